Source: an optimization exercise on an open RTL-to-GDS flow (aim: few clock cycles). Production flows keep margins and buffers that such runs may drop. Function was checked by simulation only, so behaviour that the tests miss may differ from the original. Runs are listed by start time; runs that overlapped did not see each other's results, and the first one shown may already differ from the original design. The series may have gaps, and a smaller design here may also do less where the tests do not look. Power is estimated from default activity; no workload was simulated.

$ cat design.v
`default_nettype none
package dcache_pkg;
    localparam int c_DEF_INDEX_WIDTH  = 4;
    localparam int c_DEF_OFFSET_WIDTH = 2;
    localparam int c_WORD_LSB = 2;
    typedef enum logic [1:0] {
        S_IDLE = 2'd0,
        S_WB   = 2'd1,
        S_FILL = 2'd2
    } state_t;
    function automatic int index_lsb(input int offset_width);
        index_lsb = c_WORD_LSB + offset_width;
    endfunction
    function automatic int tag_lsb(input int offset_width, input int index_width);
        tag_lsb = c_WORD_LSB + offset_width + index_width;
    endfunction
endpackage
`default_nettype wire
`default_nettype none
module dcache_array
#(
    parameter int INDEX_WIDTH  = dcache_pkg::c_DEF_INDEX_WIDTH,
    parameter int OFFSET_WIDTH = dcache_pkg::c_DEF_OFFSET_WIDTH,
    parameter int TAG_WIDTH    = 32 - dcache_pkg::c_WORD_LSB - dcache_pkg::c_DEF_OFFSET_WIDTH - dcache_pkg::c_DEF_INDEX_WIDTH
) (
    input  logic                          clk,
    input  logic                          inval_all,
    input  logic [INDEX_WIDTH-1:0]        rd_index,
    output logic                          rd_valid,
    output logic                          rd_dirty,
    output logic [TAG_WIDTH-1:0]          rd_tag,
    output logic [32*(1<<OFFSET_WIDTH)-1:0] rd_line,
    input  logic                          inst_en,
    input  logic [TAG_WIDTH-1:0]          inst_tag,
    input  logic                          inst_dirty,
    input  logic                          st_en,
    input  logic [OFFSET_WIDTH-1:0]       st_word,
    input  logic [31:0]                   st_data,
    input  logic                          fill_en,
    input  logic [INDEX_WIDTH-1:0]        fill_index,
    input  logic [OFFSET_WIDTH-1:0]       fill_word,
    input  logic [31:0]                   fill_data
);
    localparam int c_LINES = 1 << INDEX_WIDTH;
    localparam int c_WORDS = 1 << OFFSET_WIDTH;
    logic [c_LINES-1:0]   r_valid;
    logic [c_LINES-1:0]   r_dirty;
    logic [TAG_WIDTH-1:0] r_tag  [c_LINES];
    logic [31:0]          r_data [c_LINES][c_WORDS];
    assign rd_valid = r_valid[rd_index];
    assign rd_dirty = r_dirty[rd_index];
    assign rd_tag   = r_tag[rd_index];
    always_comb begin
        for (int w = 0; w < c_WORDS; w++) begin
            rd_line[32*w +: 32] = r_data[rd_index][w];
        end
    end
    always_ff @(posedge clk) begin
        if (inval_all) begin
            r_valid <= '0;
            r_dirty <= '0;
        end else begin
            if (inst_en) begin
                r_valid[rd_index] <= 1'b1;
                r_dirty[rd_index] <= inst_dirty;
            end else if (st_en) begin
                r_dirty[rd_index] <= 1'b1;
            end
        end
    end
    always_ff @(posedge clk) begin
        if (inst_en) begin
            r_tag[rd_index] <= inst_tag;
        end
    end
    always_ff @(posedge clk) begin
        for (int l = 0; l < c_LINES; l++) begin
            for (int w = 0; w < c_WORDS; w++) begin
                if (st_en && rd_index == INDEX_WIDTH'(l) && st_word == OFFSET_WIDTH'(w)) begin
                    r_data[l][w] <= st_data;
                end else if (fill_en && fill_index == INDEX_WIDTH'(l) && fill_word == OFFSET_WIDTH'(w)) begin
                    r_data[l][w] <= fill_data;
                end
            end
        end
    end
endmodule
`default_nettype wire
`default_nettype none
module dcache_wb
#(
    parameter int INDEX_WIDTH  = dcache_pkg::c_DEF_INDEX_WIDTH,
    parameter int OFFSET_WIDTH = dcache_pkg::c_DEF_OFFSET_WIDTH
) (
    input  logic        clk,
    input  logic        rst,
    input  logic        cpu_cs,
    input  logic        cpu_we,
    input  logic [31:0] cpu_addr,
    input  logic [31:0] cpu_din,
    output logic [31:0] cpu_dout,
    output logic        cpu_stall,
    output logic        mem_cs,
    output logic        mem_we,
    output logic [31:0] mem_addr,
    output logic [31:0] mem_din,
    input  logic [31:0] mem_dout,
    input  logic        mem_ack,
    output logic [31:0] hit_cnt,
    output logic [31:0] miss_cnt
);
    localparam int TAG_WIDTH   = 32 - dcache_pkg::c_WORD_LSB - OFFSET_WIDTH - INDEX_WIDTH;
    localparam int c_INDEX_LSB = dcache_pkg::index_lsb(OFFSET_WIDTH);
    localparam int c_TAG_LSB   = dcache_pkg::tag_lsb(OFFSET_WIDTH, INDEX_WIDTH);
    localparam int c_WORDS     = 1 << OFFSET_WIDTH;
    logic [TAG_WIDTH-1:0]    w_cpu_tag;
    logic [INDEX_WIDTH-1:0]  w_cpu_index;
    logic [OFFSET_WIDTH-1:0] w_cpu_word;
    assign w_cpu_tag   = cpu_addr[31:c_TAG_LSB];
    assign w_cpu_index = cpu_addr[c_TAG_LSB-1:c_INDEX_LSB];
    assign w_cpu_word  = cpu_addr[c_INDEX_LSB-1:dcache_pkg::c_WORD_LSB];
    logic                        r_busy;
    logic [OFFSET_WIDTH:0]       r_step;
    logic [INDEX_WIDTH-1:0]      r_idx;
    logic [TAG_WIDTH-1:0]        r_ftag;
    logic [TAG_WIDTH-1:0]        r_vtag;
    logic [OFFSET_WIDTH-1:0]     r_crit;
    logic                        r_wb;
    logic [c_WORDS-1:0]          r_pend;
    logic [32*c_WORDS-1:0]       r_vdata;
    logic                        w_rd_valid;
    logic                        w_rd_dirty;
    logic [TAG_WIDTH-1:0]        w_rd_tag;
    logic [32*c_WORDS-1:0]       w_rd_line;
    logic                        w_inst_en;
    logic                        w_st_en;
    logic                        w_fill_en;
    logic [INDEX_WIDTH-1:0]      w_fill_index;
    logic [OFFSET_WIDTH-1:0]     w_fill_word;
    dcache_array #(
        .INDEX_WIDTH  (INDEX_WIDTH),
        .OFFSET_WIDTH (OFFSET_WIDTH),
        .TAG_WIDTH    (TAG_WIDTH)
    ) u_array (
        .clk        (clk),
        .inval_all  (rst),
        .rd_index   (w_cpu_index),
        .rd_valid   (w_rd_valid),
        .rd_dirty   (w_rd_dirty),
        .rd_tag     (w_rd_tag),
        .rd_line    (w_rd_line),
        .inst_en    (w_inst_en),
        .inst_tag   (w_cpu_tag),
        .inst_dirty (cpu_we),
        .st_en      (w_st_en),
        .st_word    (w_cpu_word),
        .st_data    (cpu_din),
        .fill_en    (w_fill_en),
        .fill_index (w_fill_index),
        .fill_word  (w_fill_word),
        .fill_data  (mem_dout)
    );
    logic                    w_res_hit;
    logic                    w_on_fill;
    logic                    w_wpend;
    logic                    w_rd_phase;
    logic [OFFSET_WIDTH-1:0] w_rd_word;
    logic                    w_fwd;
    logic                    w_accept;
    logic                    w_done;
    logic                    w_last;
    assign w_res_hit  = w_rd_valid & (w_rd_tag == w_cpu_tag);
    assign w_on_fill  = r_busy & (w_cpu_index == r_idx);
    assign w_wpend    = w_on_fill & r_pend[w_cpu_word];
    assign w_rd_phase = r_busy & ~r_step[OFFSET_WIDTH];
    assign w_rd_word  = r_crit + r_step[OFFSET_WIDTH-1:0];
    assign w_fwd      = mem_ack & w_rd_phase & (w_rd_word == w_cpu_word);
    assign w_accept   = cpu_cs & ~w_res_hit & ~r_busy;
    assign w_done     = cpu_cs & ((w_res_hit & (cpu_we | ~w_wpend | w_fwd)) |
                                  (w_accept & (cpu_we | mem_ack)));
    assign w_last     = r_busy & mem_ack &
                        (&r_step[OFFSET_WIDTH-1:0]) & (r_step[OFFSET_WIDTH] | ~r_wb);
    assign cpu_stall = cpu_cs & ~w_done;
    assign cpu_dout  = (w_accept | w_wpend) ? mem_dout : w_rd_line[32*w_cpu_word +: 32];
    assign w_inst_en    = w_accept & ~rst;
    assign w_st_en      = cpu_cs & cpu_we & w_done & ~rst;
    assign w_fill_en    = mem_ack & ~rst & (w_accept | (w_rd_phase & r_pend[w_rd_word]));
    assign w_fill_index = r_busy ? r_idx : w_cpu_index;
    assign w_fill_word  = r_busy ? w_rd_word : w_cpu_word;
    assign mem_cs   = r_busy | w_accept;
    assign mem_we   = r_busy & r_step[OFFSET_WIDTH];
    assign mem_addr = ~r_busy ? {cpu_addr[31:dcache_pkg::c_WORD_LSB], 2'b00} :
                      r_step[OFFSET_WIDTH] ? {r_vtag, r_idx, r_step[OFFSET_WIDTH-1:0], 2'b00} :
                                             {r_ftag, r_idx, w_rd_word, 2'b00};
    assign mem_din  = r_vdata[32*r_step[OFFSET_WIDTH-1:0] +: 32];
    always_ff @(posedge clk) begin
        if (rst) begin
            r_busy <= 1'b0;
        end else if (w_accept) begin
            r_busy <= 1'b1;
        end else if (w_last) begin
            r_busy <= 1'b0;
        end
    end
    always_ff @(posedge clk) begin
        if (w_accept) begin
            r_step  <= mem_ack ? (OFFSET_WIDTH+1)'(1) : '0;
            r_idx   <= w_cpu_index;
            r_ftag  <= w_cpu_tag;
            r_crit  <= w_cpu_word;
            r_wb    <= w_rd_valid & w_rd_dirty;
            r_vtag  <= w_rd_tag;
            r_vdata <= w_rd_line;
            for (int w = 0; w < c_WORDS; w++) begin
                r_pend[w] <= ~((cpu_we | mem_ack) && w_cpu_word == OFFSET_WIDTH'(w));
            end
        end else if (r_busy) begin
            if (mem_ack) begin
                r_step <= r_step + 1'b1;
            end
            for (int w = 0; w < c_WORDS; w++) begin
                if ((mem_ack && w_rd_phase && w_rd_word == OFFSET_WIDTH'(w)) ||
                    (w_st_en && w_on_fill && w_res_hit && w_cpu_word == OFFSET_WIDTH'(w))) begin
                    r_pend[w] <= 1'b0;
                end
            end
        end
    end
    assign hit_cnt  = 32'h0;
    assign miss_cnt = 32'h0;
endmodule
`default_nettype wire
$ cat run.sh
#!/bin/bash
# synth_recipe.tcl (not shown) runs the flow's synth.tcl, then flattens the netlist and writes it again
# the make line also repeats each setting of config.mk as NAME=value (left out here)
make -C /OpenROAD-flow-scripts/flow DESIGN_CONFIG=/design/flow/config.mk WORK_HOME=/design/flow/orfs CLKGATE_MAP_FILE= SYNTH_SCRIPT=/design/flow/synth_recipe.tcl finish
$ cat config.mk
export PLATFORM = sky130hd
export DESIGN_NAME = dcache_wb
export DESIGN_NICKNAME = dcache_wb
export VERILOG_FILES = /design/flow/design.v
export SDC_FILE = /design/flow/constraint.sdc
export NUM_CORES = 4
export LEC_CHECK = 0
export CAP_MARGIN = 20
export CORE_MARGIN = 2
export CORE_UTILIZATION = 40
export SLEW_MARGIN = 20
$ cat constraint.sdc
create_clock -name core_clock -period 9.0 [get_ports {clk}]
set_input_delay 1.8000 -clock core_clock [delete_from_list [all_inputs] [get_ports {clk}]]
set_output_delay 1.8000 -clock core_clock [all_outputs]
set_load 0.01 [all_outputs]
==> results.txt, run 1 <==
STATUS
--------------------------------------------------------------------------------
Run status                                              timing/DRC/antenna clean

TIMING
--------------------------------------------------------------------------------
Min Clock Period, post-route                                             8.89 ns
Final Max Slew Viols                                                           0
Post-route fraction of the period consumed by the critical path            0.987
Maximum clock frequency                                                  113 MHz
Final clock skew                                                       0.0898 ns
Setup repair after global routing missed its margin                        false
Max_slew headroom                                                          0.179
Final TNS setup                                                             0 ns
Final hold vios                                                                0
Final setup fails                                                              0
Slew at the pin with the worst max-slew slack                            1.23 ns

CLOCKING
--------------------------------------------------------------------------------
CTS resizes                                                                    0
Clock tree from TritonCTS                                                   done
Clock Path Buffers                                                             4
Skew-Pair Late Insertion Delay                                           0.95 ns
Hold Buf Count CTS                                                             0
Number of buffers created by CTS                                             302
Number of H-tree levels                                                        5
Number of clock sinks                                                       2655
Root cell of the clock tree                                            clkbuf_16
Post-CTS Setup Inserts                                                         0
Clock transition at the registers of the reported paths                  0.05 ns

ROUTING
--------------------------------------------------------------------------------
Number of vias after detailed routing                                      84300
Routed len/inst                                                          40.3 µm
Detailed-router iteration count before antenna repair                          6
Number of remaining DRC errors                                                 0
Detailed-route wire length                                                505 mm
Initial DRC Count                                                          13500
ANT nets after route                                                           0
Via-to-Cell Ratio                                                           6.73

WORST SETUP PATH
--------------------------------------------------------------------------------
Kind of launch point of the worst setup path                          input port
Arr. time, crit path                                                     7.09 ns
Peak fanout along the critical path                                           62
Data required time of the critical path                                  7.20 ns
Worst Setup End Kind                                                primary output
Classification of the worst setup path                                 in -> out

PWR
--------------------------------------------------------------------------------
Seq pwr share                                                              0.489
Total power divided by cell area                                      195 nW/µm²
Internal power component                                                0.0213 W
Worst supply voltage drop on vdd                                        0.168 mV
Switching power share of the total                                         0.242
Relative contribution of the clock network to total power                  0.425
Leakage power total                                                      45.9 nW
Logic gate share of total power                                            0.086
Net Sw Power                                                           0.00680 W

FINISH
--------------------------------------------------------------------------------
Share of cells above drive strength 1                                      0.391
Most common cell after layout, fill and taps aside                      edfxtp_1
Most frequent cells in the layout                                   edfxtp_1 (2622), mux2_2 (2041), buf_4 (422)
Fill cells                                                                 27600
Non-Filler Cell Area, Final                                           144000 µm²
Final standard cell count with taps included and fillers excluded          12500
Net count of the finished layout                                            8240
Growth of design area from synthesis to finish                             13.5%

SYNTH
--------------------------------------------------------------------------------
Fraction of the mapped netlist area in compound gates                     0.0838
Top_reg_cell synth                                                      edfxtp_1
Fraction of registers with async set or reset after synthesis                  0
Seq cells post-synth                                                        2655
Mean area per synthesized cell                                          15.6 µm²
Mux cell area share after synthesis                                        0.221
Count of synthesis-stage warnings from yosys                                   3
Largest family of logic cells by synthesized area                   multiplexers
Synthesized-area fraction occupied by xor and xnor cells                 0.00269
Simple-gate share of the synthesized area                                 0.0248
Area share of fa/ha/maj cells after synthesis                           0.000690
Post-synth EDFFs                                                            2622
Sequential cell area fraction in the yosys report                          0.625
Netlist area before placement                                         127000 µm²
Number of instances in the synthesized netlist                              8153
Synth unique cells                                                            69

GRT
--------------------------------------------------------------------------------
Vias in the first global route                                             81200
Maximum number of pins on one net before global-route repair                  79
Total overflow reported by the global router                                   0
Number of antenna violations at the first check in global routing             20
Wire length of the first global-routing pass                              686 mm
Overall fraction of global-route tracks in use                             0.305

FLOORPLAN
--------------------------------------------------------------------------------
Die span in y                                                             567 µm
Number of placed I/O pins                                                    264
Starting utilization of the core area                                      0.402
Core Rows                                                                    206
Die width                                                                 567 µm
Die ar.                                                               322000 µm²
Core Footprint                                                        315000 µm²

PLACE
--------------------------------------------------------------------------------
Routability congestion estimate from global placement                      0.897
Port buffer count                                                            195
Dpl cells                                                                  12000
DP HPWL                                                                   288 mm
Post-place instance area                                              135000 µm²

MIN PATH
--------------------------------------------------------------------------------
Class of the most critical hold timing path                           reg -> reg

RUN
--------------------------------------------------------------------------------
Max Cap Viol                                                                   0

-- cell families after synthesis --
kind of cell / Yosys count
other cells: 1
compound gates: 1372
fa+ha+maj: 7
xor+xnor: 39
buf+inv: 1094
simple gates: 611
mux: 2374
flops: 2655
-- critical path, cell delays in order --
cell and delay (ns):
clkbuf_8 0.55, inv_1 0.27, ha_1 0.45, and3_4 0.44
buf_12 0.37, a22oi_1 0.21, nand3_1 0.09, a21oi_1 0.73
nand4_1 0.47, mux4_2 0.62, mux2_2 0.31, clkdlybuf4s50_1 0.49
-- layout make-up --
type	instances	area, µm²	share of cell area
diodes	8	20.0	0.000139
clock buffers	380	7890	0.0548
clock inverters	159	1500	0.0104
inverters	38	143	0.000990
multi-input cells	4469	43800	0.304
flip-flops and latches	2655	79400	0.551
well taps	4160	5200	0.0361
repair buffers	666	6040	0.0420
-- per-layer routing --
metal	track usage	vias up	share of wire
li1	-	32500	-
met1	0.403	44200	0.37
met2	0.464	6244	0.44
met3	0.0755	1326	0.12
met4	0.162	12	0.063
met5	0.00327	-	0.00044
-- power by group through the flow --
stage	combinational, W	sequential, W	clock (W)
after floorplan	0.00140	0.0140	0
after global placement	0.00232	0.0140	0
after detailed placement	0.00236	0.0140	0
after CTS	0.00237	0.0138	0.0120
after global routing	0.00253	0.0138	0.0125
final	0.00242	0.0138	0.0120
-- Yosys cell counts (all sizes together) (18+ instances only) --
library cell	number	share of area
a211oi	18	0.0011
a21oi	138	0.0054
a221oi	288	0.020
a222oi	24	0.0019
a22o	293	0.020
a22oi	409	0.024
a31oi	22	0.0011
and3	32	0.0016
buf	401	0.021
clkbuf	655	0.019
dfxtp	33	0.0052
edfxtp	2622	0.62
inv	36	0.0011
mux2	2099	0.19
mux2i	142	0.011
mux4	133	0.024
nand2	130	0.0038
nand3	208	0.0082
nand4	43	0.0021
nor2	147	0.0065
o21ai	36	0.0014
o22ai	72	0.0035
xnor2	23	0.0016
-- path summary, 6_finish.rpt --
path / start / end / slack (ns) / cells after the start
setup reg to reg: u_array.r_tag[11][19] / u_array.r_data[43][8] / 3.52 / 12
hold reg to reg: u_array.r_valid[0] / u_array.r_valid[0] / 0.48 / 2
hold / removal: u_array.r_valid[0] / u_array.r_valid[0] / 0.48 / 2
setup / recovery: cpu_addr[4] / cpu_dout[18] / 0.11 / 12
-- flip-flops by register name, indices dropped and copies added, names as in the netlist, 2 cells and up --
name	flops
r_crit	2
r_ftag	24
r_idx	4
r_pend	4
r_step	3
r_vdata	128
r_vtag	24
u_array.r_data	2048
u_array.r_dirty	16
u_array.r_tag	384
u_array.r_valid	16
-- per-stage QoR --
step           setup slack, ns  hold WS [ns]  utilization  total power [W]
3_3_place_gp             0.407         0.443        0.426           0.0163
3_5_place_dp             0.418         0.463        0.426           0.0164
6_report                 0.113         0.476        0.457           0.0281
5_1_grt                 0.0389         0.494        0.457           0.0288
2_1_floorplan             1.70         0.432            -           0.0154
4_1_cts                  0.421         0.475        0.456           0.0282
Testbench counts, summed over its fixed seeds: cycles 138,165.
==> run 2: changes to the inputs <==
==> design.v (replaced) <==
`default_nettype none
package dcache_pkg;
    localparam int c_DEF_INDEX_WIDTH  = 4;
    localparam int c_DEF_OFFSET_WIDTH = 2;
    localparam int c_WORD_LSB = 2;
    localparam int c_MISSQ_WIDTH  = 3;
    localparam int c_VICBUF_WIDTH = 6;
    typedef enum logic [1:0] {
        S_IDLE = 2'd0,
        S_WB   = 2'd1,
        S_FILL = 2'd2
    } state_t;
    function automatic int index_lsb(input int offset_width);
        index_lsb = c_WORD_LSB + offset_width;
    endfunction
    function automatic int tag_lsb(input int offset_width, input int index_width);
        tag_lsb = c_WORD_LSB + offset_width + index_width;
    endfunction
endpackage
`default_nettype wire
`default_nettype none
module dcache_array
#(
    parameter int INDEX_WIDTH  = dcache_pkg::c_DEF_INDEX_WIDTH,
    parameter int OFFSET_WIDTH = dcache_pkg::c_DEF_OFFSET_WIDTH,
    parameter int TAG_WIDTH    = 32 - dcache_pkg::c_WORD_LSB - dcache_pkg::c_DEF_OFFSET_WIDTH - dcache_pkg::c_DEF_INDEX_WIDTH
) (
    input  logic                            clk,
    input  logic                            inval_all,
    input  logic [INDEX_WIDTH-1:0]          rd_index,
    output logic                            rd_valid,
    output logic                            rd_dirty,
    output logic [TAG_WIDTH-1:0]            rd_tag,
    output logic [32*(1<<OFFSET_WIDTH)-1:0] rd_line,
    output logic [(1<<OFFSET_WIDTH)-1:0]    rd_pend,
    input  logic                            inst_en,
    input  logic [TAG_WIDTH-1:0]            inst_tag,
    input  logic                            inst_dirty,
    input  logic [(1<<OFFSET_WIDTH)-1:0]    inst_pend,
    input  logic                            inst_line_en,
    input  logic [32*(1<<OFFSET_WIDTH)-1:0] inst_line,
    input  logic                            st_en,
    input  logic [OFFSET_WIDTH-1:0]         st_word,
    input  logic [31:0]                     st_data,
    input  logic                            fill_en,
    input  logic [INDEX_WIDTH-1:0]          fill_index,
    input  logic [OFFSET_WIDTH-1:0]         fill_word,
    input  logic [31:0]                     fill_data,
    output logic                            fill_pend
);
    localparam int c_LINES = 1 << INDEX_WIDTH;
    localparam int c_WORDS = 1 << OFFSET_WIDTH;
    logic [c_LINES-1:0]   r_valid;
    logic [c_LINES-1:0]   r_dirty;
    logic [c_WORDS-1:0]   r_pend [c_LINES];
    logic [TAG_WIDTH-1:0] r_tag  [c_LINES];
    logic [31:0]          r_data [c_LINES][c_WORDS];
    assign rd_valid  = r_valid[rd_index];
    assign rd_dirty  = r_dirty[rd_index];
    assign rd_tag    = r_tag[rd_index];
    assign rd_pend   = r_pend[rd_index];
    assign fill_pend = r_pend[fill_index][fill_word];
    always_comb begin
        for (int w = 0; w < c_WORDS; w++) begin
            rd_line[32*w +: 32] = r_data[rd_index][w];
        end
    end
    always_ff @(posedge clk) begin
        if (inval_all) begin
            r_valid <= '0;
            r_dirty <= '0;
        end else begin
            if (inst_en) begin
                r_valid[rd_index] <= 1'b1;
                r_dirty[rd_index] <= inst_dirty;
            end else if (st_en) begin
                r_dirty[rd_index] <= 1'b1;
            end
        end
    end
    always_ff @(posedge clk) begin
        for (int l = 0; l < c_LINES; l++) begin
            if (inval_all) begin
                r_pend[l] <= '0;
            end else if (inst_en && rd_index == INDEX_WIDTH'(l)) begin
                r_pend[l] <= inst_pend;
            end else begin
                for (int w = 0; w < c_WORDS; w++) begin
                    if ((st_en && rd_index == INDEX_WIDTH'(l) && st_word == OFFSET_WIDTH'(w)) ||
                        (fill_en && fill_index == INDEX_WIDTH'(l) && fill_word == OFFSET_WIDTH'(w))) begin
                        r_pend[l][w] <= 1'b0;
                    end
                end
            end
        end
    end
    always_ff @(posedge clk) begin
        if (inst_en) begin
            r_tag[rd_index] <= inst_tag;
        end
    end
    always_ff @(posedge clk) begin
        for (int l = 0; l < c_LINES; l++) begin
            for (int w = 0; w < c_WORDS; w++) begin
                if (st_en && rd_index == INDEX_WIDTH'(l) && st_word == OFFSET_WIDTH'(w)) begin
                    r_data[l][w] <= st_data;
                end else if (inst_line_en && rd_index == INDEX_WIDTH'(l)) begin
                    r_data[l][w] <= inst_line[32*w +: 32];
                end else if (fill_en && fill_index == INDEX_WIDTH'(l) && fill_word == OFFSET_WIDTH'(w)) begin
                    r_data[l][w] <= fill_data;
                end
            end
        end
    end
endmodule
`default_nettype wire
`default_nettype none
module dcache_wb
#(
    parameter int INDEX_WIDTH  = dcache_pkg::c_DEF_INDEX_WIDTH,
    parameter int OFFSET_WIDTH = dcache_pkg::c_DEF_OFFSET_WIDTH
) (
    input  logic        clk,
    input  logic        rst,
    input  logic        cpu_cs,
    input  logic        cpu_we,
    input  logic [31:0] cpu_addr,
    input  logic [31:0] cpu_din,
    output logic [31:0] cpu_dout,
    output logic        cpu_stall,
    output logic        mem_cs,
    output logic        mem_we,
    output logic [31:0] mem_addr,
    output logic [31:0] mem_din,
    input  logic [31:0] mem_dout,
    input  logic        mem_ack,
    output logic [31:0] hit_cnt,
    output logic [31:0] miss_cnt
);
    localparam int TAG_WIDTH   = 32 - dcache_pkg::c_WORD_LSB - OFFSET_WIDTH - INDEX_WIDTH;
    localparam int LINE_WIDTH  = TAG_WIDTH + INDEX_WIDTH;
    localparam int c_INDEX_LSB = dcache_pkg::index_lsb(OFFSET_WIDTH);
    localparam int c_TAG_LSB   = dcache_pkg::tag_lsb(OFFSET_WIDTH, INDEX_WIDTH);
    localparam int c_WORDS     = 1 << OFFSET_WIDTH;
    localparam int c_QW        = dcache_pkg::c_MISSQ_WIDTH;
    localparam int c_Q         = 1 << c_QW;
    localparam int c_SW        = dcache_pkg::c_VICBUF_WIDTH;
    localparam int c_S         = 1 << c_SW;
    logic [TAG_WIDTH-1:0]    w_cpu_tag;
    logic [INDEX_WIDTH-1:0]  w_cpu_index;
    logic [OFFSET_WIDTH-1:0] w_cpu_word;
    logic [LINE_WIDTH-1:0]   w_cpu_line;
    assign w_cpu_tag   = cpu_addr[31:c_TAG_LSB];
    assign w_cpu_index = cpu_addr[c_TAG_LSB-1:c_INDEX_LSB];
    assign w_cpu_word  = cpu_addr[c_INDEX_LSB-1:dcache_pkg::c_WORD_LSB];
    assign w_cpu_line  = cpu_addr[31:c_INDEX_LSB];
    logic [c_QW:0]           r_cnt;
    logic [c_QW-1:0]         r_head;
    logic [c_QW-1:0]         r_tail;
    logic [OFFSET_WIDTH:0]   r_step;
    logic [INDEX_WIDTH-1:0]  r_q_idx  [c_Q];
    logic [TAG_WIDTH-1:0]    r_q_tag  [c_Q];
    logic [OFFSET_WIDTH-1:0] r_q_crit [c_Q];
    logic                    r_q_wb   [c_Q];
    logic [c_SW-1:0]         r_q_slot [c_Q];
    logic [INDEX_WIDTH-1:0]  r_h_idx;
    logic [TAG_WIDTH-1:0]    r_h_tag;
    logic [OFFSET_WIDTH-1:0] r_h_crit;
    logic                    r_h_wb;
    logic [c_SW-1:0]         r_h_slot;
    logic [LINE_WIDTH-1:0]   r_h_vline;
    logic [32*c_WORDS-1:0]   r_h_vdata;
    logic [c_S-1:0]          r_s_live;
    logic [c_S-1:0]          r_s_wb;
    logic [LINE_WIDTH-1:0]   r_s_line [c_S];
    logic [32*c_WORDS-1:0]   r_s_data [c_S];
    logic [c_SW-1:0]         r_s_ptr;
    logic                    w_rd_valid;
    logic                    w_rd_dirty;
    logic [TAG_WIDTH-1:0]    w_rd_tag;
    logic [32*c_WORDS-1:0]   w_rd_line;
    logic [c_WORDS-1:0]      w_rd_pend;
    logic                    w_inst_en;
    logic [c_WORDS-1:0]      w_inst_pend;
    logic                    w_inst_line_en;
    logic [32*c_WORDS-1:0]   w_inst_line;
    logic                    w_st_en;
    logic                    w_fill_en;
    logic [INDEX_WIDTH-1:0]  w_fill_index;
    logic [OFFSET_WIDTH-1:0] w_fill_word;
    logic                    w_fill_pend;
    dcache_array #(
        .INDEX_WIDTH  (INDEX_WIDTH),
        .OFFSET_WIDTH (OFFSET_WIDTH),
        .TAG_WIDTH    (TAG_WIDTH)
    ) u_array (
        .clk          (clk),
        .inval_all    (rst),
        .rd_index     (w_cpu_index),
        .rd_valid     (w_rd_valid),
        .rd_dirty     (w_rd_dirty),
        .rd_tag       (w_rd_tag),
        .rd_line      (w_rd_line),
        .rd_pend      (w_rd_pend),
        .inst_en      (w_inst_en),
        .inst_tag     (w_cpu_tag),
        .inst_dirty   (cpu_we),
        .inst_pend    (w_inst_pend),
        .inst_line_en (w_inst_line_en),
        .inst_line    (w_inst_line),
        .st_en        (w_st_en),
        .st_word      (w_cpu_word),
        .st_data      (cpu_din),
        .fill_en      (w_fill_en),
        .fill_index   (w_fill_index),
        .fill_word    (w_fill_word),
        .fill_data    (mem_dout),
        .fill_pend    (w_fill_pend)
    );
    logic                    w_busy;
    logic                    w_rd_phase;
    logic [INDEX_WIDTH-1:0]  w_h_idx;
    logic [OFFSET_WIDTH-1:0] w_rd_word;
    logic [c_SW-1:0]         w_h_slot;
    logic                    w_last;
    assign w_busy     = (r_cnt != '0);
    assign w_rd_phase = w_busy & ~r_step[OFFSET_WIDTH];
    assign w_h_idx    = r_h_idx;
    assign w_rd_word  = r_h_crit + r_step[OFFSET_WIDTH-1:0];
    assign w_h_slot   = r_h_slot;
    assign w_last     = w_busy & mem_ack & (&r_step[OFFSET_WIDTH-1:0]) &
                        (r_step[OFFSET_WIDTH] | ~r_h_wb);
    logic                    w_res_hit;
    logic                    w_wpend;
    logic                    w_fwd;
    logic                    w_idx_busy;
    logic                    w_accept;
    logic                    w_done;
    logic [c_S-1:0]          w_s_match;
    logic                    w_s_hit;
    always_comb begin
        w_idx_busy = 1'b0;
        for (int q = 0; q < c_Q; q++) begin
            if (c_QW'(q - int'(r_head)) < r_cnt[c_QW-1:0] || r_cnt[c_QW]) begin
                if (r_q_idx[q] == w_cpu_index) w_idx_busy = 1'b1;
            end
        end
    end
    always_comb begin
        w_inst_line = '0;
        for (int s = 0; s < c_S; s++) begin
            w_s_match[s] = r_s_live[s] & (r_s_line[s] == w_cpu_line);
            if (w_s_match[s]) w_inst_line = w_inst_line | r_s_data[s];
        end
    end
    assign w_s_hit = |w_s_match;
    assign w_res_hit = w_rd_valid & (w_rd_tag == w_cpu_tag);
    assign w_wpend   = w_rd_pend[w_cpu_word];
    assign w_fwd     = mem_ack & w_rd_phase & (w_h_idx == w_cpu_index) & (w_rd_word == w_cpu_word);
    assign w_accept  = cpu_cs & ~w_res_hit & ~r_cnt[c_QW] & ~w_idx_busy &
                       ~(w_rd_valid & r_s_wb[r_s_ptr]);
    assign w_done    = cpu_cs & ((w_res_hit & (cpu_we | ~w_wpend | w_fwd)) |
                                 (w_accept & (cpu_we | (~w_busy & mem_ack))));
    assign cpu_stall = cpu_cs & ~w_done;
    assign cpu_dout  = (~w_res_hit | w_wpend) ? mem_dout : w_rd_line[32*w_cpu_word +: 32];
    always_comb begin
        for (int w = 0; w < c_WORDS; w++) begin
            w_inst_pend[w] = ~w_s_hit &
                             ~((cpu_we | (~w_busy & mem_ack)) && w_cpu_word == OFFSET_WIDTH'(w));
        end
    end
    assign w_inst_en      = w_accept & ~rst;
    assign w_inst_line_en = w_accept & w_s_hit & ~rst;
    assign w_st_en        = cpu_cs & cpu_we & w_done & ~rst;
    assign w_fill_index   = w_busy ? w_h_idx : w_cpu_index;
    assign w_fill_word    = w_busy ? w_rd_word : w_cpu_word;
    assign w_fill_en      = mem_ack & ~rst &
                            (w_busy ? (w_rd_phase & w_fill_pend) : (w_accept & ~w_s_hit));
    assign mem_cs   = w_busy | (cpu_cs & ~w_res_hit);
    assign mem_we   = w_busy & r_step[OFFSET_WIDTH];
    assign mem_addr = ~w_busy ? {cpu_addr[31:dcache_pkg::c_WORD_LSB], 2'b00} :
                      r_step[OFFSET_WIDTH] ? {r_h_vline, r_step[OFFSET_WIDTH-1:0], 2'b00} :
                                             {r_h_tag, r_h_idx, w_rd_word, 2'b00};
    assign mem_din  = r_h_vdata[32*r_step[OFFSET_WIDTH-1:0] +: 32];
    always_ff @(posedge clk) begin
        if (rst) begin
            r_cnt  <= '0;
            r_head <= '0;
            r_tail <= '0;
            r_step <= '0;
        end else begin
            r_cnt <= r_cnt + (c_QW+1)'(w_accept) - (c_QW+1)'(w_last);
            if (w_accept) begin
                r_tail <= r_tail + 1'b1;
            end
            if (w_last) begin
                r_head <= r_head + 1'b1;
                r_step <= '0;
            end else if (w_busy) begin
                if (mem_ack) r_step <= r_step + 1'b1;
            end else if (w_accept && mem_ack) begin
                r_step <= (OFFSET_WIDTH+1)'(1);
            end
        end
    end
    always_ff @(posedge clk) begin
        if (w_accept) begin
            r_q_idx[r_tail]  <= w_cpu_index;
            r_q_tag[r_tail]  <= w_cpu_tag;
            r_q_crit[r_tail] <= w_cpu_word;
            r_q_wb[r_tail]   <= w_rd_valid & w_rd_dirty;
            r_q_slot[r_tail] <= r_s_ptr;
        end
    end
    logic [c_QW-1:0] w_next_head;
    assign w_next_head = r_head + 1'b1;
    always_ff @(posedge clk) begin
        if ((w_last && r_cnt == (c_QW+1)'(1)) || !w_busy) begin
            if (w_accept) begin
                r_h_idx   <= w_cpu_index;
                r_h_tag   <= w_cpu_tag;
                r_h_crit  <= w_cpu_word;
                r_h_wb    <= w_rd_valid & w_rd_dirty;
                r_h_slot  <= r_s_ptr;
                r_h_vline <= {w_rd_tag, w_cpu_index};
                r_h_vdata <= w_rd_line;
            end
        end else if (w_last) begin
            r_h_idx   <= r_q_idx[w_next_head];
            r_h_tag   <= r_q_tag[w_next_head];
            r_h_crit  <= r_q_crit[w_next_head];
            r_h_wb    <= r_q_wb[w_next_head];
            r_h_slot  <= r_q_slot[w_next_head];
            r_h_vline <= r_s_line[r_q_slot[w_next_head]];
            r_h_vdata <= r_s_data[r_q_slot[w_next_head]];
        end
    end
    always_ff @(posedge clk) begin
        if (rst) begin
            r_s_live <= '0;
            r_s_wb   <= '0;
        end else begin
            for (int s = 0; s < c_S; s++) begin
                if (w_accept && w_rd_valid && r_s_ptr == c_SW'(s)) begin
                    r_s_live[s] <= 1'b1;
                    r_s_wb[s]   <= w_rd_dirty;
                end else begin
                    if (w_accept && w_s_match[s]) r_s_live[s] <= 1'b0;
                    if (w_last && w_h_slot == c_SW'(s)) r_s_wb[s] <= 1'b0;
                end
            end
        end
    end
    always_ff @(posedge clk) begin
        if (rst) begin
            r_s_ptr <= '0;
        end else if (w_accept && w_rd_valid) begin
            r_s_ptr <= r_s_ptr + 1'b1;
        end
    end
    always_ff @(posedge clk) begin
        if (w_accept && w_rd_valid) begin
            r_s_line[r_s_ptr] <= {w_rd_tag, w_cpu_index};
            r_s_data[r_s_ptr] <= w_rd_line;
        end
    end
    assign hit_cnt  = 32'h0;
    assign miss_cnt = 32'h0;
endmodule
`default_nettype wire
==> results.txt, run 2 <==
SYNTH
-----------------------------------------------------------
Count of synthesis-stage warnings from yosys              4

STATUS
-----------------------------------------------------------
First Error                                    ERROR: TCL interpreter returned an error: Source files actually used in the design:
Exit stage                                     synthesis (1_2_yosys)
Run status                                     did not finish

Testbench counts for the RTL of run 2, summed over its fixed seeds: cycles 134,756.
==> run 3: changes to the inputs <==
==> design.v (replaced) <==
`default_nettype none
package dcache_pkg;
    localparam int c_DEF_INDEX_WIDTH  = 4;
    localparam int c_DEF_OFFSET_WIDTH = 2;
    localparam int c_WORD_LSB = 2;
    localparam int c_MISSQ_WIDTH = 3;
    localparam int c_SPARE_WAYS = 3;
    localparam int c_SPARE_SEL_WIDTH = 2;
    function automatic int index_lsb(input int offset_width);
        index_lsb = c_WORD_LSB + offset_width;
    endfunction
    function automatic int tag_lsb(input int offset_width, input int index_width);
        tag_lsb = c_WORD_LSB + offset_width + index_width;
    endfunction
endpackage
`default_nettype wire
`default_nettype none
module dcache_array
#(
    parameter int INDEX_WIDTH  = dcache_pkg::c_DEF_INDEX_WIDTH,
    parameter int OFFSET_WIDTH = dcache_pkg::c_DEF_OFFSET_WIDTH,
    parameter int SPARE_WAYS   = dcache_pkg::c_SPARE_WAYS,
    parameter int SW_WIDTH     = dcache_pkg::c_SPARE_SEL_WIDTH,
    parameter int TAG_WIDTH    = 32 - dcache_pkg::c_WORD_LSB - dcache_pkg::c_DEF_OFFSET_WIDTH - dcache_pkg::c_DEF_INDEX_WIDTH
) (
    input  logic                               clk,
    input  logic                               inval_all,
    input  logic [INDEX_WIDTH-1:0]             rd_index,
    output logic                               rd_valid,
    output logic                               rd_dirty,
    output logic [TAG_WIDTH-1:0]               rd_tag,
    output logic [32*(1<<OFFSET_WIDTH)-1:0]    rd_line,
    output logic [(1<<OFFSET_WIDTH)-1:0]       rd_pend,
    output logic [SPARE_WAYS-1:0]              rd_s_held,
    output logic [TAG_WIDTH*SPARE_WAYS-1:0]    rd_s_tags,
    output logic [32*(1<<OFFSET_WIDTH)*SPARE_WAYS-1:0] rd_s_lines,
    input  logic [SW_WIDTH-1:0]                wb_way,
    input  logic [INDEX_WIDTH-1:0]             wb_index,
    input  logic [OFFSET_WIDTH-1:0]            wb_word,
    output logic [31:0]                        wb_data,
    input  logic                               inst_en,
    input  logic [TAG_WIDTH-1:0]               inst_tag,
    input  logic                               inst_dirty,
    input  logic [(1<<OFFSET_WIDTH)-1:0]       inst_pend,
    input  logic                               inst_swap,
    input  logic [SW_WIDTH-1:0]                inst_swap_way,
    input  logic [SW_WIDTH-1:0]                inst_vic_way,
    input  logic                               st_en,
    input  logic [OFFSET_WIDTH-1:0]            st_word,
    input  logic [31:0]                        st_data,
    input  logic                               fill_en,
    input  logic [INDEX_WIDTH-1:0]             fill_index,
    input  logic [OFFSET_WIDTH-1:0]            fill_word,
    input  logic [31:0]                        fill_data,
    output logic                               fill_pend
);
    localparam int c_LINES = 1 << INDEX_WIDTH;
    localparam int c_WORDS = 1 << OFFSET_WIDTH;
    localparam int c_LBITS = 32 * c_WORDS;
    logic [c_LINES-1:0]   r_valid;
    logic [c_LINES-1:0]   r_dirty;
    logic [c_WORDS-1:0]   r_pend   [c_LINES];
    logic [TAG_WIDTH-1:0] r_tag    [c_LINES];
    logic [31:0]          r_data   [c_LINES][c_WORDS];
    logic [SPARE_WAYS-1:0] r_s_held [c_LINES];
    logic [TAG_WIDTH-1:0] r_s_tag  [SPARE_WAYS][c_LINES];
    logic [c_LBITS-1:0]   r_s_data [SPARE_WAYS][c_LINES];
    logic [c_LBITS-1:0]   w_swap_line;
    assign rd_valid  = r_valid[rd_index];
    assign rd_dirty  = r_dirty[rd_index];
    assign rd_tag    = r_tag[rd_index];
    assign rd_pend   = r_pend[rd_index];
    assign rd_s_held = r_s_held[rd_index];
    assign fill_pend = r_pend[fill_index][fill_word];
    assign wb_data   = r_s_data[wb_way][wb_index][32*wb_word +: 32];
    always_comb begin
        for (int w = 0; w < c_WORDS; w++) begin
            rd_line[32*w +: 32] = r_data[rd_index][w];
        end
        for (int k = 0; k < SPARE_WAYS; k++) begin
            rd_s_tags[TAG_WIDTH*k +: TAG_WIDTH] = r_s_tag[k][rd_index];
            rd_s_lines[c_LBITS*k +: c_LBITS]    = r_s_data[k][rd_index];
        end
    end
    assign w_swap_line = rd_s_lines[c_LBITS*inst_swap_way +: c_LBITS];
    always_ff @(posedge clk) begin
        if (inval_all) begin
            r_valid <= '0;
            r_dirty <= '0;
        end else begin
            if (inst_en) begin
                r_valid[rd_index] <= 1'b1;
                r_dirty[rd_index] <= inst_dirty;
            end else if (st_en) begin
                r_dirty[rd_index] <= 1'b1;
            end
        end
    end
    always_ff @(posedge clk) begin
        for (int l = 0; l < c_LINES; l++) begin
            if (inval_all) begin
                r_pend[l]   <= '0;
                r_s_held[l] <= '0;
            end else if (inst_en && rd_index == INDEX_WIDTH'(l)) begin
                r_pend[l] <= inst_pend;
                for (int k = 0; k < SPARE_WAYS; k++) begin
                    if (rd_valid && inst_vic_way == SW_WIDTH'(k)) begin
                        r_s_held[l][k] <= 1'b1;
                    end else if (inst_swap && inst_swap_way == SW_WIDTH'(k)) begin
                        r_s_held[l][k] <= 1'b0;
                    end
                end
            end else begin
                for (int w = 0; w < c_WORDS; w++) begin
                    if ((st_en && rd_index == INDEX_WIDTH'(l) && st_word == OFFSET_WIDTH'(w)) ||
                        (fill_en && fill_index == INDEX_WIDTH'(l) && fill_word == OFFSET_WIDTH'(w))) begin
                        r_pend[l][w] <= 1'b0;
                    end
                end
            end
        end
    end
    always_ff @(posedge clk) begin
        if (inst_en) begin
            r_tag[rd_index] <= inst_tag;
        end
    end
    always_ff @(posedge clk) begin
        for (int l = 0; l < c_LINES; l++) begin
            for (int w = 0; w < c_WORDS; w++) begin
                if (st_en && rd_index == INDEX_WIDTH'(l) && st_word == OFFSET_WIDTH'(w)) begin
                    r_data[l][w] <= st_data;
                end else if (inst_en && inst_swap && rd_index == INDEX_WIDTH'(l)) begin
                    r_data[l][w] <= w_swap_line[32*w +: 32];
                end else if (fill_en && fill_index == INDEX_WIDTH'(l) && fill_word == OFFSET_WIDTH'(w)) begin
                    r_data[l][w] <= fill_data;
                end
            end
        end
    end
    always_ff @(posedge clk) begin
        if (inst_en && rd_valid) begin
            r_s_tag[inst_vic_way][rd_index]  <= rd_tag;
            r_s_data[inst_vic_way][rd_index] <= rd_line;
        end
    end
endmodule
`default_nettype wire
`default_nettype none
module dcache_wb
#(
    parameter int INDEX_WIDTH  = dcache_pkg::c_DEF_INDEX_WIDTH,
    parameter int OFFSET_WIDTH = dcache_pkg::c_DEF_OFFSET_WIDTH
) (
    input  logic        clk,
    input  logic        rst,
    input  logic        cpu_cs,
    input  logic        cpu_we,
    input  logic [31:0] cpu_addr,
    input  logic [31:0] cpu_din,
    output logic [31:0] cpu_dout,
    output logic        cpu_stall,
    output logic        mem_cs,
    output logic        mem_we,
    output logic [31:0] mem_addr,
    output logic [31:0] mem_din,
    input  logic [31:0] mem_dout,
    input  logic        mem_ack,
    output logic [31:0] hit_cnt,
    output logic [31:0] miss_cnt
);
    localparam int TAG_WIDTH   = 32 - dcache_pkg::c_WORD_LSB - OFFSET_WIDTH - INDEX_WIDTH;
    localparam int c_INDEX_LSB = dcache_pkg::index_lsb(OFFSET_WIDTH);
    localparam int c_TAG_LSB   = dcache_pkg::tag_lsb(OFFSET_WIDTH, INDEX_WIDTH);
    localparam int c_LINES     = 1 << INDEX_WIDTH;
    localparam int c_WORDS     = 1 << OFFSET_WIDTH;
    localparam int c_QW        = dcache_pkg::c_MISSQ_WIDTH;
    localparam int c_Q         = 1 << c_QW;
    localparam int c_K         = dcache_pkg::c_SPARE_WAYS;
    localparam int c_WW        = dcache_pkg::c_SPARE_SEL_WIDTH;
    logic [TAG_WIDTH-1:0]    w_cpu_tag;
    logic [INDEX_WIDTH-1:0]  w_cpu_index;
    logic [OFFSET_WIDTH-1:0] w_cpu_word;
    assign w_cpu_tag   = cpu_addr[31:c_TAG_LSB];
    assign w_cpu_index = cpu_addr[c_TAG_LSB-1:c_INDEX_LSB];
    assign w_cpu_word  = cpu_addr[c_INDEX_LSB-1:dcache_pkg::c_WORD_LSB];
    logic [c_WW-1:0]         r_rr [c_LINES];
    logic [c_QW:0]           r_cnt;
    logic [c_QW-1:0]         r_head;
    logic [c_QW-1:0]         r_tail;
    logic [OFFSET_WIDTH:0]   r_step;
    logic [INDEX_WIDTH-1:0]  r_q_idx   [c_Q];
    logic [TAG_WIDTH-1:0]    r_q_tag   [c_Q];
    logic [OFFSET_WIDTH-1:0] r_q_crit  [c_Q];
    logic                    r_q_wb    [c_Q];
    logic [c_WW-1:0]         r_q_vway  [c_Q];
    logic [TAG_WIDTH-1:0]    r_q_vtag  [c_Q];
    logic [INDEX_WIDTH-1:0]  r_h_idx;
    logic [TAG_WIDTH-1:0]    r_h_tag;
    logic [OFFSET_WIDTH-1:0] r_h_crit;
    logic                    r_h_wb;
    logic [c_WW-1:0]         r_h_vway;
    logic [TAG_WIDTH-1:0]    r_h_vtag;
    logic                        w_rd_valid;
    logic                        w_rd_dirty;
    logic [TAG_WIDTH-1:0]        w_rd_tag;
    logic [32*c_WORDS-1:0]       w_rd_line;
    logic [c_WORDS-1:0]          w_rd_pend;
    logic [c_K-1:0]              w_rd_s_held;
    logic [TAG_WIDTH*c_K-1:0]    w_rd_s_tags;
    logic [32*c_WORDS*c_K-1:0]   w_rd_s_lines;
    logic [31:0]                 w_wb_data;
    logic                        w_inst_en;
    logic [c_WORDS-1:0]          w_inst_pend;
    logic [c_WW-1:0]             w_vic_way;
    logic                        w_st_en;
    logic                        w_fill_en;
    logic [INDEX_WIDTH-1:0]      w_fill_index;
    logic [OFFSET_WIDTH-1:0]     w_fill_word;
    logic                        w_fill_pend;
    logic                        w_s_hit;
    logic [c_WW-1:0]             w_s_way;
    dcache_array #(
        .INDEX_WIDTH  (INDEX_WIDTH),
        .OFFSET_WIDTH (OFFSET_WIDTH),
        .SPARE_WAYS   (c_K),
        .SW_WIDTH     (c_WW),
        .TAG_WIDTH    (TAG_WIDTH)
    ) u_array (
        .clk           (clk),
        .inval_all     (rst),
        .rd_index      (w_cpu_index),
        .rd_valid      (w_rd_valid),
        .rd_dirty      (w_rd_dirty),
        .rd_tag        (w_rd_tag),
        .rd_line       (w_rd_line),
        .rd_pend       (w_rd_pend),
        .rd_s_held     (w_rd_s_held),
        .rd_s_tags     (w_rd_s_tags),
        .rd_s_lines    (w_rd_s_lines),
        .wb_way        (r_h_vway),
        .wb_index      (r_h_idx),
        .wb_word       (r_step[OFFSET_WIDTH-1:0]),
        .wb_data       (w_wb_data),
        .inst_en       (w_inst_en),
        .inst_tag      (w_cpu_tag),
        .inst_dirty    (cpu_we),
        .inst_pend     (w_inst_pend),
        .inst_swap     (w_s_hit),
        .inst_swap_way (w_s_way),
        .inst_vic_way  (w_vic_way),
        .st_en         (w_st_en),
        .st_word       (w_cpu_word),
        .st_data       (cpu_din),
        .fill_en       (w_fill_en),
        .fill_index    (w_fill_index),
        .fill_word     (w_fill_word),
        .fill_data     (mem_dout),
        .fill_pend     (w_fill_pend)
    );
    logic [c_K-1:0]          w_s_match;
    logic [c_WW-1:0]         w_rd_rr;
    always_comb begin
        w_s_way = '0;
        for (int k = 0; k < c_K; k++) begin
            w_s_match[k] = w_rd_s_held[k] & (w_rd_s_tags[TAG_WIDTH*k +: TAG_WIDTH] == w_cpu_tag);
            if (w_s_match[k]) w_s_way = w_s_way | c_WW'(k);
        end
    end
    assign w_s_hit   = |w_s_match;
    assign w_rd_rr   = r_rr[w_cpu_index];
    assign w_vic_way = w_s_hit ? w_s_way : w_rd_rr;
    logic                    w_busy;
    logic                    w_rd_phase;
    logic [OFFSET_WIDTH-1:0] w_rd_word;
    logic                    w_last;
    assign w_busy     = (r_cnt != '0);
    assign w_rd_phase = w_busy & ~r_step[OFFSET_WIDTH];
    assign w_rd_word  = r_h_crit + r_step[OFFSET_WIDTH-1:0];
    assign w_last     = w_busy & mem_ack & (&r_step[OFFSET_WIDTH-1:0]) &
                        (r_step[OFFSET_WIDTH] | ~r_h_wb);
    logic                    w_res_hit;
    logic                    w_wpend;
    logic                    w_fwd;
    logic                    w_idx_busy;
    logic                    w_accept;
    logic                    w_done;
    always_comb begin
        w_idx_busy = 1'b0;
        for (int q = 0; q < c_Q; q++) begin
            if (c_QW'(q - int'(r_head)) < r_cnt[c_QW-1:0] || r_cnt[c_QW]) begin
                if (r_q_idx[q] == w_cpu_index) w_idx_busy = 1'b1;
            end
        end
    end
    assign w_res_hit = w_rd_valid & (w_rd_tag == w_cpu_tag);
    assign w_wpend   = w_rd_pend[w_cpu_word];
    assign w_fwd     = mem_ack & w_rd_phase & (r_h_idx == w_cpu_index) & (w_rd_word == w_cpu_word);
    assign w_accept  = cpu_cs & ~w_res_hit & ~r_cnt[c_QW] & ~w_idx_busy;
    assign w_done    = cpu_cs & ((w_res_hit & (cpu_we | ~w_wpend | w_fwd)) |
                                 (w_accept & cpu_we));
    assign cpu_stall = cpu_cs & ~w_done;
    assign cpu_dout  = w_wpend ? mem_dout : w_rd_line[32*w_cpu_word +: 32];
    always_comb begin
        for (int w = 0; w < c_WORDS; w++) begin
            w_inst_pend[w] = ~w_s_hit &
                             ~((cpu_we | (~w_busy & mem_ack)) && w_cpu_word == OFFSET_WIDTH'(w));
        end
    end
    assign w_inst_en    = w_accept & ~rst;
    assign w_st_en      = cpu_cs & cpu_we & w_done & ~rst;
    assign w_fill_index = w_busy ? r_h_idx : w_cpu_index;
    assign w_fill_word  = w_busy ? w_rd_word : w_cpu_word;
    assign w_fill_en    = mem_ack & ~rst &
                          (w_busy ? (w_rd_phase & w_fill_pend) : (w_accept & ~w_s_hit));
    always_ff @(posedge clk) begin
        for (int l = 0; l < c_LINES; l++) begin
            if (rst) begin
                r_rr[l] <= '0;
            end else if (w_accept && !w_s_hit && w_rd_valid && w_cpu_index == INDEX_WIDTH'(l)) begin
                r_rr[l] <= (w_rd_rr == c_WW'(c_K-1)) ? '0 : w_rd_rr + 1'b1;
            end
        end
    end
    assign mem_cs   = w_busy | (cpu_cs & ~w_res_hit);
    assign mem_we   = w_busy & r_step[OFFSET_WIDTH];
    assign mem_addr = ~w_busy ? {cpu_addr[31:dcache_pkg::c_WORD_LSB], 2'b00} :
                      r_step[OFFSET_WIDTH] ? {r_h_vtag, r_h_idx, r_step[OFFSET_WIDTH-1:0], 2'b00} :
                                             {r_h_tag, r_h_idx, w_rd_word, 2'b00};
    assign mem_din  = w_wb_data;
    always_ff @(posedge clk) begin
        if (rst) begin
            r_cnt  <= '0;
            r_head <= '0;
            r_tail <= '0;
            r_step <= '0;
        end else begin
            r_cnt <= r_cnt + (c_QW+1)'(w_accept) - (c_QW+1)'(w_last);
            if (w_accept) begin
                r_tail <= r_tail + 1'b1;
            end
            if (w_last) begin
                r_head <= r_head + 1'b1;
                r_step <= '0;
            end else if (w_busy) begin
                if (mem_ack) r_step <= r_step + 1'b1;
            end else if (w_accept && mem_ack) begin
                r_step <= (OFFSET_WIDTH+1)'(1);
            end
        end
    end
    always_ff @(posedge clk) begin
        if (w_accept) begin
            r_q_idx[r_tail]  <= w_cpu_index;
            r_q_tag[r_tail]  <= w_cpu_tag;
            r_q_crit[r_tail] <= w_cpu_word;
            r_q_wb[r_tail]   <= w_rd_valid & w_rd_dirty;
            r_q_vway[r_tail] <= w_vic_way;
            r_q_vtag[r_tail] <= w_rd_tag;
        end
    end
    logic [c_QW-1:0] w_next_head;
    assign w_next_head = r_head + 1'b1;
    always_ff @(posedge clk) begin
        if ((w_last && r_cnt == (c_QW+1)'(1)) || !w_busy) begin
            if (w_accept) begin
                r_h_idx  <= w_cpu_index;
                r_h_tag  <= w_cpu_tag;
                r_h_crit <= w_cpu_word;
                r_h_wb   <= w_rd_valid & w_rd_dirty;
                r_h_vway <= w_vic_way;
                r_h_vtag <= w_rd_tag;
            end
        end else if (w_last) begin
            r_h_idx  <= r_q_idx[w_next_head];
            r_h_tag  <= r_q_tag[w_next_head];
            r_h_crit <= r_q_crit[w_next_head];
            r_h_wb   <= r_q_wb[w_next_head];
            r_h_vway <= r_q_vway[w_next_head];
            r_h_vtag <= r_q_vtag[w_next_head];
        end
    end
    assign hit_cnt  = 32'h0;
    assign miss_cnt = 32'h0;
endmodule
`default_nettype wire
--- a/config.mk
+++ b/config.mk
@@ -8,4 +8,7 @@
 export CAP_MARGIN = 20
 export CORE_MARGIN = 2
-export CORE_UTILIZATION = 40
+export CORE_UTILIZATION = 30
+export PLACE_DENSITY = 0.38
+export SETUP_SLACK_MARGIN = 0.2
 export SLEW_MARGIN = 20
+export SYNTH_MEMORY_MAX_BITS = 65536
==> results.txt, run 3 <==
STATUS
--------------------------------------------------------------------------------
Run status                                              timing/DRC/antenna clean

SYNTH
--------------------------------------------------------------------------------
Sequential cell area fraction in the yosys report                          0.636
Post-synth EDFFs                                                           10200
Netlist area before placement                                         489000 µm²
Leading post-synthesis cells by instance count                      edfxtp_1 (10200), o21ai_0 (3423), mux4_2 (2372), a21oi_1 (2305), nor2_1 (2173)
Number of instances in the synthesized netlist                             33900
Count of synthesis-stage warnings from yosys                                   6
Seq cells post-synth                                                       10400
Area share of the leading cell type in the synthesized netlist             0.629
Fraction of registers with async set or reset after synthesis                  0
Mean area per synthesized cell                                          14.4 µm²
Synth unique cells                                                           113
Most common cell in the synthesized netlist                             edfxtp_1
Top_reg_cell synth                                                      edfxtp_1
Cell type with the largest total area after synthesis                   edfxtp_1
Area contributors post-synth                                        edfxtp_1 (63%), mux4_2 (11%), o21ai_0 (3.5%)

GRT
--------------------------------------------------------------------------------
Total overflow reported by the global router                                   0
Wire length of the first global-routing pass                             3530 mm
Maximum number of pins on one net before global-route repair                 103
Number of antenna violations at the first check in global routing            326
Vias in the first global route                                            343000
Overall fraction of global-route tracks in use                             0.322

ROUTING
--------------------------------------------------------------------------------
Number of remaining DRC errors                                                 0
Routed len/inst                                                          47.7 µm
Via-to-Cell Ratio                                                           6.39
Initial DRC Count                                                          64200
ANT nets after route                                                           0
Detailed-router iteration count before antenna repair                          6
Detailed-route wire length                                               2740 mm
Number of vias after detailed routing                                     367000

CLOCKING
--------------------------------------------------------------------------------
Post-CTS Setup Inserts                                                         0
Root cell of the clock tree                                            clkbuf_16
Skew-Pair Late Insertion Delay                                           1.38 ns
Number of buffers created by CTS                                            1333
Number of clock sinks                                                      10400
Clock transition at the registers of the reported paths                  0.05 ns
Clock Path Buffers                                                             6
Clock tree from TritonCTS                                                   done
Number of H-tree levels                                                        7

FLOORPLAN
--------------------------------------------------------------------------------
Core Footprint                                                       1630000 µm²
Number of placed I/O pins                                                    264
Core Rows                                                                    469
Starting utilization of the core area                                      0.300
Die ar.                                                              1640000 µm²
Die span in y                                                            1.28 mm
Die width                                                                1.28 mm

FINISH
--------------------------------------------------------------------------------
Most common cell after layout, fill and taps aside                      edfxtp_1
Area used by multi-input combinational logic                          167000 µm²
Registers with the highest flip-flop counts                         u_array.r_s_data x6144, u_array.r_data x2048, u_array.r_s_tag x1152
Growth of design area from synthesis to finish                             18.3%
Final design utilization                                                   0.355
Biggest register                                                    u_array.r_s_data
Fill cells                                                                155000
Final standard cell count with taps included and fillers excluded          57500
Most frequent cells in the layout                                   edfxtp_1 (10200), o21ai_0 (3356), mux4_2 (2372)
Share of cells above drive strength 1                                      0.223
Area used by sequential logic in the layout                           311000 µm²
Net count of the finished layout                                           34900
Number of flip-flops in the largest register                                6144

PLACE
--------------------------------------------------------------------------------
Dpl cells                                                                  55100
Routability congestion estimate from global placement                      0.915
Port buffer count                                                            195
DP HPWL                                                                  1700 mm

TIMING
--------------------------------------------------------------------------------
Post-route fraction of the period consumed by the critical path            0.978
Setup repair after global routing missed its margin                        false
Final hold vios                                                                0
Min Clock Period, post-route                                             8.80 ns
Final clock skew                                                        0.140 ns
Slew at the pin with the worst max-slew slack                            1.25 ns
Maximum clock frequency                                                  114 MHz
Final setup fails                                                              0
Final Max Slew Viols                                                           0
Hold Worst Slack                                                        0.462 ns
Max_slew headroom                                                          0.159

WORST SETUP PATH
--------------------------------------------------------------------------------
Arr. time, crit path                                                     7.00 ns
Peak fanout along the critical path                                           39
Maximum single-stage delay on the critical path                          0.71 ns
Kind of launch point of the worst setup path                          input port
Cell with the largest stage delay on the worst path                       mux4_2
Number of buffers and inverters on the critical path                           6
Cells along the critical path                                       buf_16 > inv_16 > ha_4 > inv_1 > nor2_4 > buf_12 > buf_4 > a22o_1 > a221oi_1 > nand3_2 > mux4_2 > mux2_2 > clkdlybuf4s50_1
Delay-heaviest family, CP                                           buffers and inverters
Worst Setup End Kind                                                primary output
Classification of the worst setup path                                 in -> out
Data required time of the critical path                                  7.20 ns

RUN
--------------------------------------------------------------------------------
Max Cap Viol                                                                   0

MIN PATH
--------------------------------------------------------------------------------
Class of the most critical hold timing path                           reg -> reg

PWR
--------------------------------------------------------------------------------
Total power divided by cell area                                      247 nW/µm²
Leakage power total                                                       185 nW
Worst supply voltage drop on vdd                                        0.204 mV

-- run 3: worst paths after layout --
| kind | start | slack (ns) | end | cells past startpoint |
|---|---|---|---|---|
| setup / recovery | cpu_addr[4] | 0.20 | cpu_dout[10] | 13 |
| hold / removal | u_array.r_dirty[5] | 0.46 | u_array.r_dirty[5] | 2 |
| setup reg to reg | r_head[0] | 1.71 | r_q_vtag[0][19] | 15 |
| hold reg to reg | u_array.r_dirty[5] | 0.46 | u_array.r_dirty[5] | 2 |
-- run 3: timing repair --
action                                  CTS  global route
resized for setup                         0             1
endpoints found under the setup margin    0             1
hold buffers                              0             0
endpoints found under the hold margin     0             0
-- run 3: cells by family (layout without fill, tap and decap cells) --
group | after synthesis | count (layout) | synth area share
simple gates | 5643 | 5643 | 0.0515
mux | 4395 | 4395 | 0.152
other cells | 1 | 206 | 0.00000767
fa+ha+maj | 28 | 28 | 0.000731
flops | 10400 | 10400 | 0.636
compound gates | 9906 | 9906 | 0.126
buf+inv | 3324 | 5071 | 0.0305
xor+xnor | 134 | 134 | 0.00240
-- run 3: worst register-to-register path, stage by stage (launching register included) --
cell and delay [ns]:
dfxtp_4 0.81, ha_1 0.39, xor2_4 0.15, buf_4 0.53
inv_1 0.48, ha_1 0.43, a2111oi_1 0.08, a2111oi_1 0.38
and3_1 0.42, nand4_1 0.15, buf_4 0.27, nor2_2 0.15
buf_4 0.22, clkinv_1 0.52, nor4_4 0.98, buf_4 0.84
-- run 3: cell type report --
cell class	count	area share
well taps	21700	0.0468
flip-flops and latches	10400	0.538
inverters	59	0.000482
diodes	140	0.000605
repair buffers	2737	0.0566
multi-input cells	20200	0.289
clock inverters	599	0.00772
clock buffers	1676	0.0610
-- run 3: where the power goes --
part	internal (W)	leakage, nW	switching (W)	total (W)
logic	0.0136	71.8	0.0227	0.0364
registers	0.0549	93.6	0.000309	0.0552
clock network	0.0294	19.5	0.0219	0.0513
total	0.0979	185	0.0449	0.143
-- run 3: through the flow --
| step | power, W | setup TNS [ns] | setup slack (ns) | instance area [µm²] |
|---|---|---|---|---|
| final | 0.143 | 0 | 0.195 | 579000 |
| after global routing | 0.146 | 0 | 0.236 | 579000 |
| after CTS | 0.143 | 0 | 0.232 | 578000 |
| after detailed placement | 0.0922 | 0 | 0.0736 | 539000 |
| after global placement | 0.0922 | -143.09 | -0.259 | 538000 |
| after floorplan | 0.0757 | -9253.85 | -1.78 | 491000 |
-- run 3: layer usage --
metal  up-vias  global-route usage  wire length [µm]
met5         -                   0               438
met2     26300               0.482           1190000
met1    197000               0.448           1130000
met4        72               0.150            149000
met3      5299              0.0661            269000
li1     138000                   -                 -
Testbench counts for the RTL of run 3, summed over its fixed seeds: cycles 134,573.
==> run 4: changes to the inputs <==
--- a/design.v
+++ b/design.v
@@ -4,7 +4,7 @@
     localparam int c_DEF_OFFSET_WIDTH = 2;
     localparam int c_WORD_LSB = 2;
-    localparam int c_MISSQ_WIDTH = 3;
-    localparam int c_SPARE_WAYS = 3;
-    localparam int c_SPARE_SEL_WIDTH = 2;
+    localparam int c_MISSQ_WIDTH = 2;
+    localparam int c_SPARE_WAYS = 1;
+    localparam int c_SPARE_SEL_WIDTH = 1;
     function automatic int index_lsb(input int offset_width);
         index_lsb = c_WORD_LSB + offset_width;
@@ -35,8 +35,4 @@
     output logic [TAG_WIDTH*SPARE_WAYS-1:0]    rd_s_tags,
     output logic [32*(1<<OFFSET_WIDTH)*SPARE_WAYS-1:0] rd_s_lines,
-    input  logic [SW_WIDTH-1:0]                wb_way,
-    input  logic [INDEX_WIDTH-1:0]             wb_index,
-    input  logic [OFFSET_WIDTH-1:0]            wb_word,
-    output logic [31:0]                        wb_data,
     input  logic                               inst_en,
     input  logic [TAG_WIDTH-1:0]               inst_tag,
@@ -73,5 +69,4 @@
     assign rd_s_held = r_s_held[rd_index];
     assign fill_pend = r_pend[fill_index][fill_word];
-    assign wb_data   = r_s_data[wb_way][wb_index][32*wb_word +: 32];
     always_comb begin
         for (int w = 0; w < c_WORDS; w++) begin
@@ -194,12 +189,12 @@
     logic [OFFSET_WIDTH-1:0] r_q_crit  [c_Q];
     logic                    r_q_wb    [c_Q];
-    logic [c_WW-1:0]         r_q_vway  [c_Q];
     logic [TAG_WIDTH-1:0]    r_q_vtag  [c_Q];
+    logic [32*c_WORDS-1:0]   r_q_vdata [c_Q];
     logic [INDEX_WIDTH-1:0]  r_h_idx;
     logic [TAG_WIDTH-1:0]    r_h_tag;
     logic [OFFSET_WIDTH-1:0] r_h_crit;
     logic                    r_h_wb;
-    logic [c_WW-1:0]         r_h_vway;
     logic [TAG_WIDTH-1:0]    r_h_vtag;
+    logic [32*c_WORDS-1:0]   r_h_vdata;
     logic                        w_rd_valid;
     logic                        w_rd_dirty;
@@ -210,5 +205,4 @@
     logic [TAG_WIDTH*c_K-1:0]    w_rd_s_tags;
     logic [32*c_WORDS*c_K-1:0]   w_rd_s_lines;
-    logic [31:0]                 w_wb_data;
     logic                        w_inst_en;
     logic [c_WORDS-1:0]          w_inst_pend;
@@ -239,8 +233,4 @@
         .rd_s_tags     (w_rd_s_tags),
         .rd_s_lines    (w_rd_s_lines),
-        .wb_way        (r_h_vway),
-        .wb_index      (r_h_idx),
-        .wb_word       (r_step[OFFSET_WIDTH-1:0]),
-        .wb_data       (w_wb_data),
         .inst_en       (w_inst_en),
         .inst_tag      (w_cpu_tag),
@@ -328,5 +318,5 @@
                       r_step[OFFSET_WIDTH] ? {r_h_vtag, r_h_idx, r_step[OFFSET_WIDTH-1:0], 2'b00} :
                                              {r_h_tag, r_h_idx, w_rd_word, 2'b00};
-    assign mem_din  = w_wb_data;
+    assign mem_din  = r_h_vdata[32*r_step[OFFSET_WIDTH-1:0] +: 32];
     always_ff @(posedge clk) begin
         if (rst) begin
@@ -356,6 +346,6 @@
             r_q_crit[r_tail] <= w_cpu_word;
             r_q_wb[r_tail]   <= w_rd_valid & w_rd_dirty;
-            r_q_vway[r_tail] <= w_vic_way;
-            r_q_vtag[r_tail] <= w_rd_tag;
+            r_q_vtag[r_tail]  <= w_rd_tag;
+            r_q_vdata[r_tail] <= w_rd_line;
         end
     end
@@ -369,6 +359,6 @@
                 r_h_crit <= w_cpu_word;
                 r_h_wb   <= w_rd_valid & w_rd_dirty;
-                r_h_vway <= w_vic_way;
-                r_h_vtag <= w_rd_tag;
+                r_h_vtag  <= w_rd_tag;
+                r_h_vdata <= w_rd_line;
             end
         end else if (w_last) begin
@@ -377,6 +367,6 @@
             r_h_crit <= r_q_crit[w_next_head];
             r_h_wb   <= r_q_wb[w_next_head];
-            r_h_vway <= r_q_vway[w_next_head];
-            r_h_vtag <= r_q_vtag[w_next_head];
+            r_h_vtag  <= r_q_vtag[w_next_head];
+            r_h_vdata <= r_q_vdata[w_next_head];
         end
     end
--- a/config.mk
+++ b/config.mk
@@ -8,6 +8,6 @@
 export CAP_MARGIN = 20
 export CORE_MARGIN = 2
-export CORE_UTILIZATION = 30
-export PLACE_DENSITY = 0.38
+export CORE_UTILIZATION = 28
+export PLACE_DENSITY = 0.33
 export SETUP_SLACK_MARGIN = 0.2
 export SLEW_MARGIN = 20
==> results.txt, run 4 <==
PLACE
--------------------------------------------------------------------------------
Post-place setup slack                                                  0.294 ns
Routability congestion estimate from global placement                      0.901
DP HPWL                                                                   886 mm
Port buffer count                                                            195

TIMING
--------------------------------------------------------------------------------
Final setup fails                                                              0
Slew at the pin with the worst max-slew slack                            1.29 ns
Final hold vios                                                                0
Max_slew headroom                                                          0.135
Final TNS setup                                                             0 ns
Maximum clock frequency                                                  113 MHz
Final Max Slew Viols                                                           0
Setup repair after global routing missed its margin                        false
Post-route fraction of the period consumed by the critical path            0.984
Min Clock Period, post-route                                             8.85 ns
Hold Worst Slack                                                        0.463 ns
Final worst slack                                                       0.148 ns
Final clock skew                                                        0.118 ns

FINISH
--------------------------------------------------------------------------------
Fill cells                                                                 94700
Area used by multi-input combinational logic                           92900 µm²
Most common cell after layout, fill and taps aside                      edfxtp_1
Registers with the highest flip-flop counts                         u_array.r_data x2048, u_array.r_s_data x2048, r_q_vdata x512
Area used by sequential logic in the layout                           176000 µm²
Most frequent cells in the layout                                   edfxtp_1 (5779), mux2_2 (2833), mux4_2 (1024)
Net count of the finished layout                                           17600
Share of cells above drive strength 1                                      0.354
Growth of design area from synthesis to finish                             17.0%

STATUS
--------------------------------------------------------------------------------
Run status                                              timing/DRC/antenna clean

SYNTH
--------------------------------------------------------------------------------
Seq cells post-synth                                                        5901
Most common cell in the synthesized netlist                             edfxtp_1
Fraction of registers with async set or reset after synthesis                  0
Mean area per synthesized cell                                          16.2 µm²
Count of synthesis-stage warnings from yosys                                   6
Netlist area before placement                                         276000 µm²
Synth unique cells                                                            92
Area share of the leading cell type in the synthesized netlist             0.628
Leading post-synthesis cells by instance count                      edfxtp_1 (5779), mux2_2 (2833), clkbuf_1 (1252), mux4_2 (1024), mux2i_1 (977)
Post-synth EDFFs                                                            5779
Sequential cell area fraction in the yosys report                          0.637
Number of instances in the synthesized netlist                             17000
Area contributors post-synth                                        edfxtp_1 (63%), mux2_2 (12%), mux4_2 (8.3%)
Cell type with the largest total area after synthesis                   edfxtp_1
Top_reg_cell synth                                                      edfxtp_1

GRT
--------------------------------------------------------------------------------
Maximum number of pins on one net before global-route repair                  89
Overall fraction of global-route tracks in use                             0.276
Global routing met2 resource utilization                                   0.428
Number of antenna violations at the first check in global routing            153
Busiest metal layer after global routing                                    met2
Wire length of the first global-routing pass                             1840 mm
Vias in the first global route                                            174000
Total overflow reported by the global router                                   0
Met3 track utilization from global routing                                0.0360
GR Util met1                                                               0.403

CLOCKING
--------------------------------------------------------------------------------
Number of buffers created by CTS                                             747
Clock tree from TritonCTS                                                   done
Hold Buf Count CTS                                                             0
Root cell of the clock tree                                            clkbuf_16
Clock Path Buffers                                                             5
Post-CTS Setup Inserts                                                         0
Skew-Pair Late Insertion Delay                                           1.18 ns
Number of H-tree levels                                                        6
Clock transition at the registers of the reported paths                  0.06 ns
CTS resizes                                                                    0
Number of clock sinks                                                       5901

WORST SETUP PATH
--------------------------------------------------------------------------------
Worst Setup End Kind                                                primary output
Classification of the worst setup path                                 in -> out
Arr. time, crit path                                                     7.05 ns
Kind of launch point of the worst setup path                          input port
Data required time of the critical path                                  7.20 ns
Peak fanout along the critical path                                           34

FLOORPLAN
--------------------------------------------------------------------------------
Number of placed I/O pins                                                    264
Starting utilization of the core area                                      0.281
Die ar.                                                               995000 µm²
Die span in y                                                             997 µm
Core Footprint                                                        983000 µm²
Core Rows                                                                    364
Die width                                                                 997 µm

MIN PATH
--------------------------------------------------------------------------------
Class of the most critical hold timing path                           reg -> reg

ROUTING
--------------------------------------------------------------------------------
Number of remaining DRC errors                                                 0
Initial DRC Count                                                          21800
Detailed-router iteration count before antenna repair                          6
Via-to-Cell Ratio                                                           5.67
ANT nets after route                                                           0
Number of vias after detailed routing                                     176000
Detailed-route wire length                                               1420 mm
Routed len/inst                                                          45.6 µm

PWR
--------------------------------------------------------------------------------
Total power divided by cell area                                      220 nW/µm²
Leakage power total                                                       102 nW
Worst supply voltage drop on vdd                                        0.200 mV

RUN
--------------------------------------------------------------------------------
Max Cap Viol                                                                   0

run 4: cell count changes after synthesis, moves of 493 or more:
| cell | delta |
|---|---|
| nand2_1 | -1398 |
| clkbuf_1 | -528 |
| nor2_1 | -1576 |
| o21ai_0 | -3277 |
| edfxtp_1 | -4462 |
| mux2_2 | +2252 |
| a21oi_1 | -1662 |
| buf_1 | -493 |
| mux4_2 | -1348 |
| nand2b_1 | -515 |
run 4: cells by family (layout without fill, tap and decap cells):
family	after synthesis	in the layout	synth area share
and+or+nand+nor	1813	1813	0.0309
xor gates and xnor gates	77	77	0.00244
muxes	4885	4885	0.236
other	1	102	0.0000136
DFF	5901	5901	0.637
AOI/OAI and AO/OA	2386	2386	0.0596
buffers and inverters	1952	2864	0.0328
adders and majority gates	18	18	0.000842
run 4: area by class of cell:
type / count / share of cell area
multi-input combinational: 9245 / 0.288
antenna: 36 / 0.000279
tap: 13000 / 0.0503
clock inverter: 349 / 0.00785
sequential: 5901 / 0.545
inverter: 87 / 0.00132
clock buffer: 960 / 0.0609
timing repair buffer: 1468 / 0.0471
run 4: metrics by stage:
step,util,total power (W),cells,instance area (µm²)
after detailed placement,0.306,0.0432,29700,301000
after global placement,0.306,0.0433,29700,301000
after global routing,0.329,0.0734,31000,323000
after CTS,0.329,0.0720,31000,323000
after floorplan,-,0.0375,17100,277000
final,0.329,0.0712,31000,323000
run 4: worst max-delay path, stage by stage:
cell	delay, ns
buf_16	0.23
inv_2	0.27
ha_1	0.29
inv_1	0.47
nor2_4	0.28
nor2_4	0.86
buf_4	0.74
a21oi_1	0.15
nand3_1	0.47
mux4_2	0.49
mux2_2	0.25
clkdlybuf4s50_1	0.55
run 4: layer usage:
layer,vias up,routed length (µm)
met5,-,99
met4,14,50000
met3,1684,79300
met2,7373,634000
met1,97600,652000
li1,69300,-
run 4: power breakdown:
part | total (W) | leakage [nW] | switching (W) | internal [W]
registers | 0.0323 | 53.2 | 0.000380 | 0.0320
logic | 0.0103 | 37.9 | 0.00713 | 0.00313
clock network | 0.0286 | 10.8 | 0.0126 | 0.0160
run 4: final timing paths:
path	from	endpoint	slack, ns	depth (start not counted)
min	u_array.r_dirty[15]	u_array.r_dirty[15]	0.46	2
max	cpu_addr[4]	cpu_dout[11]	0.15	12
min reg2reg	u_array.r_dirty[15]	u_array.r_dirty[15]	0.46	2
max reg2reg	u_array.r_tag[10][12]	u_array.r_data[12][10]	2.79	14
Testbench counts for the RTL of run 4, summed over its fixed seeds: cycles 135,873.
==> run 5: changes to the inputs <==
--- a/design.v
+++ b/design.v
@@ -5,5 +5,5 @@
     localparam int c_WORD_LSB = 2;
     localparam int c_MISSQ_WIDTH = 2;
-    localparam int c_SPARE_WAYS = 1;
+    localparam int c_SPARE_WAYS = 2;
     localparam int c_SPARE_SEL_WIDTH = 1;
     function automatic int index_lsb(input int offset_width);
==> results.txt, run 5 <==
FINISH
--------------------------------------------------------------------------------
Number of flip-flops in the largest register                                4096
Registers with the highest flip-flop counts                         u_array.r_s_data x4096, u_array.r_data x2048, u_array.r_s_tag x768
Most common cell after layout, fill and taps aside                      edfxtp_1
Growth of design area from synthesis to finish                             18.9%
Most frequent cells in the layout                                   edfxtp_1 (8211), mux2i_1 (2336), nand2_1 (1821)
Final design utilization                                                   0.334
Share of cells above drive strength 1                                      0.227
Net count of the finished layout                                           23500
Biggest register                                                    u_array.r_s_data

ROUTING
--------------------------------------------------------------------------------
Number of remaining DRC errors                                                 0
Initial DRC Count                                                          31400
Detailed-route wire length                                               1800 mm
Routed len/inst                                                          43.4 µm
Number of vias after detailed routing                                     230000
Detailed-router iteration count before antenna repair                          8
ANT nets after route                                                           0
Via-to-Cell Ratio                                                           5.54

WORST SETUP PATH
--------------------------------------------------------------------------------
Arr. time, crit path                                                     6.88 ns
Peak fanout along the critical path                                           18
R2R cell count                                                                15
Data required time of the critical path                                  7.20 ns
Classification of the worst setup path                                 in -> out
Kind of launch point of the worst setup path                          input port
Worst Setup End Kind                                                primary output

PWR
--------------------------------------------------------------------------------
Leakage power total                                                       134 nW
Net Sw Power                                                            0.0270 W
Relative contribution of the clock network to total power                  0.420
Seq pwr share                                                              0.455
Worst supply voltage drop on vdd                                        0.199 mV
Total power divided by cell area                                      229 nW/µm²
Internal power component                                                0.0724 W
Overall power consumption                                               0.0994 W
Switching power share of the total                                         0.272
Logic gate share of total power                                            0.125

TIMING
--------------------------------------------------------------------------------
Max_slew headroom                                                          0.176
Final hold vios                                                                0
Final setup fails                                                              0
Final worst slack                                                       0.325 ns
Hold Worst Slack                                                        0.448 ns
Min Clock Period, post-route                                             8.68 ns
Slew at the pin with the worst max-slew slack                            1.24 ns
Final clock skew                                                        0.102 ns
Final Max Slew Viols                                                           0
Maximum clock frequency                                                  115 MHz
Post-route fraction of the period consumed by the critical path            0.964
Setup repair after global routing missed its margin                        false
Final TNS setup                                                             0 ns

SYNTH
--------------------------------------------------------------------------------
Seq cells post-synth                                                        8365
Most common cell in the synthesized netlist                             edfxtp_1
Top_reg_cell synth                                                      edfxtp_1
Number of instances in the synthesized netlist                             22500
Area contributors post-synth                                        edfxtp_1 (68%), mux4_2 (11%), mux2i_1 (6.4%)
Synth unique cells                                                            89
Cell type with the largest total area after synthesis                   edfxtp_1
Leading post-synthesis cells by instance count                      edfxtp_1 (8211), mux2i_1 (2341), nand2_1 (1828), mux4_2 (1761), clkbuf_1 (1499)
Netlist area before placement                                         365000 µm²
Count of synthesis-stage warnings from yosys                                   6
Post-synth EDFFs                                                            8211
Fraction of registers with async set or reset after synthesis                  0
Area share of the leading cell type in the synthesized netlist             0.675
Mean area per synthesized cell                                          16.2 µm²
Sequential cell area fraction in the yosys report                          0.684

PLACE
--------------------------------------------------------------------------------
Routability congestion estimate from global placement                      0.849
Post-place setup slack                                                  0.385 ns
DP HPWL                                                                  1120 mm
Port buffer count                                                            195

FLOORPLAN
--------------------------------------------------------------------------------
Die width                                                                1.15 mm
Core Footprint                                                       1300000 µm²
Die ar.                                                              1310000 µm²
Starting utilization of the core area                                      0.281
Number of placed I/O pins                                                    264
Core Rows                                                                    419
Die span in y                                                            1.15 mm

GRT
--------------------------------------------------------------------------------
Maximum number of pins on one net before global-route repair                  94
Vias in the first global route                                            225000
Overall fraction of global-route tracks in use                             0.266
Total overflow reported by the global router                                   0
Wire length of the first global-routing pass                             2340 mm
Number of antenna violations at the first check in global routing            197

CLOCKING
--------------------------------------------------------------------------------
Clock Path Buffers                                                             6
Hold Buf Count CTS                                                             0
Number of clock sinks                                                       8365
Skew-Pair Late Insertion Delay                                           1.30 ns
CTS resizes                                                                    0
Clock transition at the registers of the reported paths                  0.06 ns
Number of H-tree levels                                                        7
Post-CTS Setup Inserts                                                         0
Root cell of the clock tree                                            clkbuf_16
Number of buffers created by CTS                                            1120
Clock tree from TritonCTS                                                   done

MIN PATH
--------------------------------------------------------------------------------
Class of the most critical hold timing path                           reg -> reg
Number of cells traversed by the worst hold path                               2

RUN
--------------------------------------------------------------------------------
Max Cap Viol                                                                   0

STATUS
--------------------------------------------------------------------------------
Run status                                              timing/DRC/antenna clean

-- run 5: cell types whose count changed after synthesis, sizes merged, moves of 226 or more --
cell | before | now
clkbuf | 1273 | 1499
mux2 | 2884 | 185
nand2 | 297 | 1828
a21oi | 643 | 1190
mux4 | 1024 | 1761
o21ai | 347 | 1147
edfxtp | 5779 | 8211
nor2 | 597 | 1150
mux2i | 977 | 2341
nand3 | 551 | 319
-- run 5: power by group through the flow --
| stage | clock, W | sequential, W | combinational [W] |
|---|---|---|---|
| 6_report | 0.0418 | 0.0452 | 0.0124 |
| 2_1_floorplan | 0 | 0.0460 | 0.00552 |
| 5_1_grt | 0.0442 | 0.0453 | 0.0130 |
| 3_5_place_dp | 0 | 0.0460 | 0.0125 |
| 3_3_place_gp | 0 | 0.0460 | 0.0125 |
| 4_1_cts | 0.0428 | 0.0452 | 0.0125 |
-- run 5: worst max-delay path: stages --
cell,delay [ns]
buf_16,0.15
inv_2,0.24
ha_2,0.44
nor3b_2,0.27
buf_4,0.26
buf_4,0.31
a22o_1,0.30
a221oi_1,0.21
nand3_1,0.10
a21oi_1,0.27
nand4_1,0.69
mux4_2,0.69
mux2_2,0.41
clkdlybuf4s50_1,0.59
-- run 5: per-stage QoR --
stage	cells	instance area [µm²]
finish	41500	434000
CTS	41400	434000
global placement	39500	401000
global route	41400	434000
floorplan	22600	366000
detailed placement	39500	401000
-- run 5: cells by family after synthesis --
logic type | after synthesis | synth area share
flip-flops | 8365 | 0.684
AND/OR/NAND/NOR | 3687 | 0.0415
buffers and inverters | 2286 | 0.0279
other | 1 | 0.0000103
AO/OA/AOI/OAI | 3746 | 0.0646
adder cells (fa/ha/maj) | 18 | 0.000637
multiplexers | 4287 | 0.179
XOR/XNOR | 121 | 0.00294
-- run 5: layout make-up --
type	count	area, µm²
multi-input combinational	11900	107000
fill	125000	867000
tap	17300	21600
clock inverter	428	2910
sequential	8365	250000
timing repair buffer	1917	22100
inverter	63	364
clock buffer	1426	29800
antenna	71	178
-- run 5: layer usage --
| layer | part of all wire | wire length [µm] | vias to the layer above | track usage |
|---|---|---|---|---|
| met5 | 0.000047 | 85 | - | 0 |
| met4 | 0.032 | 58500 | 14 | 0.0761 |
| met3 | 0.065 | 118000 | 2222 | 0.0411 |
| met2 | 0.45 | 813000 | 10400 | 0.414 |
| met1 | 0.45 | 812000 | 126000 | 0.385 |
| li1 | - | - | 91100 | - |
-- run 5: final timing paths --
path / startpoint / end / slack [ns]
worst max register to register: r_head[1] / u_array.r_data[49][14] / 2.72
worst min register to register: u_array.r_dirty[6] / u_array.r_dirty[6] / 0.45
worst min-delay path: u_array.r_dirty[6] / u_array.r_dirty[6] / 0.45
worst max-delay path: cpu_addr[4] / cpu_dout[27] / 0.32
Testbench counts for the RTL of run 5, summed over its fixed seeds: cycles 135,257.

==> afterwards: timing with drivers on the ports <==
In the flow no input, the clock included, has a driving cell. The finished layouts below were timed again as built, in two steps.
Step 1: set_driving_cell puts a clkbuf_16 on clk and a buf_2 on each other input, an assumption about the parent block.
Step 2, shift: input delay + t, output delay - t, t = (earliest + latest rising clock arrival at the registers) / 2. This alone moves slack from input paths to output paths.
a / b / c = ideal ports / drivers / drivers and shift; a / b = the first two.
run | t (ns) | setup WS [ns] | worst setup path at the end | worst data-port slew with drivers (ns)
run 1 | 1.005 | 0.113 / 0.072 / 0.072 | input to output | 0.17
run 3 | 1.526 | 0.195 / 0.106 / -0.322 | input to register | 0.45
run 4 | 1.260 | 0.148 / 0.056 / -0.018 | input to register | 0.37
run 5 | 1.422 | 0.325 / 0.233 / 0.233 | input to output | 0.52
With both steps, setup timing fails in run 3 and run 4, where it was met with ideal ports. For run 3, which loses most, drivers alone change the setup slack by -0.089 ns; drivers and shift together by -0.517 ns.
